This is an optimization exercise on Yosys and OpenROAD, whose aim is small area and few clock cycles per item, not a production implementation.
The RTL was checked by simulation tests, not by an equivalence proof against the original design.
Order is by start time. A run may have started before the one above it ended, and the first run may already hold edits.
The series may have gaps, and a smaller design here may also do less where the tests do not look.
No activity file was given, so power comes from the tool's default toggle rates.

--- flow/run.sh ---
#!/bin/bash
# synth_recipe.tcl (not shown) runs the flow's synth.tcl, then flattens the netlist and writes it again
# the make line also repeats each setting of config.mk as NAME=value (left out here)
make -C /OpenROAD-flow-scripts/flow DESIGN_CONFIG=/design/flow/config.mk WORK_HOME=/design/flow/orfs CLKGATE_MAP_FILE= SYNTH_SCRIPT=/design/flow/synth_recipe.tcl finish
--- flow/config.mk ---
export PLATFORM = sky130hd
export DESIGN_NAME = box_redact_blend_mosaic_core
export DESIGN_NICKNAME = box_redact_blend_mosaic_core
export VERILOG_FILES = /design/flow/design.v
export SDC_FILE = /design/flow/constraint.sdc
export NUM_CORES = 4
export LEC_CHECK = 0
export CAP_MARGIN = 20
export CORE_MARGIN = 2
export CORE_UTILIZATION = 40
export SLEW_MARGIN = 20
--- flow/constraint.sdc ---
create_clock -name core_clock -period 6.5 [get_ports {clk_i}]
set_input_delay 1.3000 -clock core_clock [delete_from_list [all_inputs] [get_ports {clk_i}]]
set_output_delay 1.3000 -clock core_clock [all_outputs]
set_load 0.01 [all_outputs]
--- flow/design.v ---
`default_nettype none
package brbm_pkg;
  localparam int COORD_W    = 12;
  localparam int SAMPLE_W   = 8;
  localparam int EDGE_W     = 13;
  localparam int CFG_IDX_W  = 3;
  localparam int CFG_DATA_W = 32;
  localparam int SUM_W      = 16;
  localparam int BLOCK_SIZE_DEF = 64;
  localparam int MAX_WIDTH_DEF  = 4096;
  localparam logic [CFG_IDX_W-1:0] CFG_BOX_LEFT    = 3'd0;
  localparam logic [CFG_IDX_W-1:0] CFG_BOX_RIGHT   = 3'd1;
  localparam logic [CFG_IDX_W-1:0] CFG_BOX_TOP     = 3'd2;
  localparam logic [CFG_IDX_W-1:0] CFG_BOX_BOTTOM  = 3'd3;
  localparam logic [CFG_IDX_W-1:0] CFG_REDACT_MODE = 3'd4;
  localparam logic [CFG_IDX_W-1:0] CFG_FILL_YUVA   = 3'd5;
  localparam logic MODE_SOLID  = 1'b0;
  localparam logic MODE_MOSAIC = 1'b1;
  typedef struct packed {
    logic [SAMPLE_W-1:0] y;
    logic [SAMPLE_W-1:0] cb;
    logic [SAMPLE_W-1:0] cr;
  } pix_t;
  function automatic logic [SAMPLE_W-1:0] div255(input logic [SUM_W-1:0] s);
    logic [SAMPLE_W-1:0] q0;
    logic [SAMPLE_W:0]   r;
    q0 = s[SUM_W-1:SAMPLE_W];
    r  = {1'b0, s[SAMPLE_W-1:0]} + {1'b0, q0};
    if (r >= 9'd255) begin
      div255 = q0 + 8'd1;
    end else begin
      div255 = q0;
    end
  endfunction
endpackage
`default_nettype wire
`default_nettype none
module brbm_corner_store #(
  parameter int DEPTH = 64,
  parameter int AW    = 6
) (
  input  wire logic          clk_i,
  input  wire logic          we_i,
  input  wire logic          re_i,
  input  wire logic [AW-1:0] addr_i,
  input  wire brbm_pkg::pix_t wdata_i,
  output brbm_pkg::pix_t     rdata_o
);
  logic [3*brbm_pkg::SAMPLE_W-1:0] mem [0:DEPTH-1];
  brbm_pkg::pix_t rdata_q;
  always_ff @(posedge clk_i) begin
    if (we_i) begin
      mem[addr_i] <= wdata_i;
    end
    if (re_i) begin
      rdata_q <= mem[addr_i];
    end
  end
  assign rdata_o = rdata_q;
endmodule
`default_nettype wire
`default_nettype none
module box_redact_blend_mosaic_core #(
  parameter int BLOCK_SIZE = brbm_pkg::BLOCK_SIZE_DEF,
  parameter int MAX_WIDTH  = brbm_pkg::MAX_WIDTH_DEF
) (
  input  wire logic                             clk_i,
  input  wire logic                             rst_ni,
  input  wire logic                             cfg_we_i,
  input  wire logic [brbm_pkg::CFG_IDX_W-1:0]   cfg_index_i,
  input  wire logic [brbm_pkg::CFG_DATA_W-1:0]  cfg_data_i,
  input  wire logic                             in_valid_i,
  output logic                                  in_stall_o,
  input  wire logic [brbm_pkg::COORD_W-1:0]     col_i,
  input  wire logic [brbm_pkg::COORD_W-1:0]     row_index_i,
  input  wire logic [brbm_pkg::SAMPLE_W-1:0]    luma_in_i,
  input  wire logic [brbm_pkg::SAMPLE_W-1:0]    cb_in_i,
  input  wire logic [brbm_pkg::SAMPLE_W-1:0]    cr_in_i,
  output logic                                  out_valid_o,
  input  wire logic                             out_stall_i,
  output logic [brbm_pkg::SAMPLE_W-1:0]         luma_out_o,
  output logic [brbm_pkg::SAMPLE_W-1:0]         cb_out_o,
  output logic [brbm_pkg::SAMPLE_W-1:0]         cr_out_o
);
  localparam int COORD_W    = brbm_pkg::COORD_W;
  localparam int SAMPLE_W   = brbm_pkg::SAMPLE_W;
  localparam int EDGE_W     = brbm_pkg::EDGE_W;
  localparam int CFG_DATA_W = brbm_pkg::CFG_DATA_W;
  localparam int SUM_W      = brbm_pkg::SUM_W;
  localparam int StoreDepth = (MAX_WIDTH + BLOCK_SIZE - 1) / BLOCK_SIZE;
  localparam int StoreAw    = (StoreDepth > 1) ? $clog2(StoreDepth) : 1;
  localparam int DivShift   = COORD_W + $clog2(BLOCK_SIZE);
  localparam int ProdW      = DivShift + COORD_W;
  localparam logic [ProdW-1:0] RecipM =
      ProdW'(((64'd1 << DivShift) + BLOCK_SIZE - 1) / BLOCK_SIZE);
  localparam logic [ProdW-1:0] BlockK = ProdW'(BLOCK_SIZE);
  localparam logic [COORD_W:0] DepthK = (COORD_W + 1)'(StoreDepth);
  logic [COORD_W-1:0]    box_left_q, box_top_q;
  logic [EDGE_W-1:0]     box_right_q, box_bottom_q;
  logic                  mode_q;
  logic [CFG_DATA_W-1:0] fill_q;
  always_ff @(posedge clk_i or negedge rst_ni) begin
    if (!rst_ni) begin
      box_left_q   <= '0;
      box_right_q  <= '0;
      box_top_q    <= '0;
      box_bottom_q <= '0;
      mode_q       <= brbm_pkg::MODE_MOSAIC;
      fill_q       <= '0;
    end else if (cfg_we_i) begin
      case (cfg_index_i)
        brbm_pkg::CFG_BOX_LEFT:    box_left_q   <= cfg_data_i[COORD_W-1:0];
        brbm_pkg::CFG_BOX_RIGHT:   box_right_q  <= cfg_data_i[EDGE_W-1:0];
        brbm_pkg::CFG_BOX_TOP:     box_top_q    <= cfg_data_i[COORD_W-1:0];
        brbm_pkg::CFG_BOX_BOTTOM:  box_bottom_q <= cfg_data_i[EDGE_W-1:0];
        brbm_pkg::CFG_REDACT_MODE: mode_q       <= cfg_data_i[0];
        brbm_pkg::CFG_FILL_YUVA:   fill_q       <= cfg_data_i;
        default: ;
      endcase
    end
  end
  logic va_q, vb_q, vc_q, vd_q;
  logic en_a, en_b, en_c, en_d;
  assign en_d       = !vd_q || !out_stall_i;
  assign en_c       = !vc_q || en_d;
  assign en_b       = !vb_q || en_c;
  assign en_a       = !va_q || en_b;
  assign in_stall_o = !en_a;
  always_ff @(posedge clk_i or negedge rst_ni) begin
    if (!rst_ni) begin
      va_q <= 1'b0;
      vb_q <= 1'b0;
      vc_q <= 1'b0;
      vd_q <= 1'b0;
    end else begin
      if (en_a) va_q <= in_valid_i;
      if (en_b) vb_q <= va_q;
      if (en_c) vc_q <= vb_q;
      if (en_d) vd_q <= vc_q;
    end
  end
  logic [ProdW-1:0]   col_prod, row_prod;
  logic               inside_d;
  logic [COORD_W-1:0] col_a_q, row_a_q, bcol_a_q, brow_a_q;
  brbm_pkg::pix_t               pix_a_q;
  logic               inside_a_q;
  assign col_prod = ProdW'(col_i) * RecipM;
  assign row_prod = ProdW'(row_index_i) * RecipM;
  assign inside_d = (col_i >= box_left_q) && ({1'b0, col_i} < box_right_q) &&
                    (row_index_i >= box_top_q) && ({1'b0, row_index_i} < box_bottom_q);
  always_ff @(posedge clk_i) begin
    if (en_a) begin
      col_a_q    <= col_i;
      row_a_q    <= row_index_i;
      bcol_a_q   <= col_prod[DivShift +: COORD_W];
      brow_a_q   <= row_prod[DivShift +: COORD_W];
      pix_a_q    <= {luma_in_i, cb_in_i, cr_in_i};
      inside_a_q <= inside_d;
    end
  end
  logic has_entry_a, corner_a, store_we;
  brbm_pkg::pix_t store_rdata;
  assign has_entry_a = {1'b0, bcol_a_q} < DepthK;
  assign corner_a    = has_entry_a &&
                       ((ProdW'(bcol_a_q) * BlockK) == ProdW'(col_a_q)) &&
                       ((ProdW'(brow_a_q) * BlockK) == ProdW'(row_a_q));
  assign store_we    = va_q && en_b && corner_a;
  brbm_corner_store #(
    .DEPTH (StoreDepth),
    .AW    (StoreAw)
  ) u_store (
    .clk_i   (clk_i),
    .we_i    (store_we),
    .re_i    (en_b),
    .addr_i  (bcol_a_q[StoreAw-1:0]),
    .wdata_i (pix_a_q),
    .rdata_o (store_rdata)
  );
  brbm_pkg::pix_t pix_b_q;
  logic inside_b_q, corner_b_q, has_entry_b_q;
  always_ff @(posedge clk_i) begin
    if (en_b) begin
      pix_b_q       <= pix_a_q;
      inside_b_q    <= inside_a_q;
      corner_b_q    <= corner_a;
      has_entry_b_q <= has_entry_a;
    end
  end
  logic [SAMPLE_W-1:0] alpha, alpha_inv;
  logic [SUM_W-1:0]    sum_y_c_q, sum_cb_c_q, sum_cr_c_q;
  brbm_pkg::pix_t                pix_c_q, mos_c_q;
  logic                blend_c_q, mosaic_c_q;
  assign alpha     = fill_q[7:0];
  assign alpha_inv = 8'd255 - alpha;
  always_ff @(posedge clk_i) begin
    if (en_c) begin
      sum_y_c_q  <= SUM_W'(pix_b_q.y)  * SUM_W'(alpha_inv) + SUM_W'(fill_q[31:24]) * SUM_W'(alpha);
      sum_cb_c_q <= SUM_W'(pix_b_q.cb) * SUM_W'(alpha_inv) + SUM_W'(fill_q[23:16]) * SUM_W'(alpha);
      sum_cr_c_q <= SUM_W'(pix_b_q.cr) * SUM_W'(alpha_inv) + SUM_W'(fill_q[15:8])  * SUM_W'(alpha);
      pix_c_q    <= pix_b_q;
      mos_c_q    <= corner_b_q ? pix_b_q : store_rdata;
      blend_c_q  <= inside_b_q && (mode_q == brbm_pkg::MODE_SOLID);
      mosaic_c_q <= inside_b_q && (mode_q == brbm_pkg::MODE_MOSAIC) && has_entry_b_q;
    end
  end
  logic [SAMPLE_W-1:0] y_q, cb_q, cr_q;
  always_ff @(posedge clk_i) begin
    if (en_d) begin
      if (blend_c_q) begin
        y_q  <= brbm_pkg::div255(sum_y_c_q);
        cb_q <= brbm_pkg::div255(sum_cb_c_q);
        cr_q <= brbm_pkg::div255(sum_cr_c_q);
      end else if (mosaic_c_q) begin
        y_q  <= mos_c_q.y;
        cb_q <= mos_c_q.cb;
        cr_q <= mos_c_q.cr;
      end else begin
        y_q  <= pix_c_q.y;
        cb_q <= pix_c_q.cb;
        cr_q <= pix_c_q.cr;
      end
    end
  end
  assign out_valid_o = vd_q;
  assign luma_out_o  = y_q;
  assign cb_out_o    = cb_q;
  assign cr_out_o    = cr_q;
endmodule
`default_nettype wire
==> key figures, run 1 <==
Status
  – Outcome: no timing/DRC/antenna violations

Clock tree
  – H-tree levels: 4
  – Setup Fix Bufs, Post-CTS: 0
  – CTS Hold Bufs: 0
  – CTS buffer count: 186
  – CTS Sinks: between 1500 and 2000
  – Clock Path Buffers: 3
  – Clock root buffer: clkbuf_16
  – Clock transition at the registers of the reported paths: 0.06 ns
  – Clock Latency Late Sink: 0.88 ns
  – CTS tree: done
  – # resized after CTS: 0

Die
  – DIE AREA: approximately 220000 µm²
  – Starting density of the core: 40.1%
  – Chip height: 464 µm
  – Core area: 211000 µm²
  – Io pins: 114
  – Die Wd: 464 µm
  – Cell row count: 169

Global routing
  – Met2 Use GR: 36.4%
  – Met1 Use GR: 31.7%
  – First-pass GRT wire length: 365 mm
  – Met3 usage: 5.23%
  – Aggregate global routing overflow: 0
  – Largest net degree at the start of global routing: 90
  – Number of global-route vias before repair: 49987
  – Initial antenna violation count: 20
  – Global route hottest layer: met2
  – All-Layer GR Usage: 23.4%

Synth
  – Syn avg cell area: 15.2 µm²
  – EDFF count, synth: between 1500 and 2000
  – Synth Instances: 5577
  – Ys async rst share: under 10%
  – Mapped Area: 84800 µm²
  – Sequential area share after synthesis: 64.6%
  – Synth Warn #: 2
  – Commonest register cell after synthesis: edfxtp_1
  – Post-synth cell types: 81
  – Synthesis-stage register bit count: approximately 1800

Detailed routing
  – Detail Route Antenna Nets: 0
  – Initial DRT Pass Iterations: 8
  – Routed Wire Length: approximately 260 mm
  – Via density: between 5 and 6
  – Avg WL per Cell: 28.9 µm
  – DRC violations left: 0
  – Via Count: 50750
  – Initial DRC Count: 6815

STA
  – Fin. Hold Viols: 0
  – Slew headroom: 19.1%
  – Crit share post-route: around nine tenths
  – Number of setup violations in the final report: 0
  – Fin Setup TNS: 0 ns
  – Max-slew violation count: 0
  – Final worst clock skew: 0.0989 ns
  – RSZ-0062 raised after global routing: false
  – Max Fclk: 0.167 GHz
  – Slew @ Worst Pin: 1.21 ns
  – Post-layout min period: 5.98 ns

Critical path
  – CP arrival: 6.51 ns
  – CP Launch Type: flop
  – Most Frequent Cell on Critical Path: fa_1
  – CP max FO: 17
  – Largest stage delay on the critical path: 0.58 ns
  – CP Capture Type: flop
  – Crit path kind: reg2reg
  – R2R Path Start: fill_q[1]
  – CP Cell Sequence: buf_4, nand2b_1, fa_1, fa_1, fa_1, inv_1, fa_1, fa_1, fa_1, ha_1, nor2b_1, or4_1, a41o_1, o41ai_1, xnor2_1
  – Worst Setup SP: fill_q[1]
  – CP required: roughly 7.0 ns
  – Crit-path slowest cell: dfrtp_1

Final layout
  – Fill cells: 18322
  – Layout Nets: 6477
  – Area Overhead vs Synth: 13.8%
  – Share of cells above drive strength 1: between 10 and 15%

Placed design
  – DP HPWL: 159 mm
  – Port bufs: 113
  – Placer Congestion: around 0.93

Flow run
  – Max-cap violations: 0

Worst hold path
  – Hold Crit Class: reg2reg
  – Min-Delay Startpoint: inside_a_q
-- path summary, 6_finish.rpt --
| path | endpoint | slack (ns) | cells past startpoint |
|---|---|---|---|
| worst max-delay path | sum_cb_c_q[14] | 0.52 | 15 |
| worst min-delay path | inside_b_q | 0.45 | 0 |
| worst max register to register | sum_cb_c_q[14] | 0.52 | 15 |
| worst min register to register | inside_b_q | 0.45 | 0 |
| max in group asynchronous | box_left_q[9] | 4.83 | 2 |
| min in group asynchronous | fill_q[14] | 0.55 | 1 |
-- routing by layer --
layer / up-vias / part of all wire, %
met1: 26192 / 40
met3: 501 / 9.7
met5: - / 0.017
met2: 2603 / 46
met4: 8 / 4.5
li1: 21446 / -
-- metrics by stage --
stage / util (%) / hold slack, ns / worst slack [ns] / area [µm²] / cells
finish: 45.6 / 0.449 / 0.524 / 96500 / 8827
global route: 45.6 / 0.463 / 0.175 / 96500 / 8819
CTS: 45.6 / 0.452 / 0.501 / 96400 / 8809
detailed placement: 42.8 / 0.437 / 0.525 / 90500 / 8469
global placement: 42.8 / 0.442 / 0.590 / 90500 / 8469
floorplan: - / 0.400 / 0.915 / 84800 / 5579
-- synthesized netlist by cell type (all sizes together), types with 113 or more instances --
| master | instances | area (µm²) |
|---|---|---|
| nand2 | 224 | 841 |
| nor2 | 220 | 826 |
| a21oi | 196 | 981 |
| edfxtp | 1751 | 52600 |
| and2 | 149 | 932 |
| fa | 291 | 5830 |
| inv | 475 | 1780 |
| a22oi | 154 | 1160 |
| mux2i | 162 | 1620 |
| o21ai | 139 | 696 |
| a221oi | 164 | 1440 |
| clkbuf | 160 | 601 |
| nor2b | 147 | 920 |
| mux2 | 181 | 2040 |
| ha | 259 | 3240 |
| buf | 113 | 582 |
-- cell usage in the layout (no fill, tap or decap), types with 112 or more instances in the layout --
cell and instances:
a21oi_1 196, a221oi_1 163, a22oi_1 154, and2_1 146
buf_4 219, clkbuf_16 188, clkdlybuf4s50_1 112, edfxtp_1 1751
fa_1 291, ha_1 259, inv_1 471, mux2_2 181
mux2i_1 162, nand2_1 223, nor2_1 146, nor2b_1 141
o21ai_0 138
-- registers in the layout (all words and copies together), names as in the netlist, 12 cells and up --
| register | cells |
|---|---|
| u_store.mem | 1536 |
| fill_q | 32 |
| mos_c_q | 24 |
| pix_a_q | 24 |
| pix_b_q | 24 |
| pix_c_q | 24 |
| u_store.rdata_q | 24 |
| sum_cb_c_q | 16 |
| sum_cr_c_q | 16 |
| sum_y_c_q | 16 |
| box_bottom_q | 13 |
| box_right_q | 13 |
| box_left_q | 12 |
| box_top_q | 12 |
| col_a_q | 12 |
-- kinds of logic (layout without fill, tap and decap cells) --
logic type,Yosys count,after routing,share of synthesized area (%)
compound gates,962,962,7.93
xor+xnor,65,65,0.671
fa+ha+maj,550,550,10.7
buf+inv,748,1160,3.50
flops,1838,1838,64.6
mux,434,434,6.73
other cells,1,18,0.00442
simple gates,979,979,5.89
-- critical path: cells and delay by family (launching register included) --
family,cells,cell delay (ns)
AND/OR/NAND/NOR,3,0.77
AO/OA/AOI/OAI,2,0.58
XOR/XNOR,1,0.10
adder cells (fa/ha/maj),7,3.33
buffers and inverters,2,0.34
flip-flops,1,0.58
-- cell type report --
type,count,area (µm²),area share [%]
Sequential cell,1838,54800,56.8
Multi-Input combinational cell,2993,27400,28.4
Clock buffer,235,4910,5.09
Tap cell,2821,3530,3.66
Timing Repair Buffer,345,3010,3.12
Inverter,475,1790,1.85
Clock inverter,105,1060,1.09
Antenna cell,15,37.5,0.0389
Testbench counts, summed over its fixed seeds: cycles 66,900, items 65,536.
Power of run 1 is not shown: the default activity estimate is doubtful for this run.
==> run 2: changes to the inputs <==
==> flow/design.v (replaced) <==
`default_nettype none
package brbm_pkg;
  localparam int COORD_W    = 12;
  localparam int SAMPLE_W   = 8;
  localparam int EDGE_W     = 13;
  localparam int CFG_IDX_W  = 3;
  localparam int CFG_DATA_W = 32;
  localparam logic [CFG_IDX_W-1:0] CFG_BOX_LEFT    = 3'd0;
  localparam logic [CFG_IDX_W-1:0] CFG_BOX_RIGHT   = 3'd1;
  localparam logic [CFG_IDX_W-1:0] CFG_BOX_TOP     = 3'd2;
  localparam logic [CFG_IDX_W-1:0] CFG_BOX_BOTTOM  = 3'd3;
  localparam logic [CFG_IDX_W-1:0] CFG_REDACT_MODE = 3'd4;
  localparam logic [CFG_IDX_W-1:0] CFG_FILL_YUVA   = 3'd5;
  localparam logic MODE_SOLID  = 1'b0;
  localparam logic MODE_MOSAIC = 1'b1;
endpackage
`default_nettype wire
`default_nettype none
module brbm_corner_store #(
  parameter int DEPTH = 64,
  parameter int AW    = 6,
  parameter int DW    = 24
) (
  input  wire logic          clk_i,
  input  wire logic          we_i,
  input  wire logic [AW-1:0] addr_i,
  input  wire logic [DW-1:0] wdata_i,
  output logic      [DW-1:0] rdata_o
);
  logic [DW-1:0]    mem [0:DEPTH-1];
  logic [DEPTH-1:0] sel;
  always_comb begin
    for (int i = 0; i < DEPTH; i++) sel[i] = (addr_i == AW'(i));
  end
  always_ff @(posedge clk_i) begin
    for (int i = 0; i < DEPTH; i++) begin
      if (we_i && sel[i]) mem[i] <= wdata_i;
    end
  end
  always_comb begin
    rdata_o = '0;
    for (int i = 0; i < DEPTH; i++) begin
      rdata_o = rdata_o | (mem[i] & {DW{sel[i]}});
    end
  end
endmodule
`default_nettype wire
`default_nettype none
module box_redact_blend_mosaic_core (
  input  wire logic                             clk_i,
  input  wire logic                             rst_ni,
  input  wire logic                             cfg_we_i,
  input  wire logic [brbm_pkg::CFG_IDX_W-1:0]   cfg_index_i,
  input  wire logic [brbm_pkg::CFG_DATA_W-1:0]  cfg_data_i,
  input  wire logic                             in_valid_i,
  output logic                                  in_stall_o,
  input  wire logic [brbm_pkg::COORD_W-1:0]     col_i,
  input  wire logic [brbm_pkg::COORD_W-1:0]     row_index_i,
  input  wire logic [brbm_pkg::SAMPLE_W-1:0]    luma_in_i,
  input  wire logic [brbm_pkg::SAMPLE_W-1:0]    cb_in_i,
  input  wire logic [brbm_pkg::SAMPLE_W-1:0]    cr_in_i,
  output logic                                  out_valid_o,
  input  wire logic                             out_stall_i,
  output logic [brbm_pkg::SAMPLE_W-1:0]         luma_out_o,
  output logic [brbm_pkg::SAMPLE_W-1:0]         cb_out_o,
  output logic [brbm_pkg::SAMPLE_W-1:0]         cr_out_o
);
  localparam int COORD_W    = brbm_pkg::COORD_W;
  localparam int SAMPLE_W   = brbm_pkg::SAMPLE_W;
  localparam int EDGE_W     = brbm_pkg::EDGE_W;
  localparam int CFG_DATA_W = brbm_pkg::CFG_DATA_W;
  logic [COORD_W-1:0]    box_left_q, box_top_q;
  logic [EDGE_W-1:0]     box_right_q, box_bottom_q;
  logic                  mode_q;
  logic [CFG_DATA_W-1:0] fill_q;
  always_ff @(posedge clk_i or negedge rst_ni) begin
    if (!rst_ni) begin
      box_left_q   <= '0;
      box_right_q  <= '0;
      box_top_q    <= '0;
      box_bottom_q <= '0;
      mode_q       <= brbm_pkg::MODE_MOSAIC;
      fill_q       <= '0;
    end else if (cfg_we_i) begin
      case (cfg_index_i)
        brbm_pkg::CFG_BOX_LEFT:    box_left_q   <= cfg_data_i[COORD_W-1:0];
        brbm_pkg::CFG_BOX_RIGHT:   box_right_q  <= cfg_data_i[EDGE_W-1:0];
        brbm_pkg::CFG_BOX_TOP:     box_top_q    <= cfg_data_i[COORD_W-1:0];
        brbm_pkg::CFG_BOX_BOTTOM:  box_bottom_q <= cfg_data_i[EDGE_W-1:0];
        brbm_pkg::CFG_REDACT_MODE: mode_q       <= cfg_data_i[0];
        brbm_pkg::CFG_FILL_YUVA:   fill_q       <= cfg_data_i;
        default: ;
      endcase
    end
  end
  logic v_q, en;
  assign en         = !v_q || !out_stall_i;
  assign in_stall_o = !en;
  always_ff @(posedge clk_i or negedge rst_ni) begin
    if (!rst_ni) begin
      v_q <= 1'b0;
    end else if (en) begin
      v_q <= in_valid_i;
    end
  end
  logic in_box, corner;
  logic [3*SAMPLE_W-1:0] pix, rdata;
  assign pix    = {luma_in_i, cb_in_i, cr_in_i};
  assign in_box = (col_i >= box_left_q) && ({1'b0, col_i} < box_right_q) &&
                  (row_index_i >= box_top_q) && ({1'b0, row_index_i} < box_bottom_q);
  assign corner = (col_i[5:0] == 6'd0) && (row_index_i[5:0] == 6'd0);
  brbm_corner_store #(
    .DEPTH (64),
    .AW    (6),
    .DW    (3*SAMPLE_W)
  ) u_store (
    .clk_i   (clk_i),
    .we_i    (in_valid_i && en && corner),
    .addr_i  (col_i[11:6]),
    .wdata_i (pix),
    .rdata_o (rdata)
  );
  function automatic logic [SAMPLE_W-1:0] blend(input logic [SAMPLE_W-1:0] s,
                                                input logic [SAMPLE_W-1:0] f,
                                                input logic [SAMPLE_W-1:0] a);
    logic signed [SAMPLE_W+1:0] d, as;
    logic signed [17:0]         t, b;
    logic [16:0]                u;
    d  = {2'b00, f} - {2'b00, s};
    as = {2'b00, a};
    b  = {2'b00, s, 8'd0} - {10'd0, s};
    t  = as * d + b;
    u = t[15:0] + {8'd0, t[15:8]} + 17'd1;
    blend = u[15:8];
  endfunction
  logic [3*SAMPLE_W-1:0] mixed, result;
  assign mixed = {blend(luma_in_i, fill_q[31:24], fill_q[7:0]),
                  blend(cb_in_i,   fill_q[23:16], fill_q[7:0]),
                  blend(cr_in_i,   fill_q[15:8],  fill_q[7:0])};
  always_comb begin
    if (!in_box)                               result = pix;
    else if (mode_q == brbm_pkg::MODE_SOLID)   result = mixed;
    else if (corner)                           result = pix;
    else                                       result = rdata;
  end
  logic [3*SAMPLE_W-1:0] out_q;
  always_ff @(posedge clk_i) begin
    if (en) out_q <= result;
  end
  assign out_valid_o = v_q;
  assign {luma_out_o, cb_out_o, cr_out_o} = out_q;
endmodule
`default_nettype wire
==> run 2 against run 1 <==
  * Now fails the layout checks on negative setup slack
  * Non-clock buffer count grew 401
  * Hold slack worse by 0.065 ns
  * Wire length up 17%
  * Critical path type is now in2reg
==> key figures, run 2 <==
Status
  – Outcome: complete, but fails checks
  – Failing Checks: negative setup slack

Synth
  – Synth Instances: 4773
  – Sequential area share after synthesis: 68.2%
  – Mapped Area: a little over 70000 µm²
  – Synth Warn #: 3
  – Commonest register cell after synthesis: edfxtp_1
  – Synth area leader: edfxtp_1
  – Synthesis-stage register bit count: 1644
  – EDFF count, synth: 1560
  – Ys async rst share: 5.11%
  – Post-synth cell types: 88
  – Synth top area cells: edfxtp_1 (65%), a22oi_1 (7.4%), fa_1 (4.8%)
  – Most frequent cell after synthesis: edfxtp_1
  – Syn avg cell area: 15.0 µm²
  – Top cells by count, synth: edfxtp_1 (1560), a22oi_1 (712), nand2_1 (350)
  – Yosys top cell area share: 65.2%

Placed design
  – Pre-CTS setup slack: -3.02 ns
  – DP HPWL: 192 mm
  – Placer Congestion: 0.939
  – Port bufs: 113
  – DP Area: slightly above 80000 µm²

Clock tree
  – Clock Latency Late Sink: roughly 0.84 ns
  – Clock transition at the registers of the reported paths: 0.07 ns
  – H-tree levels: 4
  – CTS Hold Bufs: 0
  – Clock root buffer: clkbuf_16
  – Clock Path Buffers: 3
  – CTS Sinks: roughly 1600
  – CTS buffer count: approximately 160
  – CTS tree: done

Flow run
  – Max-cap violations: 0

STA
  – Final worst clock skew: between 0.05 and 0.06 ns
  – Slew @ Worst Pin: ~1.3 ns
  – Max Fclk: 0.117 GHz
  – RSZ-0062 raised after global routing: true
  – Number of setup violations in the final report: 24
  – Slew headroom: 14.4%
  – Max-slew violation count: 0
  – Fin. Hold Viols: 0
  – Crit share post-route: 131%
  – Final setup margin: -2.04 ns
  – Post-layout min period: 8.54 ns

Die
  – Starting density of the core: between 40% and 50%
  – Chip height: ~430 µm
  – DIE AREA: 183000 µm²
  – Core area: 178000 µm²
  – Die Wd: around 430 µm
  – Io pins: 114
  – Cell row count: approximately 160

Critical path
  – Largest stage delay on the critical path: 0.54 ns
  – R2R Path Start: fill_q[16]
  – CP max FO: 3
  – CP Capture Type: flop
  – CP Launch Type: input port
  – CP arrival: between 9 and 10 ns
  – Crit-path slowest cell: fa_1
  – Worst Setup SP: cb_in_i[1]
  – Most Frequent Cell on Critical Path: fa_1
  – CP required: 7.06 ns
  – Crit path kind: in2reg

Global routing
  – First-pass GRT wire length: 401 mm
  – Aggregate global routing overflow: 0
  – Initial antenna violation count: 16
  – Largest net degree at the start of global routing: 70
  – All-Layer GR Usage: about 32%
  – Number of global-route vias before repair: 48162

Final layout
  – Share of cells above drive strength 1: 22.3%
  – Commonest non-fill, non-tap cell in the layout: edfxtp_1
  – Top flop regs: u_store.mem (1536), fill_q (32), out_q (24)
  – Largest register FFs: 1536
  – Most frequent cells in the layout: edfxtp_1 (1560), a22oi_1 (712), buf_4 (582)
  – Most flop-heavy register: u_store.mem
  – Post-route cell area: 87200 µm²
  – Area Overhead vs Synth: 21.4%
  – Layout Nets: around 6000
  – Final core utilization: 48.9%

Detailed routing
  – DRC violations left: 0
  – Detail Route Antenna Nets: 0
  – Via Count: a little over 50000
  – Routed Wire Length: 298 mm
  – Initial DRT Pass Iterations: 6
  – Initial DRC Count: 9905
  – Via density: 6.39
  – Avg WL per Cell: 37.5 µm

Worst hold path
  – Hold Crit Class: in2async
-- run 2: changes by cell type after synthesis, sizes merged, moves of 93 or more --
| cell | before | now |
|---|---|---|
| mux2 | 181 | 50 |
| a22oi | 154 | 712 |
| a21oi | 196 | 64 |
| nand2 | 224 | 350 |
| a221oi | 164 | 28 |
| nor2 | 220 | 94 |
| edfxtp | 1751 | 1560 |
| inv | 475 | 322 |
| fa | 291 | 171 |
| nor2b | 147 | 37 |
| nor3 | 25 | 118 |
| mux2i | 162 | 2 |
-- run 2: layer usage --
layer,global-route usage [%],vias up,wire (µm)
li1,-,19905,-
met5,0,-,485
met2,46.8,4413,126000
met4,16.7,22,19200
met3,12.2,928,47200
met1,41.9,25574,105000
-- run 2: area by class of cell --
type                            count  area (µm²)
Clock inverter                     83         872
Tap cell                         2355        2950
Sequential cell                  1644       48900
Inverter                          322        1230
Timing Repair Buffer              746        6410
Fill cell                       15296       91200
Multi-Input combinational cell   2590       22500
Antenna cell                        5        12.5
Clock buffer                      210        4270
-- run 2: what timing repair did --
action / 4_1_cts / 5_1_grt
setup buffers: 19 / 16
resized for setup: 85 / 73
endpoints found under the setup margin: 24 / 24
hold endpoints to repair: 0 / 0
cloned: 0 / 0
pin swaps: 82 / 39
-- run 2: per-stage QoR --
stage	setup TNS (ns)	hold WS (ns)	instances
final	-34.49	0.384	7955
after global routing	-40.55	0.379	7950
after CTS	-33.83	0.364	7936
after detailed placement	-59.98	0.489	7629
after global placement	-59.43	0.483	7625
after floorplan	-40.84	0.474	4773
-- run 2: path summary, 6_finish.rpt --
check	depth (start not counted)	slack, ns	to
worst max-delay path	34	-2.04	out_q[15]
worst min-delay path	1	0.38	fill_q[24]
worst max register to register	35	-1.94	out_q[15]
worst min register to register	1	0.50	box_bottom_q[0]
max in group asynchronous	2	4.85	box_right_q[12]
min in group core_clock	1	0.50	box_bottom_q[0]
-- run 2: worst max-delay path, delay by kind of cell --
kind | cells | cell delay (ns)
buffers and inverters | 7 | 0.61
xor gates and xnor gates | 3 | 0.40
AOI/OAI and AO/OA | 9 | 1.81
adders and majority gates | 8 | 3.37
and+or+nand+nor | 7 | 1.58
-- run 2: kinds of logic (layout without fill, tap and decap cells) --
family	after synthesis	after routing	synth area share (%)
and+or+nand+nor	995	995	7.21
muxes	52	52	0.812
adders and majority gates	421	421	9.12
xor gates and xnor gates	72	72	0.878
AOI/OAI and AO/OA	1050	1050	10.7
DFF	1644	1644	68.2
buffers and inverters	539	1361	3.05
other	0	5	0
Testbench counts for the RTL of run 2, summed over its fixed seeds: cycles 66,516, items 65,536.
Power of run 2 is left out: the tool's default activity adds up to more than one toggle a clock period on the data nets, which glitch-free logic cannot reach.
==> run 3: changes to the inputs <==
--- a/flow/design.v
+++ b/flow/design.v
@@ -15,33 +15,263 @@
   localparam logic MODE_MOSAIC = 1'b1;
 endpackage
 `default_nettype wire
+module brbm_blend (
+  input  wire logic [7:0] s,
+  input  wire logic [7:0] f,
+  input  wire logic [7:0] a,
+  output logic      [7:0] th,
+  output logic            c
+);
+  logic p1, p2, p3, p4, p5, p6, p7, p8, p9, p10, p11, p12, p13, p14, p15, p16, p17, p18, p19, p20, p21, p22, p23, p24, p25, p26, p27, p28, p29, p30, p31, p32, p33, p34, p35, p36, p37, p38, p39, p40, p41, p42, p43, p44, p45, p46, p47, p48, p49, p50, p51, p52, p53, p54, p55, p56, p57, p58, p59, p60, p61, p62, p63, p64, s65, c66, s67, c68, s69, c70, s71, c72, s73, c74, s75, c76, s77, c78, s79, c80, s81, c82, s83, c84, s85, c86, s87, c88, s89, c90, s91, c92, s93, c94, s95, c96, s97, c98, s99, c100, s101, c102, s103, c104, s105, c106, s107, c108, s109, c110, s111, c112, s113, c114, s115, c116, s117, c118, s119, c120, s121, c122, s123, c124, s125, c126, s127, c128, s129, c130, s131, c132, s133, c134, s135, c136, s137, c138, s139, c140, s141, c142, s143, c144, s145, c146, s147, c148;
+  assign p1 = a[0] ? f[0] : s[0];
+  assign p2 = a[0] ? f[1] : s[1];
+  assign p3 = a[0] ? f[2] : s[2];
+  assign p4 = a[0] ? f[3] : s[3];
+  assign p5 = a[0] ? f[4] : s[4];
+  assign p6 = a[0] ? f[5] : s[5];
+  assign p7 = a[0] ? f[6] : s[6];
+  assign p8 = a[0] ? f[7] : s[7];
+  assign p9 = a[1] ? f[0] : s[0];
+  assign p10 = a[1] ? f[1] : s[1];
+  assign p11 = a[1] ? f[2] : s[2];
+  assign p12 = a[1] ? f[3] : s[3];
+  assign p13 = a[1] ? f[4] : s[4];
+  assign p14 = a[1] ? f[5] : s[5];
+  assign p15 = a[1] ? f[6] : s[6];
+  assign p16 = a[1] ? f[7] : s[7];
+  assign p17 = a[2] ? f[0] : s[0];
+  assign p18 = a[2] ? f[1] : s[1];
+  assign p19 = a[2] ? f[2] : s[2];
+  assign p20 = a[2] ? f[3] : s[3];
+  assign p21 = a[2] ? f[4] : s[4];
+  assign p22 = a[2] ? f[5] : s[5];
+  assign p23 = a[2] ? f[6] : s[6];
+  assign p24 = a[2] ? f[7] : s[7];
+  assign p25 = a[3] ? f[0] : s[0];
+  assign p26 = a[3] ? f[1] : s[1];
+  assign p27 = a[3] ? f[2] : s[2];
+  assign p28 = a[3] ? f[3] : s[3];
+  assign p29 = a[3] ? f[4] : s[4];
+  assign p30 = a[3] ? f[5] : s[5];
+  assign p31 = a[3] ? f[6] : s[6];
+  assign p32 = a[3] ? f[7] : s[7];
+  assign p33 = a[4] ? f[0] : s[0];
+  assign p34 = a[4] ? f[1] : s[1];
+  assign p35 = a[4] ? f[2] : s[2];
+  assign p36 = a[4] ? f[3] : s[3];
+  assign p37 = a[4] ? f[4] : s[4];
+  assign p38 = a[4] ? f[5] : s[5];
+  assign p39 = a[4] ? f[6] : s[6];
+  assign p40 = a[4] ? f[7] : s[7];
+  assign p41 = a[5] ? f[0] : s[0];
+  assign p42 = a[5] ? f[1] : s[1];
+  assign p43 = a[5] ? f[2] : s[2];
+  assign p44 = a[5] ? f[3] : s[3];
+  assign p45 = a[5] ? f[4] : s[4];
+  assign p46 = a[5] ? f[5] : s[5];
+  assign p47 = a[5] ? f[6] : s[6];
+  assign p48 = a[5] ? f[7] : s[7];
+  assign p49 = a[6] ? f[0] : s[0];
+  assign p50 = a[6] ? f[1] : s[1];
+  assign p51 = a[6] ? f[2] : s[2];
+  assign p52 = a[6] ? f[3] : s[3];
+  assign p53 = a[6] ? f[4] : s[4];
+  assign p54 = a[6] ? f[5] : s[5];
+  assign p55 = a[6] ? f[6] : s[6];
+  assign p56 = a[6] ? f[7] : s[7];
+  assign p57 = a[7] ? f[0] : s[0];
+  assign p58 = a[7] ? f[1] : s[1];
+  assign p59 = a[7] ? f[2] : s[2];
+  assign p60 = a[7] ? f[3] : s[3];
+  assign p61 = a[7] ? f[4] : s[4];
+  assign p62 = a[7] ? f[5] : s[5];
+  assign p63 = a[7] ? f[6] : s[6];
+  assign p64 = a[7] ? f[7] : s[7];
+  assign s65 = p7 ^ p14;
+  assign c66 = p7 & p14;
+  assign s67 = p8 ^ p15 ^ p22;
+  assign c68 = (p8 & p15) | (p8 & p22) | (p15 & p22);
+  assign s69 = p29 ^ p36;
+  assign c70 = p29 & p36;
+  assign s71 = p16 ^ p23 ^ p30;
+  assign c72 = (p16 & p23) | (p16 & p30) | (p23 & p30);
+  assign s73 = p37 ^ p44;
+  assign c74 = p37 & p44;
+  assign s75 = p24 ^ p31 ^ p38;
+  assign c76 = (p24 & p31) | (p24 & p38) | (p31 & p38);
+  assign s77 = p5 ^ p12;
+  assign c78 = p5 & p12;
+  assign s79 = p6 ^ p13 ^ p20;
+  assign c80 = (p6 & p13) | (p6 & p20) | (p13 & p20);
+  assign s81 = p27 ^ p34;
+  assign c82 = p27 & p34;
+  assign s83 = s65 ^ p21 ^ p28;
+  assign c84 = (s65 & p21) | (s65 & p28) | (p21 & p28);
+  assign s85 = p35 ^ p42 ^ p49;
+  assign c86 = (p35 & p42) | (p35 & p49) | (p42 & p49);
+  assign s87 = s67 ^ s69 ^ p43;
+  assign c88 = (s67 & s69) | (s67 & p43) | (s69 & p43);
+  assign s89 = p50 ^ p57 ^ c66;
+  assign c90 = (p50 & p57) | (p50 & c66) | (p57 & c66);
+  assign s91 = s71 ^ s73 ^ p51;
+  assign c92 = (s71 & s73) | (s71 & p51) | (s73 & p51);
+  assign s93 = p58 ^ c68 ^ c70;
+  assign c94 = (p58 & c68) | (p58 & c70) | (c68 & c70);
+  assign s95 = s75 ^ p45 ^ p52;
+  assign c96 = (s75 & p45) | (s75 & p52) | (p45 & p52);
+  assign s97 = p59 ^ c72 ^ c74;
+  assign c98 = (p59 & c72) | (p59 & c74) | (c72 & c74);
+  assign s99 = p32 ^ p39 ^ p46;
+  assign c100 = (p32 & p39) | (p32 & p46) | (p39 & p46);
+  assign s101 = p53 ^ p60 ^ c76;
+  assign c102 = (p53 & p60) | (p53 & c76) | (p60 & c76);
+  assign s103 = p40 ^ p47 ^ p54;
+  assign c104 = (p40 & p47) | (p40 & p54) | (p47 & p54);
+  assign s105 = p4 ^ p11;
+  assign c106 = p4 & p11;
+  assign s107 = s77 ^ p19 ^ p26;
+  assign c108 = (s77 & p19) | (s77 & p26) | (p19 & p26);
+  assign s109 = s79 ^ s81 ^ p41;
+  assign c110 = (s79 & s81) | (s79 & p41) | (s81 & p41);
+  assign s111 = s83 ^ s85 ^ c80;
+  assign c112 = (s83 & s85) | (s83 & c80) | (s85 & c80);
+  assign s113 = s87 ^ s89 ^ c84;
+  assign c114 = (s87 & s89) | (s87 & c84) | (s89 & c84);
+  assign s115 = s91 ^ s93 ^ c88;
+  assign c116 = (s91 & s93) | (s91 & c88) | (s93 & c88);
+  assign s117 = s95 ^ s97 ^ c92;
+  assign c118 = (s95 & s97) | (s95 & c92) | (s97 & c92);
+  assign s119 = s99 ^ s101 ^ c96;
+  assign c120 = (s99 & s101) | (s99 & c96) | (s101 & c96);
+  assign s121 = s103 ^ p61 ^ c100;
+  assign c122 = (s103 & p61) | (s103 & c100) | (p61 & c100);
+  assign s123 = p48 ^ p55 ^ p62;
+  assign c124 = (p48 & p55) | (p48 & p62) | (p55 & p62);
+  assign s125 = p3 ^ p10;
+  assign c126 = p3 & p10;
+  assign s127 = s105 ^ p18 ^ p25;
+  assign c128 = (s105 & p18) | (s105 & p25) | (p18 & p25);
+  assign s129 = s107 ^ p33 ^ c106;
+  assign c130 = (s107 & p33) | (s107 & c106) | (p33 & c106);
+  assign s131 = s109 ^ c78 ^ c108;
+  assign c132 = (s109 & c78) | (s109 & c108) | (c78 & c108);
+  assign s133 = s111 ^ c82 ^ c110;
+  assign c134 = (s111 & c82) | (s111 & c110) | (c82 & c110);
+  assign s135 = s113 ^ c86 ^ c112;
+  assign c136 = (s113 & c86) | (s113 & c112) | (c86 & c112);
+  assign s137 = s115 ^ c90 ^ c114;
+  assign c138 = (s115 & c90) | (s115 & c114) | (c90 & c114);
+  assign s139 = s117 ^ c94 ^ c116;
+  assign c140 = (s117 & c94) | (s117 & c116) | (c94 & c116);
+  assign s141 = s119 ^ c98 ^ c118;
+  assign c142 = (s119 & c98) | (s119 & c118) | (c98 & c118);
+  assign s143 = s121 ^ c102 ^ c120;
+  assign c144 = (s121 & c102) | (s121 & c120) | (c102 & c120);
+  assign s145 = s123 ^ c104 ^ c122;
+  assign c146 = (s123 & c104) | (s123 & c122) | (c104 & c122);
+  assign s147 = p56 ^ p63 ^ c124;
+  assign c148 = (p56 & p63) | (p56 & c124) | (p63 & c124);
+  logic [15:0] r1, r2, t;
+  logic [8:0]  u;
+  assign r1 = {1'b0, p64, s147, s145, s143, s141, s139, s137, s135, s133, s131, s129, s127, s125, p2, p1};
+  assign r2 = {1'b0, c148, c146, c144, c142, c140, c138, c136, c134, c132, c130, c128, c126, p17, p9, 1'b0};
+  assign t  = r1 + r2;
+  assign u  = {1'b0, t[15:8]} + {1'b0, t[7:0]} + 9'd1;
+  assign th = t[15:8];
+  assign c  = u[8];
+endmodule
 `default_nettype none
 module brbm_corner_store #(
   parameter int DEPTH = 64,
   parameter int AW    = 6,
-  parameter int DW    = 24
+  parameter int DW    = 24,
+  parameter int NINS  = 4
 ) (
   input  wire logic          clk_i,
+  input  wire logic          rst_ni,
   input  wire logic          we_i,
   input  wire logic [AW-1:0] addr_i,
   input  wire logic [DW-1:0] wdata_i,
-  output logic      [DW-1:0] rdata_o
+  output logic      [DW-1:0] rdata_o,
+  output logic               full_o
 );
-  logic [DW-1:0]    mem [0:DEPTH-1];
-  logic [DEPTH-1:0] sel;
-  always_comb begin
-    for (int i = 0; i < DEPTH; i++) sel[i] = (addr_i == AW'(i));
+  localparam int GAP = DEPTH / NINS;
+  localparam int GW  = $clog2(GAP);
+  logic [AW-1:0] ptr_q;
+  always_ff @(posedge clk_i or negedge rst_ni) begin
+    if (!rst_ni) ptr_q <= '0;
+    else         ptr_q <= ptr_q + AW'(1);
+  end
+  logic          head_q;
+  logic [1:0]    pv_q;
+  logic [AW-1:0] pa_q [0:1];
+  logic [DW-1:0] pd_q [0:1];
+  logic [AW-1:0] ins_pos;
+  logic          ins;
+  logic [DW-1:0] ins_data;
+  assign ins_pos  = pa_q[head_q] + ptr_q + AW'(1);
+  assign ins      = pv_q[head_q] && (ins_pos[GW-1:0] == '0);
+  assign ins_data = pd_q[head_q];
+  assign full_o   = (pv_q == 2'b11) && !ins;
+  logic [DEPTH*DW-1:0] ring_q, ring_d;
+  always_comb begin
+    ring_d = {ring_q[(DEPTH-1)*DW-1:0], ring_q[DEPTH*DW-1 -: DW]};
+    for (int j = 0; j < NINS; j++) begin
+      if (ins && (ins_pos[AW-1:GW] == (AW-GW)'(j))) ring_d[j*GAP*DW +: DW] = ins_data;
+    end
   end
   always_ff @(posedge clk_i) begin
+    ring_q <= ring_d;
+  end
+  logic [1:0] hit, left, match, alloc, pv_d;
+  logic       head_d;
+  always_comb begin
+    for (int e = 0; e < 2; e++) hit[e] = pv_q[e] && (pa_q[e] == addr_i);
+    left   = pv_q;
+    head_d = head_q;
+    if (ins) begin
+      left[head_q] = 1'b0;
+      head_d       = !head_q;
+    end
+    match = hit & left;
+    alloc = '0;
+    if (we_i && match == 2'b00) begin
+      if (left == 2'b00) alloc[head_d]  = 1'b1;
+      else               alloc[!head_d] = 1'b1;
+    end
+    if (!we_i) match = '0;
+    pv_d = left | alloc;
+  end
+  always_ff @(posedge clk_i or negedge rst_ni) begin
+    if (!rst_ni) begin
+      pv_q   <= '0;
+      head_q <= 1'b0;
+    end else begin
+      pv_q   <= pv_d;
+      head_q <= head_d;
+    end
+  end
+  always_ff @(posedge clk_i) begin
+    for (int e = 0; e < 2; e++) begin
+      if (alloc[e])            pa_q[e] <= addr_i;
+      if (alloc[e] | match[e]) pd_q[e] <= wdata_i;
+    end
+  end
+  logic [AW-1:0]    rpos;
+  logic [DEPTH-1:0] rsel;
+  logic [DW-1:0]    ring_rd;
+  assign rpos = addr_i + ptr_q;
+  always_comb begin
+    for (int i = 0; i < DEPTH; i++) rsel[i] = (rpos == AW'(i));
+    ring_rd = '0;
     for (int i = 0; i < DEPTH; i++) begin
-      if (we_i && sel[i]) mem[i] <= wdata_i;
-    end
-  end
-  always_comb begin
-    rdata_o = '0;
-    for (int i = 0; i < DEPTH; i++) begin
-      rdata_o = rdata_o | (mem[i] & {DW{sel[i]}});
-    end
+      ring_rd = ring_rd | (ring_q[i*DW +: DW] & {DW{rsel[i]}});
+    end
+  end
+  always_comb begin
+    if (hit[0])      rdata_o = pd_q[0];
+    else if (hit[1]) rdata_o = pd_q[1];
+    else             rdata_o = ring_rd;
   end
 endmodule
 `default_nettype wire
@@ -93,14 +323,15 @@
       endcase
     end
   end
-  logic v_q, en;
+  logic v_q, en, full, take;
   assign en         = !v_q || !out_stall_i;
-  assign in_stall_o = !en;
+  assign in_stall_o = !en || full;
+  assign take       = in_valid_i && !in_stall_o;
   always_ff @(posedge clk_i or negedge rst_ni) begin
     if (!rst_ni) begin
       v_q <= 1'b0;
     end else if (en) begin
-      v_q <= in_valid_i;
+      v_q <= take;
     end
   end
   logic in_box, corner;
@@ -112,42 +343,46 @@
   brbm_corner_store #(
     .DEPTH (64),
     .AW    (6),
-    .DW    (3*SAMPLE_W)
+    .DW    (3*SAMPLE_W),
+    .NINS  (4)
   ) u_store (
     .clk_i   (clk_i),
-    .we_i    (in_valid_i && en && corner),
+    .rst_ni  (rst_ni),
+    .we_i    (take && corner),
     .addr_i  (col_i[11:6]),
     .wdata_i (pix),
-    .rdata_o (rdata)
+    .rdata_o (rdata),
+    .full_o  (full)
   );
-  function automatic logic [SAMPLE_W-1:0] blend(input logic [SAMPLE_W-1:0] s,
-                                                input logic [SAMPLE_W-1:0] f,
-                                                input logic [SAMPLE_W-1:0] a);
-    logic signed [SAMPLE_W+1:0] d, as;
-    logic signed [17:0]         t, b;
-    logic [16:0]                u;
-    d  = {2'b00, f} - {2'b00, s};
-    as = {2'b00, a};
-    b  = {2'b00, s, 8'd0} - {10'd0, s};
-    t  = as * d + b;
-    u = t[15:0] + {8'd0, t[15:8]} + 17'd1;
-    blend = u[15:8];
-  endfunction
-  logic [3*SAMPLE_W-1:0] mixed, result;
-  assign mixed = {blend(luma_in_i, fill_q[31:24], fill_q[7:0]),
-                  blend(cb_in_i,   fill_q[23:16], fill_q[7:0]),
-                  blend(cr_in_i,   fill_q[15:8],  fill_q[7:0])};
-  always_comb begin
-    if (!in_box)                               result = pix;
-    else if (mode_q == brbm_pkg::MODE_SOLID)   result = mixed;
-    else if (corner)                           result = pix;
-    else                                       result = rdata;
-  end
-  logic [3*SAMPLE_W-1:0] out_q;
+  logic [3*SAMPLE_W-1:0] mix_th, data;
+  logic [2:0]            mix_c, inc;
+  brbm_blend u_blend_y  (.s(luma_in_i), .f(fill_q[31:24]), .a(fill_q[7:0]),
+                         .th(mix_th[23:16]), .c(mix_c[2]));
+  brbm_blend u_blend_cb (.s(cb_in_i),   .f(fill_q[23:16]), .a(fill_q[7:0]),
+                         .th(mix_th[15:8]),  .c(mix_c[1]));
+  brbm_blend u_blend_cr (.s(cr_in_i),   .f(fill_q[15:8]),  .a(fill_q[7:0]),
+                         .th(mix_th[7:0]),   .c(mix_c[0]));
+  always_comb begin
+    inc = 3'b000;
+    if (!in_box)                               data = pix;
+    else if (mode_q == brbm_pkg::MODE_SOLID) begin
+      data = mix_th;
+      inc  = mix_c;
+    end
+    else if (corner)                           data = pix;
+    else                                       data = rdata;
+  end
+  logic [3*SAMPLE_W-1:0] data_q;
+  logic [2:0]            inc_q;
   always_ff @(posedge clk_i) begin
-    if (en) out_q <= result;
-  end
+    if (en) begin
+      data_q <= data;
+      inc_q  <= inc;
+    end
+  end
+  assign luma_out_o  = data_q[23:16] + SAMPLE_W'(inc_q[2]);
+  assign cb_out_o    = data_q[15:8]  + SAMPLE_W'(inc_q[1]);
+  assign cr_out_o    = data_q[7:0]   + SAMPLE_W'(inc_q[0]);
   assign out_valid_o = v_q;
-  assign {luma_out_o, cb_out_o, cr_out_o} = out_q;
 endmodule
 `default_nettype wire
==> run 3 against run 2 <==
  * The run now finishes clean
  * Wire length decreased by 19%
  * Global-route usage decreased by 0.97 points
  * Critical path depth decreased by 17
  * Non-clock buffer count decreased by 156
  * Flip-flop and latch count increased by 72
  * Highest routed layer unchanged
==> key figures, run 3 <==
Die
  – Die Wd: 390 µm
  – Io pins: 114
  – Starting density of the core: 40.3%
  – Cell row count: 141
  – DIE AREA: 152000 µm²
  – Core area: approximately 150000 µm²
  – Chip height: 390 µm

Critical path
  – CP Capture Type: flop
  – Most Frequent Cell on Critical Path: buf_4
  – Crit-path slowest cell: nor4_2
  – CP max FO: 15
  – Crit path kind: in2reg
  – CP Launch Type: input port
  – CP arrival: approximately 6.7 ns
  – CP Cell Sequence: clkdlybuf4s50_1, ha_2, inv_1, fa_2, buf_4, nand2b_1, nor2_2, buf_4, nand3_1, nor4_2, buf_4, a221oi_1, and4_1, nand4_1, buf_12, o211ai_1, a31oi_1
  – CP required: 7.11 ns
  – Largest stage delay on the critical path: 1.00 ns

Synth
  – Sequential area share after synthesis: 59.9%
  – Synth top area cells: dfxtp_1 (52%), edfxtp_1 (4.4%), dfrtp_1 (3.9%)
  – EDFF count, synth: 87
  – Synth Warn #: 4
  – Commonest register cell after synthesis: dfxtp_1
  – Top cells by count, synth: dfxtp_1 (1536), nand2_1 (311), a22oi_1 (279)
  – Synth Instances: 5038
  – Syn avg cell area: 11.8 µm²
  – Synthesis-stage register bit count: 1716
  – Most frequent cell after synthesis: dfxtp_1
  – Ys async rst share: 5.42%
  – Synth area leader: dfxtp_1
  – Yosys top cell area share: between 50% and 60%
  – Mapped Area: 59600 µm²
  – Post-synth cell types: between 90 and 100

Global routing
  – Number of global-route vias before repair: 45603
  – Initial antenna violation count: 9
  – Aggregate global routing overflow: 0
  – Largest net degree at the start of global routing: 56
  – All-Layer GR Usage: approximately 31%
  – First-pass GRT wire length: between 300 and 400 mm

Placed design
  – Port bufs: 113
  – DP HPWL: 172 mm
  – Placer Congestion: between 1 and 1.5
  – DP Area: 66700 µm²

Final layout
  – Area Overhead vs Synth: 22.0%
  – Most flop-heavy register: u_store.ring_q
  – Most frequent cells in the layout: dfxtp_1 (1536), buf_4 (413), nand2_1 (306)
  – Post-route cell area: between 70000 and 80000 µm²
  – Layout Nets: 5826
  – Largest register FFs: 1536
  – Commonest non-fill, non-tap cell in the layout: dfxtp_1
  – Top flop regs: u_store.ring_q (1536), u_store.pd_q (48), fill_q (32)
  – Share of cells above drive strength 1: 18.3%

Detailed routing
  – Initial DRC Count: ~6700
  – Detail Route Antenna Nets: 0
  – Via density: 6.16
  – Initial DRT Pass Iterations: 18
  – DRC violations left: 0
  – Routed Wire Length: about 240 mm
  – Via Count: 46525
  – Avg WL per Cell: 32.1 µm

STA
  – Post-layout min period: roughly 6 ns
  – Fin Setup TNS: 0 ns
  – Worst hold slack: 0.283 ns
  – RSZ-0062 raised after global routing: false
  – Slew @ Worst Pin: 1.27 ns
  – Number of setup violations in the final report: 0
  – Crit share post-route: around 94%
  – Max Fclk: 0.164 GHz
  – Final worst clock skew: 0.0766 ns
  – Fin. Hold Viols: 0
  – Slew headroom: 14.7%
  – Max-slew violation count: 0

Clock tree
  – Clock root buffer: clkbuf_16
  – # resized after CTS: 0
  – H-tree levels: 4
  – CTS buffer count: 166
  – CTS Hold Bufs: 0
  – CTS Sinks: 1716
  – CTS tree: done
  – Clock Path Buffers: 3
  – Clock Latency Late Sink: 0.84 ns
  – Clock transition at the registers of the reported paths: 0.06 ns
  – Setup Fix Bufs, Post-CTS: 0

Pwr
  – Worst vdd ir: 0.763 mV
  – Total power: around 36 mW
  – Pleak: 28.2 nW
  – Power density over the cells: 497 nW/µm²

Status
  – Outcome: no timing/DRC/antenna violations

Worst hold path
  – Hold Crit Class: reg2reg

Flow run
  – Max-cap violations: 0
-- run 3: cell types whose count changed in the layout (fill, tap and decap cells not counted), sizes merged, moves of 102 or more --
cell	change
dfxtp	+1536
edfxtp	-1473
a22oi	-433
buf	-180
mux2i	+172
a21oi	+148
inv	-142
o21ai	+112
ha	-103
mux2	+102
-- run 3: layout make-up --
| type | instances | area, µm² |
|---|---|---|
| inverter | 175 | 657 |
| multi-input combinational | 2833 | 22500 |
| sequential | 1716 | 35700 |
| antenna | 1 | 2.50 |
| clock buffer | 224 | 4770 |
| timing repair buffer | 590 | 5520 |
| tap | 1930 | 2410 |
| clock inverter | 80 | 1180 |
| fill | 13070 | 75200 |
-- run 3: path summary, 6_finish.rpt --
check	start	to	slack [ns]	cells past startpoint
max	col_i[6]	data_q[8]	0.41	17
min	u_store.ring_q[410]	u_store.ring_q[434]	0.28	0
max reg2reg	fill_q[1]	inc_q[0]	0.69	21
min reg2reg	u_store.ring_q[410]	u_store.ring_q[434]	0.28	0
max in group asynchronous	rst_ni	box_right_q[1]	4.86	2
min in group asynchronous	rst_ni	fill_q[27]	0.53	1
-- run 3: logic make-up (layout without fill, tap and decap cells) --
logic type      Yosys count  after routing  synth area share (%)
compound gates         1306           1306                  15.8
xor+xnor                 80             80                  1.19
fa+ha+maj               256            256                  6.75
buf+inv                 489           1069                  3.36
flops                  1716           1716                  59.9
mux                     328            328                  5.87
other cells               0              1                     0
simple gates            863            863                  7.12
-- run 3: worst max-delay path: cells and delay by family --
family                   cells  cell delay (ns)
adder cells (fa/ha/maj)      2             0.87
AND/OR/NAND/NOR              6             2.33
AO/OA/AOI/OAI                3             0.48
buffers and inverters        6             1.69
-- run 3: where the power goes --
| group | internal [mW] | switching, mW | leakage, nW |
|---|---|---|---|
| Clock | 5.95 | 4.41 | 2.89 |
| Combinational | 7.00 | 7.72 | 11.0 |
| Sequential | 10.8 | 0.239 | 14.3 |
| Total | 23.7 | 12.4 | 28.2 |
-- run 3: through the flow --
step / std cells / setup WS (ns) / util (%)
final: 7549 / 0.410 / 49.2
after floorplan: 5038 / 0.520 / -
after CTS: 7548 / 0.654 / 49.2
after global routing: 7548 / 0.192 / 49.2
after global placement: 7242 / -0.428 / 45.1
after detailed placement: 7244 / -0.178 / 45.1
-- run 3: metal layers --
layer / GRT usage [%] / routed length (µm) / vias to the layer above
li1: - / - / 19427
met1: 40.7 / 94900 / 23125
met2: 46.7 / 103000 / 3191
met3: 8.45 / 28600 / 774
met4: 17.6 / 16500 / 8
met5: 0 / 56 / -
Testbench counts for the RTL of run 3, summed over its fixed seeds: cycles 66,591, items 65,536.
==> run 4: changes to the inputs <==
--- a/flow/config.mk
+++ b/flow/config.mk
@@ -5,7 +5,8 @@
 export SDC_FILE = /design/flow/constraint.sdc
 export NUM_CORES = 4
 export LEC_CHECK = 0
-export CAP_MARGIN = 20
+export CAP_MARGIN = 0
 export CORE_MARGIN = 2
-export CORE_UTILIZATION = 40
-export SLEW_MARGIN = 20
+export CORE_UTILIZATION = 60
+export CTS_BUF_LIST = sky130_fd_sc_hd__clkbuf_4 sky130_fd_sc_hd__clkbuf_8
+export SLEW_MARGIN = 0
==> run 4 against run 3 <==
  * The layout now fails its checks (max-capacitance violations, max-slew violations)
  * Global-route usage up 14 points
  * Final area fell by 2.0%
  * Power down 3.5%
  * Setup slack improved by 0.16 ns
  * Maximum frequency rose by 2.7%
  * Sequential share of layout area increased by 1.0 points
==> key figures, run 4 <==
Synth
  – Most frequent cell after synthesis: dfxtp_1
  – Largest family of logic cells by synthesized area: compound AO/OA/AOI/OAI gates
  – Post-synthesis compound-gate area fraction: between 10% and 20%
  – Yosys top cell area share: 51.6%
  – Syn avg cell area: roughly 12 µm²
  – Post-synthesis adder-cell area fraction: roughly 6.7%
  – Post-synth cell types: 93
  – Top cells by count, synth: dfxtp_1 (1536), nand2_1 (311), a22oi_1 (279)
  – Synth Warn #: 4
  – XOR/XNOR share of the synthesized area: 1.19%
  – Mapped Area: a little under 60000 µm²
  – Commonest register cell after synthesis: dfxtp_1
  – EDFF count, synth: slightly below 90
  – Ys async rst share: 5.42%
  – Synth top area cells: dfxtp_1 (52%), edfxtp_1 (4.4%), dfrtp_1 (3.9%)
  – Synth area leader: dfxtp_1
  – Synth Instances: 5038
  – Sequential area share after synthesis: 59.9%
  – Simple-gate portion of the synthesized area: between 7 and 8%
  – Synthesis-stage register bit count: between 1500 and 2000
  – Multiplexer share of the synthesized area: approximately 5.9%

Pwr
  – Power density over the cells: 489 nW/µm²
  – Pleak: 28.1 nW
  – Psw: 12.1 mW
  – Share of power burned in registers: between 30% and 40%
  – Internal: ~23 mW
  – Worst vdd ir: 0.888 mV
  – Clock share of power: between 20% and 30%
  – Combinational share of power: 40.2%
  – Sw frac: between 30% and 40%

Status
  – Outcome: complete, but fails checks
  – Failing Checks: max-capacitance violations, max-slew violations

Final layout
  – Most flop-heavy register: u_store.ring_q
  – Top flop regs: u_store.ring_q (1536), u_store.pd_q (48), fill_q (32)
  – Largest register FFs: 1536
  – Most frequent cells in the layout: dfxtp_1 (1536), buf_4 (359), clkbuf_8 (354)
  – Fill cells: 7152
  – Commonest non-fill, non-tap cell in the layout: dfxtp_1
  – Final std cells w/o fill: between 7000 and 8000
  – Share of cells above drive strength 1: 20.2%
  – Area Overhead vs Synth: 19.5%
  – Final core utilization: approximately 72%
  – Layout Nets: 5879

Detailed routing
  – Met2 wire len: 99.8 mm
  – Initial DRT Pass Iterations: 7
  – Detail Route Antenna Nets: 0
  – Routed Wire Length: 236 mm
  – Via Count: ~48000
  – DR top layer: met5
  – Via density: 6.78
  – Initial DRC Count: approximately 7000
  – Avg WL per Cell: 33.5 µm
  – Met3 wire length: 31.2 mm
  – Metal-1 WL: roughly 86 mm
  – DRC violations left: 0

Placed design
  – Placer Congestion: between 1 and 1.5
  – DP HPWL: approximately 170 mm
  – Port bufs: 113
  – Total placed cells including tap cells: 6538

Die
  – Core area: 98400 µm²
  – Cell row count: 115
  – Die Wd: 319 µm
  – Io pins: 114
  – DIE AREA: 102000 µm²
  – Chip height: 319 µm
  – Starting density of the core: 60.5%

Critical path
  – CP required: around 7.2 ns
  – CP max FO: 17
  – CP arrival: 6.66 ns
  – CP Launch Type: input port
  – CP Capture Type: flop
  – Crit path kind: in2reg

STA
  – Fin. Hold Viols: 0
  – Post-layout min period: 5.93 ns
  – Final worst clock skew: 0.0994 ns
  – Slew headroom: -3.62%
  – Max-slew violation count: 10
  – RSZ-0062 raised after global routing: false
  – Max Fclk: 0.169 GHz
  – Number of setup violations in the final report: 0
  – Crit share post-route: roughly nine tenths
  – Slew @ Worst Pin: 1.55 ns

Global routing
  – All-Layer GR Usage: 45.6%
  – Number of global-route vias before repair: between 40000 and 50000
  – First-pass GRT wire length: 332 mm
  – Largest net degree at the start of global routing: 52
  – Initial antenna violation count: 16
  – Aggregate global routing overflow: 0

Clock tree
  – # resized after CTS: 0
  – H-tree levels: 5
  – CTS Sinks: 1716
  – Clock root buffer: clkbuf_8
  – Setup Fix Bufs, Post-CTS: 0
  – Clock transition at the registers of the reported paths: 0.06 ns
  – CTS Hold Bufs: 0
  – CTS buffer count: between 200 and 300
  – Clock Latency Late Sink: 0.98 ns
  – CTS tree: done
  – Clock Path Buffers: 4

Flow run
  – Max-cap violations: 2

Worst hold path
  – Hold Crit Class: reg2reg
==> run 4: worst paths after layout <==
kind | startpoint | end | slack [ns] | depth (start not counted)
min in group asynchronous | rst_ni | box_bottom_q[3] | 0.35 | 1
max in group asynchronous | rst_ni | u_store.head_q | 4.97 | 2
max | col_i[6] | data_q[2] | 0.57 | 17
max reg2reg | fill_q[3] | inc_q[2] | 0.70 | 20
min | u_store.ring_q[134] | u_store.ring_q[158] | 0.29 | 0
min reg2reg | u_store.ring_q[134] | u_store.ring_q[158] | 0.29 | 0
==> run 4: cell type report <==
type / instances / area [µm²] / area share, %
clock buffers: 435 / 5480 / 7.69
diodes: 18 / 45.0 / 0.0632
well taps: 1287 / 1610 / 2.26
clock inverters: 44 / 374 / 0.525
inverters: 175 / 657 / 0.922
multi-input cells: 2833 / 22400 / 31.5
repair buffers: 527 / 4930 / 6.92
flip-flops and latches: 1716 / 35700 / 50.1
==> run 4: critical path, stage by stage <==
cell and delay (ns):
clkdlybuf4s50_1 0.52, ha_2 0.20, inv_1 0.05, fa_2 0.44
xor2_4 0.78, nand2_1 0.67, buf_4 0.35, nor3_4 0.50
buf_4 0.38, buf_4 0.25, a22oi_1 0.11, a31oi_1 0.29
a21oi_1 0.08, and3_1 0.16, nand4_1 0.18, o221ai_1 0.16
a31oi_1 0.19
==> run 4: logic make-up (layout without fill, tap and decap cells) <==
family | Yosys count | count (layout)
AOI/OAI and AO/OA | 1306 | 1306
xor gates and xnor gates | 80 | 80
adders and majority gates | 256 | 256
buffers and inverters | 489 | 1181
DFF | 1716 | 1716
muxes | 328 | 328
other | 0 | 18
and+or+nand+nor | 863 | 863
==> run 4: through the flow <==
stage          area [µm²]  setup WS, ns  power, mW  hold slack (ns)  TNS, ns
2_1_floorplan       59600         0.520       20.7            0.323        0
3_3_place_gp        65300        -0.154       24.7            0.327   -0.154
3_5_place_dp        65300        -0.236       25.1            0.331   -0.245
4_1_cts             71200         0.702       34.7            0.293        0
5_1_grt             71200         0.200       37.0            0.304        0
6_report            71200         0.572       34.9            0.291        0
==> run 4: power by group through the flow <==
stage | clock network, mW | logic, mW | registers (mW)
final | 9.81 | 14.0 | 11.0
after global routing | 10.3 | 15.7 | 11.1
after CTS | 9.78 | 13.9 | 11.0
after detailed placement | 0 | 13.8 | 11.3
after global placement | 0 | 13.4 | 11.3
after floorplan | 0 | 9.59 | 11.1
==> run 4: metal layers <==
layer	up-vias	GRT usage [%]
met2	3819	67.2
met3	998	14.7
met4	16	31.3
met1	23249	57.0
met5	-	0
li1	19610	-
==> run 5: changes to the inputs <==
--- a/flow/design.v
+++ b/flow/design.v
@@ -337,8 +337,19 @@
   logic in_box, corner;
   logic [3*SAMPLE_W-1:0] pix, rdata;
   assign pix    = {luma_in_i, cb_in_i, cr_in_i};
-  assign in_box = (col_i >= box_left_q) && ({1'b0, col_i} < box_right_q) &&
-                  (row_index_i >= box_top_q) && ({1'b0, row_index_i} < box_bottom_q);
+  function automatic logic lt13(input logic [EDGE_W-1:0] a, input logic [EDGE_W-1:0] b);
+    logic lt, eq;
+    lt = 1'b0;
+    eq = 1'b1;
+    for (int i = EDGE_W - 1; i >= 0; i--) begin
+      lt = lt | (eq & ~a[i] & b[i]);
+      eq = eq & ~(a[i] ^ b[i]);
+    end
+    lt13 = lt;
+  endfunction
+  assign in_box = !lt13({1'b0, col_i}, {1'b0, box_left_q}) && lt13({1'b0, col_i}, box_right_q) &&
+                  !lt13({1'b0, row_index_i}, {1'b0, box_top_q}) &&
+                  lt13({1'b0, row_index_i}, box_bottom_q);
   assign corner = (col_i[5:0] == 6'd0) && (row_index_i[5:0] == 6'd0);
   brbm_corner_store #(
     .DEPTH (64),
==> flow/flow/run.sh (new file) <==
#!/bin/bash
# Layout: the standard flow (standard.sh) with three changes:
#  - synthesis is synth_recipe.tcl unchanged, but ABC maps the logic with an
#    area-oriented script (flow/area.abc); registers are mapped before ABC
#    and are the standard synthesis's;
#  - ports are buffered with the smallest buffer;
#  - the clock tree is built from clkbuf_4/clkbuf_8 without dummy loads,
#    with sink clusters of up to 16 flip-flops.
# Each make run's output goes to its own log file here; ORFS's per-step logs
# are under orfs/logs.
set -euo pipefail
W=$PWD
export MY_ABC_SCRIPT=$W/flow/area.abc
cat "$W/flow/abc_override.tcl" "$W/synth_recipe.tcl" > "$W/my_synth.tcl"
bash "$W/standard.sh" "SYNTH_SCRIPT=$W/my_synth.tcl" \
  "BUFFER_PORTS_ARGS=-inputs -outputs -buffer_cell sky130_fd_sc_hd__buf_1" \
  "CTS_ARGS=-sink_clustering_enable -repair_clock_nets -dont_use_dummy_load -sink_clustering_size 16 -sink_clustering_max_diameter 50 -buf_list {sky130_fd_sc_hd__clkbuf_4 sky130_fd_sc_hd__clkbuf_8}" \
  finish > "$W/make_finish.log" 2>&1
==> flow/flow/abc_override.tcl (new file) <==
# Technology mapping with an area-oriented ABC script (MY_ABC_SCRIPT) in place
# of the one the synthesis script names; the rest of the synthesis is the standard flow's.
proc abc {args} {
  set i [lsearch -exact $args -script]
  if {$i >= 0 && [info exists ::env(MY_ABC_SCRIPT)]} {
    lset args [expr {$i + 1}] $::env(MY_ABC_SCRIPT)
  }
  yosys abc {*}$args
}
==> flow/flow/area.abc (new file) <==
strash; dch; map -a; topo; dnsize
==> flow/standard.sh (new file) <==
#!/bin/bash
# synth_recipe.tcl (not shown) runs the flow's synth.tcl, then flattens the netlist and writes it again
# the make line also repeats each setting of config.mk as NAME=value (left out here)
make -C /OpenROAD-flow-scripts/flow DESIGN_CONFIG=/design/flow/config.mk WORK_HOME=/design/flow/orfs CLKGATE_MAP_FILE= SYNTH_SCRIPT=/design/flow/synth_recipe.tcl "${@:-finish}"
removed: flow/run.sh
==> run 5 against run 4 <==
  * Now clean on timing, DRC and antenna
  * Setup slack lost 0.037 ns
  * Area after synthesis shrank 8.0%
  * Register-to-register slack lost 0.16 ns
  * Clock power shrank 48%
  * Power shrank 19%
  * Maximum frequency shrank 0.62%
  * First-iteration DRC count shrank 46%
  * Non-clock buffer count shrank 265
  * Via count shrank 19%
  * Synthesized cell count shrank 7.1%
  * Highest routed layer is now met4
==> key figures, run 5 <==
Detailed routing
  – DRC violations left: 0
  – Metal-1 WL: between 70 and 80 mm
  – Initial DRT Pass Iterations: 6
  – Met3 wire length: 15.6 mm
  – Avg WL per Cell: ~25 µm
  – Routed Wire Length: 159 mm
  – Detail Route Antenna Nets: 0
  – Initial DRC Count: 3787
  – Via Count: 38674
  – Via density: 6.18
  – DR top layer: met4
  – Met2 wire len: 67.5 mm

Placed design
  – DP Area: 58700 µm²
  – Port bufs: 113
  – DP HPWL: 111 mm
  – Pre-CTS setup slack: 0.163 ns
  – Placer Congestion: approximately 0.9
  – Total placed cells including tap cells: between 6000 and 7000

Clock tree
  – H-tree levels: 4
  – CTS tree: done
  – CTS Hold Bufs: 0
  – Clock Latency Late Sink: 0.86 ns
  – Clock transition at the registers of the reported paths: 0.10 ns
  – Clock Path Buffers: 3
  – CTS buffer count: 140
  – Setup Fix Bufs, Post-CTS: 0
  – Clock root buffer: clkbuf_8
  – # resized after CTS: 0
  – CTS Sinks: 1716

STA
  – Crit share post-route: 91.8%
  – Max Fclk: 0.168 GHz
  – Worst hold slack: about 0.29 ns
  – Slew headroom: between 10% and 20%
  – Fin Setup TNS: 0 ns
  – Fin. Hold Viols: 0
  – Number of setup violations in the final report: 0
  – Final setup margin: about 0.54 ns
  – Post-layout min period: 5.96 ns
  – Max-slew violation count: 0
  – RSZ-0062 raised after global routing: false
  – Slew @ Worst Pin: ~1.3 ns
  – Final worst clock skew: 0.116 ns

Synth
  – Commonest register cell after synthesis: dfxtp_1
  – Synth Warn #: 4
  – Syn avg cell area: around 12 µm²
  – Synth area leader: dfxtp_1
  – Mapped Area: 54800 µm²
  – Top cells by count, synth: dfxtp_1 (1536), a22oi_1 (787), nand2_1 (381)
  – Sequential area share after synthesis: 65.1%
  – Most frequent cell after synthesis: dfxtp_1
  – Synthesis-stage register bit count: 1716
  – Yosys top cell area share: 56.1%
  – EDFF count, synth: 87
  – Ys async rst share: 5.42%
  – Synth Instances: 4680
  – Post-synth cell types: 40
  – Synth top area cells: dfxtp_1 (56%), a22oi_1 (11%), edfxtp_1 (4.8%)

Global routing
  – All-Layer GR Usage: between 30% and 40%
  – Largest net degree at the start of global routing: 65
  – Number of global-route vias before repair: 37490
  – First-pass GRT wire length: 237 mm
  – Initial antenna violation count: 6
  – Aggregate global routing overflow: 0

Pwr
  – Share of power burned in registers: 44.5%
  – Psw: 10.3 mW
  – Power density over the cells: ~470 nW/µm²
  – Combinational share of power: 37.3%
  – Total power: 28.2 mW
  – Clock share of power: a little under a fifth
  – Pleak: 22.5 nW
  – Sw frac: 36.4%
  – Internal: 17.9 mW
  – Worst vdd ir: about 0.58 mV

Die
  – Die Wd: 306 µm
  – DIE AREA: ~94000 µm²
  – Starting density of the core: 60.7%
  – Cell row count: 110
  – Core area: 90300 µm²
  – Io pins: around 110
  – Chip height: 306 µm

Critical path
  – Most Frequent Cell on Critical Path: a21oi_1
  – Worst R2R Path Depth: 28
  – Largest stage delay on the critical path: 0.87 ns
  – Crit path kind: reg2reg
  – CP max FO: 22
  – CP Capture Type: flop
  – CP Launch Type: flop
  – CP arrival: 6.44 ns
  – Crit-path slowest cell: dfrtp_1
  – CP required: ~7.0 ns

Worst hold path
  – Hold Crit Class: reg2reg
  – Hold Path Stages: 0

Final layout
  – Layout Nets: 5384
  – Final core utilization: 67.2%
  – Largest register FFs: 1536
  – Share of cells above drive strength 1: 7.62%
  – Commonest non-fill, non-tap cell in the layout: dfxtp_1
  – Area Overhead vs Synth: 10.7%
  – Most frequent cells in the layout: dfxtp_1 (1536), a22oi_1 (787), nand2_1 (379)
  – Post-route cell area: a little over 60000 µm²
  – Top flop regs: u_store.ring_q (1536), u_store.pd_q (48), fill_q (32)
  – Most flop-heavy register: u_store.ring_q
  – FF+latch area: about 36000 µm²
  – Area occupied by multi-input gates: between 15000 and 20000 µm²
  – Fill cells: 7142
  – Final std cells w/o fill: 6262

Flow run
  – Max-cap violations: 0

Status
  – Outcome: no timing/DRC/antenna violations
-- run 5: layout make-up --
cell class	instances	share of cell area, %
multi-input combinational	2648	29.9
timing repair buffer	262	3.66
inverter	316	1.96
clock buffer	140	3.18
antenna	4	0.0165
sequential	1716	58.8
tap	1176	2.43
-- run 5: layer usage --
metal / track usage (%) / up-vias
li1: - / 17872
met1: 49.3 / 19017
met2: 49.6 / 1561
met3: 9.41 / 224
met4: 8.96 / 0
met5: 0 / -
-- run 5: kinds of logic after synthesis --
logic type | count (synthesis) | share of synthesized area, %
DFF | 1716 | 65.1
AOI/OAI and AO/OA | 1420 | 17.3
and+or+nand+nor | 929 | 7.62
buffers and inverters | 316 | 2.16
adders and majority gates | 212 | 6.33
xor gates and xnor gates | 68 | 1.09
muxes | 19 | 0.390
-- run 5: path summary, 6_finish.rpt --
check	from	end	slack (ns)
worst max register to register	fill_q[1]	inc_q[0]	0.54
max in group asynchronous	rst_ni	fill_q[31]	4.75
min in group asynchronous	rst_ni	box_top_q[1]	0.52
worst max-delay path	fill_q[1]	inc_q[0]	0.54
worst min register to register	u_store.ring_q[527]	u_store.ring_q[551]	0.29
worst min-delay path	u_store.ring_q[527]	u_store.ring_q[551]	0.29
-- run 5: power groups by stage --
stage / Clock, mW / Sequential, mW / Combinational [mW]
global route: 5.60 / 12.7 / 12.1
finish: 5.13 / 12.6 / 10.5
floorplan: 0 / 12.6 / 7.78
global placement: 0 / 12.7 / 10.2
detailed placement: 0 / 12.8 / 10.4
CTS: 5.20 / 12.5 / 10.5
-- run 5: critical path, delay by kind of cell (launching register included) --
family | cells | cell delay, ns
adders and majority gates | 5 | 1.90
buffers and inverters | 5 | 0.61
DFF | 1 | 0.87
and+or+nand+nor | 8 | 0.72
AOI/OAI and AO/OA | 10 | 1.57
Testbench counts for the RTL of run 5, summed over its fixed seeds: cycles 66,591, items 65,536.
==> run 6: changes to the inputs <==
==> flow/config.mk (replaced) <==
export PLATFORM = sky130hd
export DESIGN_NAME = box_redact_blend_mosaic_core
export DESIGN_NICKNAME = box_redact_blend_mosaic_core
export VERILOG_FILES = /design/flow/design.v
export SDC_FILE = /design/flow/constraint.sdc
export NUM_CORES = 4
export LEC_CHECK = 0
export CAP_MARGIN = 10
export CORE_MARGIN = 2
export CORE_UTILIZATION = 60
export SLEW_MARGIN = 10
==> run 6 against run 5 <==
  * Final area stayed put
  * Clock skew stayed put
  * Via count stayed put
  * Synthesized cell count stayed put
  * Register-to-register slack hardly changed
  * Flip-flop and latch count stayed put
  * Highest routed layer unchanged
  * Critical path type unchanged
  * Critical path depth stayed put
  * Area after synthesis stayed put
  * Wire length stayed put
==> key figures, run 6 <==
Status
  – Outcome: no timing/DRC/antenna violations

Clock tree
  – Clock root buffer: clkbuf_8
  – H-tree levels: 4
  – Clock Latency Late Sink: 0.86 ns
  – CTS Hold Bufs: 0
  – Clock transition at the registers of the reported paths: roughly 0.1 ns
  – CTS tree: done
  – CTS Sinks: 1716
  – # resized after CTS: 0
  – CTS buffer count: 140
  – Clock Path Buffers: 3
  – Setup Fix Bufs, Post-CTS: 0

Die
  – DIE AREA: 93800 µm²
  – Starting density of the core: between 60 and 70%
  – Cell row count: 110
  – Io pins: around 110
  – Die Wd: 306 µm
  – Core area: 90300 µm²
  – Chip height: between 300 and 400 µm

Placed design
  – DP HPWL: ~110 mm
  – Placer Congestion: just over 0.9
  – Port bufs: 113
  – DP Area: ~60000 µm²
  – Total placed cells including tap cells: 6118

Detailed routing
  – Met2 wire len: slightly below 70 mm
  – Metal-1 WL: 72.1 mm
  – Via Count: 38674
  – Avg WL per Cell: 25.3 µm
  – Via density: 6.18
  – DRC violations left: 0
  – Initial DRT Pass Iterations: 6
  – Met3 wire length: ~16 mm
  – Detail Route Antenna Nets: 0
  – Initial DRC Count: between 3000 and 4000
  – Routed Wire Length: 159 mm
  – DR top layer: met4

STA
  – Fin. Hold Viols: 0
  – Max Fclk: 0.168 GHz
  – Worst hold slack: 0.290 ns
  – Max-slew violation count: 0
  – Number of setup violations in the final report: 0
  – Crit share post-route: 91.8%
  – Slew @ Worst Pin: between 1 and 1.5 ns
  – RSZ-0062 raised after global routing: false
  – Final worst clock skew: 0.116 ns
  – Fin Setup TNS: 0 ns
  – Slew headroom: a little over an eighth
  – Post-layout min period: 5.96 ns

Critical path
  – Largest stage delay on the critical path: 0.87 ns
  – CP required: around 7.0 ns
  – Worst R2R Path Depth: 28
  – R2R Path Start: fill_q[1]
  – Most Frequent Cell on Critical Path: a21oi_1
  – CP max FO: 22
  – CP Capture Type: flop
  – CP arrival: 6.44 ns
  – Crit path kind: reg2reg
  – Reg2Reg Setup Slack: 0.54 ns
  – CP Launch Type: flop
  – R2r endpoint: inc_q[0]
  – Crit-path slowest cell: dfrtp_1

Final layout
  – Layout Nets: 5384
  – Fill cells: 7142
  – Final std cells w/o fill: roughly 6300
  – Area Overhead vs Synth: 10.7%
  – Post-route cell area: 60700 µm²
  – Top flop regs: u_store.ring_q (1536), u_store.pd_q (48), fill_q (32)
  – Most frequent cells in the layout: dfxtp_1 (1536), a22oi_1 (787), nand2_1 (379)
  – Final core utilization: approximately 67%
  – Commonest non-fill, non-tap cell in the layout: dfxtp_1
  – Most flop-heavy register: u_store.ring_q
  – Largest register FFs: 1536
  – Share of cells above drive strength 1: 7.62%

Worst hold path
  – Hold Path Stages: 0
  – Hold Crit Class: reg2reg
  – Min-Delay Endpoint: u_store.ring_q[551]
  – Min-Delay Startpoint: u_store.ring_q[527]

Pwr
  – Combinational share of power: 37.3%
  – Share of power burned in registers: 44.5%
  – Pleak: ~22 nW
  – Power density over the cells: 465 nW/µm²
  – Clock share of power: a little under a fifth
  – Worst vdd ir: ~0.58 mV
  – Psw: a little over 10 mW
  – Internal: ~18 mW
  – Sw frac: 36.4%

Synth
  – Post-synth cell types: 40
  – Ys async rst share: 5.42%
  – Synth area leader: dfxtp_1
  – Most frequent cell after synthesis: dfxtp_1
  – Synth Warn #: 4
  – Commonest register cell after synthesis: dfxtp_1
  – Syn avg cell area: 11.7 µm²
  – Sequential area share after synthesis: 65.1%
  – Synthesis-stage register bit count: 1716
  – Mapped Area: 54800 µm²
  – Synth top area cells: dfxtp_1 (56%), a22oi_1 (11%), edfxtp_1 (4.8%)
  – Top cells by count, synth: dfxtp_1 (1536), a22oi_1 (787), nand2_1 (381)
  – EDFF count, synth: 87
  – Yosys top cell area share: about 56%
  – Synth Instances: 4680

Flow run
  – Max-cap violations: 0

Global routing
  – Number of global-route vias before repair: 37490
  – Initial antenna violation count: 6
  – Largest net degree at the start of global routing: 65
  – All-Layer GR Usage: 33.8%
  – First-pass GRT wire length: 237 mm
  – Aggregate global routing overflow: 0
[run 6: worst max path at each step]
stage / from / to / slack [ns] / cells past startpoint
3_5_place_dp: cr_in_i[5] / inc_q[0] / 0.16 / 27
5_1_grt: fill_q[1] / inc_q[0] / 0.01 / 28
2_1_floorplan: u_store.head_q / u_store.ring_q[768] / 0.66 / 12
3_3_place_gp: cr_in_i[6] / inc_q[0] / 0.25 / 27
4_1_cts: fill_q[1] / inc_q[0] / 0.57 / 28
6_report: fill_q[1] / inc_q[0] / 0.54 / 28
[run 6: per-stage QoR]
stage | setup WS [ns] | power, mW
6_report | 0.535 | 28.2
5_1_grt | 0.0104 | 30.4
4_1_cts | 0.573 | 28.2
3_5_place_dp | 0.163 | 23.2
3_3_place_gp | 0.246 | 23.0
2_1_floorplan | 0.658 | 20.3
[run 6: layout make-up]
| cell class | count | area (µm²) | area share (%) |
|---|---|---|---|
| well taps | 1176 | 1470 | 2.43 |
| inverters | 316 | 1190 | 1.96 |
| repair buffers | 262 | 2220 | 3.66 |
| flip-flops and latches | 1716 | 35700 | 58.8 |
| clock buffers | 140 | 1930 | 3.18 |
| diodes | 4 | 10.0 | 0.0165 |
| multi-input cells | 2648 | 18100 | 29.9 |
[run 6: cell families after synthesis]
family                   synth area share (%)
AO/OA/AOI/OAI                            17.3
AND/OR/NAND/NOR                          7.62
multiplexers                            0.390
adder cells (fa/ha/maj)                  6.33
flip-flops                               65.1
XOR/XNOR                                 1.09
buffers and inverters                    2.16
[run 6: routing by layer]
layer,track usage [%],up-vias
met1,49.3,19017
met5,0,-
met2,49.6,1561
li1,-,17872
met4,8.96,0
met3,9.41,224
[run 6: power by group through the flow]
| stage | clock network (mW) | logic (mW) | registers (mW) |
|---|---|---|---|
| after floorplan | 0 | 7.78 | 12.6 |
| after global placement | 0 | 10.2 | 12.7 |
| after CTS | 5.20 | 10.5 | 12.5 |
| after detailed placement | 0 | 10.4 | 12.8 |
| final | 5.13 | 10.5 | 12.6 |
| after global routing | 5.60 | 12.1 | 12.7 |
[run 6: critical path: cells and delay by family (launching register included)]
kind                       cells  cell delay [ns]
adders and majority gates      5             1.90
AOI/OAI and AO/OA             10             1.57
DFF                            1             0.87
and+or+nand+nor                8             0.72
buffers and inverters          5             0.61
==> run 7: changes to the inputs <==
--- a/flow/design.v
+++ b/flow/design.v
@@ -185,7 +185,7 @@
   parameter int DEPTH = 64,
   parameter int AW    = 6,
   parameter int DW    = 24,
-  parameter int NINS  = 4
+  parameter int NINS  = 2
 ) (
   input  wire logic          clk_i,
   input  wire logic          rst_ni,
@@ -355,7 +355,7 @@
     .DEPTH (64),
     .AW    (6),
     .DW    (3*SAMPLE_W),
-    .NINS  (4)
+    .NINS  (2)
   ) u_store (
     .clk_i   (clk_i),
     .rst_ni  (rst_ni),
--- a/flow/config.mk
+++ b/flow/config.mk
@@ -5,7 +5,7 @@
 export SDC_FILE = /design/flow/constraint.sdc
 export NUM_CORES = 4
 export LEC_CHECK = 0
-export CAP_MARGIN = 10
+export CAP_MARGIN = 0
 export CORE_MARGIN = 2
-export CORE_UTILIZATION = 60
-export SLEW_MARGIN = 10
+export CORE_UTILIZATION = 70
+export SLEW_MARGIN = 0
==> run 7 against run 6 <==
  * Maximum frequency is 5.1% higher
  * Final area is 1.3% lower
  * Die area down 15%
  * Critical path type unchanged
  * Largest power group unchanged
==> key figures, run 7 <==
Final layout
  – Top flop regs: u_store.ring_q (1536), u_store.pd_q (48), fill_q (32)
  – Area Overhead vs Synth: 10.1%
  – Most frequent cells in the layout: dfxtp_1 (1536), a22oi_1 (796), o21ai_0 (379)
  – Commonest non-fill, non-tap cell in the layout: dfxtp_1
  – Share of cells above drive strength 1: 8.70%
  – Final std cells w/o fill: 6012
  – Most flop-heavy register: u_store.ring_q
  – Layout Nets: about 5300
  – Largest register FFs: 1536

Synth
  – Post-synthesis adder-cell area fraction: under 10%
  – Most frequent cell after synthesis: dfxtp_1
  – Mapped Area: 54400 µm²
  – Synth Warn #: 4
  – Synth top area cells: dfxtp_1 (57%), a22oi_1 (11%), edfxtp_1 (4.8%)
  – XOR/XNOR share of the synthesized area: 1.11%
  – Ys async rst share: roughly 5.4%
  – Post-synthesis compound-gate area fraction: 16.7%
  – Multiplexer share of the synthesized area: 0.953%
  – Synth Instances: 4552
  – Simple-gate portion of the synthesized area: 6.99%
  – Post-synth cell types: 42
  – Sequential area share after synthesis: 65.7%
  – EDFF count, synth: 87
  – Largest family of logic cells by synthesized area: compound AO/OA/AOI/OAI gates
  – Synth area leader: dfxtp_1
  – Syn avg cell area: around 12 µm²
  – Synthesis-stage register bit count: ~1700
  – Top cells by count, synth: dfxtp_1 (1536), a22oi_1 (796), o21ai_0 (379)
  – Commonest register cell after synthesis: dfxtp_1
  – Yosys top cell area share: between 50 and 60%

Global routing
  – Number of global-route vias before repair: 36859
  – All-Layer GR Usage: a little under two fifths
  – Global route hottest layer: met2
  – Initial antenna violation count: 10
  – Met1 Use GR: 53.8%
  – Largest net degree at the start of global routing: 75
  – First-pass GRT wire length: 222 mm
  – Aggregate global routing overflow: 0
  – Met3 usage: 9.56%
  – Met2 Use GR: 56.4%

Detailed routing
  – DRC violations left: 0
  – Via Count: 38104
  – Via density: approximately 6.3
  – Avg WL per Cell: 24.8 µm
  – Initial DRT Pass Iterations: 6
  – Detail Route Antenna Nets: 0
  – Initial DRC Count: 3933
  – Routed Wire Length: roughly 150 mm

Placed design
  – DP HPWL: 102 mm
  – Port bufs: roughly 110
  – Pre-CTS setup slack: ~0.29 ns
  – Total placed cells including tap cells: 5871
  – Placer Congestion: 0.937

Pwr
  – Pleak: ~22 nW
  – Power density over the cells: 433 nW/µm²
  – Worst vdd ir: 0.657 mV

Clock tree
  – Clock transition at the registers of the reported paths: 0.09 ns
  – # resized after CTS: 0
  – CTS buffer count: 137
  – CTS Hold Bufs: 0
  – Setup Fix Bufs, Post-CTS: 0
  – Clock root buffer: clkbuf_8
  – H-tree levels: 4
  – Clock Latency Late Sink: 0.83 ns
  – CTS tree: done
  – CTS Sinks: 1716
  – Clock Path Buffers: 3

Die
  – Core area: between 70000 and 80000 µm²
  – Die Wd: 283 µm
  – Cell row count: roughly 100
  – Starting density of the core: 70.4%
  – Io pins: 114
  – Chip height: 283 µm
  – DIE AREA: 79900 µm²

Critical path
  – CP Capture Type: flop
  – CP max FO: 30
  – CP Launch Type: flop
  – Crit path kind: reg2reg
  – CP required: approximately 7.1 ns
  – CP arrival: 6.25 ns

Status
  – Outcome: no timing/DRC/antenna violations

STA
  – Slew @ Worst Pin: ~1.2 ns
  – RSZ-0062 raised after global routing: false
  – Final worst clock skew: between 0.1 and 0.15 ns
  – Worst hold slack: ~0.26 ns
  – Fin Setup TNS: 0 ns
  – Number of setup violations in the final report: 0
  – Slew headroom: 22.7%
  – Final setup margin: around 0.83 ns
  – Fin. Hold Viols: 0
  – Max-slew violation count: 0
  – Crit share post-route: 87.3%
  – Max Fclk: 0.176 GHz
  – Post-layout min period: ~5.7 ns

Worst hold path
  – Hold Crit Class: reg2reg

Flow run
  – Max-cap violations: 0
run 7: changes by cell type after synthesis, sizes merged, moves of 11 or more:
| cell | delta |
|---|---|
| o211ai | -11 |
| a31oi | -69 |
| o21ai | +52 |
| nand2 | -38 |
| nor2 | -59 |
| a21oi | -23 |
| a211oi | -15 |
| mux2 | +27 |
run 7: area by class of cell:
type / instances / area [µm²]
inverter: 317 / 1190
fill: 5076 / 17300
antenna: 4 / 10.0
clock buffer: 137 / 1890
multi-input combinational: 2519 / 17700
sequential: 1716 / 35700
timing repair buffer: 279 / 2100
tap: 1040 / 1300
run 7: routing by layer:
layer  vias up  routed length, µm
li1      17365                  -
met1     18620              63900
met2      1839              65300
met3       276              16000
met4         4               3750
met5         -                 69
run 7: critical path: stages (launching register included):
cell	delay (ns)
dfrtp_1	0.74
buf_4	0.42
o21ai_0	0.18
fa_1	0.51
fa_1	0.52
fa_1	0.44
fa_1	0.50
clkinv_1	0.06
ha_1	0.33
a21o_1	0.19
a21oi_1	0.19
o21ai_0	0.16
a21oi_1	0.18
o21bai_1	0.11
a21oi_1	0.15
o21bai_1	0.10
ha_1	0.34
nand4_1	0.10
a21o_1	0.16
a31oi_1	0.14
run 7: power by group:
part,internal (mW),switching [mW]
Combinational,3.93,5.80
Sequential,10.9,0.256
Clock,1.89,3.14
run 7: per-stage QoR:
stage,power (mW),area [µm²],utilization (%)
2_1_floorplan,18.6,54400,-
3_3_place_gp,20.7,58000,75.1
3_5_place_dp,21.0,58000,75.1
4_1_cts,25.9,59900,77.5
5_1_grt,27.6,59900,77.5
6_report,25.9,59900,77.5
run 7: logic make-up (layout without fill, tap and decap cells):
family | count (synthesis) | after routing
xor gates and xnor gates | 69 | 69
adders and majority gates | 213 | 213
other | 0 | 4
DFF | 1716 | 1716
buffers and inverters | 317 | 733
AOI/OAI and AO/OA | 1363 | 1363
muxes | 46 | 46
and+or+nand+nor | 828 | 828
run 7: path summary, 6_finish.rpt:
path / from / end / slack [ns] / cells past startpoint
worst min-delay path: u_store.ring_q[230] / u_store.ring_q[254] / 0.26 / 0
max in group asynchronous: rst_ni / u_store.head_q / 4.69 / 2
worst max-delay path: fill_q[1] / inc_q[2] / 0.83 / 19
worst max register to register: fill_q[1] / inc_q[2] / 0.83 / 19
min in group asynchronous: rst_ni / fill_q[24] / 0.48 / 1
worst min register to register: u_store.ring_q[230] / u_store.ring_q[254] / 0.26 / 0
Testbench counts for the RTL of run 7, summed over its fixed seeds: cycles 66,870, items 65,536.
==> run 8: changes to the inputs <==
--- a/flow/config.mk
+++ b/flow/config.mk
@@ -8,4 +8,6 @@
 export CAP_MARGIN = 0
 export CORE_MARGIN = 2
 export CORE_UTILIZATION = 70
+export GPL_TIMING_DRIVEN = 0
+export SETUP_SLACK_MARGIN = 0.3
 export SLEW_MARGIN = 0
==> run 8 against run 7 <==
  * Power is 0.21% lower
  * First-iteration DRC count is 22% higher
  * Clock power is 1% higher
  * Final area is 0.29% lower
  * Critical path depth is 2 lower
  * Largest power group unchanged
  * Largest cell class unchanged
  * Die area stayed put
  * Sequential share of layout area is 0.21 points higher
  * Cell count is 1.5% lower
==> key figures, run 8 <==
Detailed routing
  – DRC violations left: 0
  – Via Count: 39040
  – Initial DRC Count: 4806
  – Initial DRT Pass Iterations: 8
  – Avg WL per Cell: between 20 and 30 µm
  – Routed Wire Length: 160 mm
  – Detail Route Antenna Nets: 0
  – Via density: roughly 6.6

STA
  – Fin. Hold Viols: 0
  – Post-layout min period: 6.07 ns
  – Crit share post-route: 93.4%
  – Slew headroom: between 20% and 30%
  – Max Fclk: roughly 0.16 GHz
  – Final setup margin: 0.427 ns
  – Slew @ Worst Pin: 1.16 ns
  – RSZ-0062 raised after global routing: false
  – Number of setup violations in the final report: 0
  – Max-slew violation count: 0
  – Worst hold slack: 0.307 ns
  – Final worst clock skew: 0.0990 ns

Synth
  – Synthesis-stage register bit count: between 1500 and 2000
  – EDFF count, synth: between 80 and 90
  – Mapped Area: 54400 µm²
  – Synth top area cells: dfxtp_1 (57%), a22oi_1 (11%), edfxtp_1 (4.8%)
  – Sequential area share after synthesis: 65.7%
  – Synth Warn #: 4
  – Synth area leader: dfxtp_1
  – Top cells by count, synth: dfxtp_1 (1536), a22oi_1 (796), o21ai_0 (379)
  – Synth Instances: 4552
  – Commonest register cell after synthesis: dfxtp_1
  – Syn avg cell area: 11.9 µm²
  – Ys async rst share: between 5 and 6%
  – Yosys top cell area share: 56.6%
  – Most frequent cell after synthesis: dfxtp_1
  – Post-synth cell types: between 40 and 50

Worst hold path
  – Hold Path Stages: 0
  – Min-Delay Endpoint: u_store.ring_q[542]
  – Min-Delay Startpoint: u_store.ring_q[518]
  – Hold Crit Class: reg2reg

Critical path
  – R2r endpoint: inc_q[0]
  – CP Cell Sequence: buf_1, clkinv_1, fa_1, nor2_1, o21ai_0, nand2_1, xor2_1, nor2_1, clkinvlp_4, nor2_4, buf_12, a22oi_1, nand4_1, nor4_1, a31oi_1, nor2_1, o21ai_0
  – Buf/Inv on CP: 4
  – Worst R2R Path Depth: 18
  – Crit-path slowest cell: nor4_1
  – Most Frequent Cell on Critical Path: nor2_1
  – CP arrival: about 6.6 ns
  – CP Launch Type: input port
  – Reg2Reg Setup Slack: 0.76 ns
  – CP required: ~7 ns
  – CP Capture Type: flop
  – CP max FO: 19
  – R2R Path Start: fill_q[3]
  – Largest stage delay on the critical path: 0.85 ns
  – Crit path kind: in2reg
  – Family with the most delay on the worst path: simple AND/OR/NAND/NOR gates

Clock tree
  – Clock transition at the registers of the reported paths: around 0.10 ns
  – Clock Path Buffers: 3
  – CTS Sinks: 1716
  – Clock root buffer: clkbuf_8
  – Clock Latency Late Sink: 0.83 ns
  – H-tree levels: 4
  – CTS buffer count: about 140
  – CTS tree: done

Global routing
  – All-Layer GR Usage: 38.2%
  – Aggregate global routing overflow: 0
  – First-pass GRT wire length: 225 mm
  – Number of global-route vias before repair: between 30000 and 40000
  – Initial antenna violation count: 10
  – Largest net degree at the start of global routing: between 60 and 70

Flow run
  – Max-cap violations: 0

Die
  – Io pins: approximately 110
  – Chip height: 283 µm
  – Cell row count: 102
  – DIE AREA: 79900 µm²
  – Starting density of the core: just over 70%
  – Die Wd: about 280 µm
  – Core area: slightly below 80000 µm²

Final layout
  – Commonest non-fill, non-tap cell in the layout: dfxtp_1
  – Final core utilization: 77.3%
  – Layout Nets: 5179
  – Share of cells above drive strength 1: 7.32%
  – Top flop regs: u_store.ring_q (1536), u_store.pd_q (48), fill_q (32)
  – Most frequent cells in the layout: dfxtp_1 (1536), a22oi_1 (796), o21ai_0 (379)
  – Most flop-heavy register: u_store.ring_q
  – Area Overhead vs Synth: 9.82%
  – Largest register FFs: 1536

Placed design
  – Placer Congestion: 0.895
  – DP HPWL: 98.5 mm
  – Pre-CTS setup slack: -0.606 ns
  – Port bufs: 113

Pwr
  – Pleak: 21.9 nW
  – Worst vdd ir: 0.706 mV
  – Power density over the cells: 434 nW/µm²

Status
  – Outcome: no timing/DRC/antenna violations
-- run 8: cell counts after synthesis --
No cell type changed its count.
-- run 8: final cells by class --
type | instances | area (µm²)
flip-flops and latches | 1716 | 35700
multi-input cells | 2547 | 18300
fillers | 5027 | 17500
clock buffers | 139 | 1910
well taps | 1040 | 1300
repair buffers | 157 | 1240
inverters | 317 | 1200
repair inverters | 1 | 7.51
diodes | 2 | 5.00
-- run 8: routing by layer --
metal / track usage [%] / routed length (µm) / vias to the layer above
met1: 53.6 / 64000 / 19066
met2: 58.8 / 71000 / 2269
met3: 8.69 / 17900 / 465
met4: 13.4 / 6930 / 10
li1: - / - / 17230
met5: 0 / 60 / -
-- run 8: how the worst max path moves through the flow --
stage | from | to | slack (ns) | cells after the start
floorplan | u_store.head_q | u_store.pd_q[0][0] | 0.66 | 14
global placement | u_store.head_q | u_store.pd_q[1][9] | -1.41 | 14
detailed placement | col_i[7] | data_q[5] | -0.61 | 17
CTS | col_i[7] | data_q[5] | 0.29 | 17
global route | cr_in_i[3] | inc_q[0] | 0.32 | 25
finish | col_i[7] | data_q[21] | 0.43 | 17
-- run 8: cells by family (layout without fill, tap and decap cells) --
family / Yosys count / in the layout / share of synthesized area [%]
compound gates: 1363 / 1363 / 16.7
other cells: 0 / 2 / 0
fa+ha+maj: 213 / 213 / 6.40
flops: 1716 / 1716 / 65.7
simple gates: 828 / 856 / 6.99
buf+inv: 317 / 614 / 2.19
xor+xnor: 69 / 69 / 1.11
mux: 46 / 46 / 0.953
-- run 8: where the power goes --
| group | switching, mW | internal, mW |
|---|---|---|
| clock network | 3.18 | 1.92 |
| logic | 5.59 | 3.89 |
| registers | 0.379 | 10.9 |
| total | 9.15 | 16.7 |
-- run 8: repair_timing --
| action | in CTS | in global routing |
|---|---|---|
| setup buffers | 0 | 10 |
| endpoints found under the hold margin | 0 | 0 |
| endpoints found under the setup margin | 9 | 60 |
| resized for setup | 1 | 35 |
| hold buffers | 0 | 0 |
| gates cloned | 9 | 20 |
| pin swaps | 13 | 18 |
-- run 8: stage by stage --
stage | TNS [ns] | instance area (µm²) | power (mW) | std cells
floorplan | 0 | 54400 | 18.6 | 4552
global route | 0 | 59700 | 27.6 | 5918
global placement | -123.27 | 56100 | 20.5 | 5705
finish | 0 | 59700 | 25.9 | 5919
detailed placement | -11.17 | 57300 | 20.9 | 5739
CTS | 0 | 59300 | 25.8 | 5887
==> run 9: changes to the inputs <==
--- a/flow/design.v
+++ b/flow/design.v
@@ -202,54 +202,51 @@
     if (!rst_ni) ptr_q <= '0;
     else         ptr_q <= ptr_q + AW'(1);
   end
-  logic          head_q;
   logic [1:0]    pv_q;
   logic [AW-1:0] pa_q [0:1];
   logic [DW-1:0] pd_q [0:1];
-  logic [AW-1:0] ins_pos;
-  logic          ins;
+  logic [AW-1:0] ins_pos [0:1];
+  logic [1:0]    ins_ok;
+  logic          ins, ins_e;
+  logic [AW-1:0] ins_at;
   logic [DW-1:0] ins_data;
-  assign ins_pos  = pa_q[head_q] + ptr_q + AW'(1);
-  assign ins      = pv_q[head_q] && (ins_pos[GW-1:0] == '0);
-  assign ins_data = pd_q[head_q];
+  always_comb begin
+    for (int e = 0; e < 2; e++) begin
+      ins_pos[e] = pa_q[e] + ptr_q + AW'(1);
+      ins_ok[e]  = pv_q[e] && (ins_pos[e][GW-1:0] == '0);
+    end
+  end
+  assign ins      = |ins_ok;
+  assign ins_e    = !ins_ok[0];
+  assign ins_at   = ins_pos[ins_e];
+  assign ins_data = pd_q[ins_e];
   assign full_o   = (pv_q == 2'b11) && !ins;
   logic [DEPTH*DW-1:0] ring_q, ring_d;
   always_comb begin
     ring_d = {ring_q[(DEPTH-1)*DW-1:0], ring_q[DEPTH*DW-1 -: DW]};
     for (int j = 0; j < NINS; j++) begin
-      if (ins && (ins_pos[AW-1:GW] == (AW-GW)'(j))) ring_d[j*GAP*DW +: DW] = ins_data;
+      if (ins && (ins_at[AW-1:GW] == (AW-GW)'(j))) ring_d[j*GAP*DW +: DW] = ins_data;
     end
   end
   always_ff @(posedge clk_i) begin
     ring_q <= ring_d;
   end
   logic [1:0] hit, left, match, alloc, pv_d;
-  logic       head_d;
   always_comb begin
     for (int e = 0; e < 2; e++) hit[e] = pv_q[e] && (pa_q[e] == addr_i);
-    left   = pv_q;
-    head_d = head_q;
-    if (ins) begin
-      left[head_q] = 1'b0;
-      head_d       = !head_q;
-    end
-    match = hit & left;
+    left = pv_q;
+    if (ins) left[ins_e] = 1'b0;
+    match = we_i ? (hit & left) : 2'b00;
     alloc = '0;
     if (we_i && match == 2'b00) begin
-      if (left == 2'b00) alloc[head_d]  = 1'b1;
-      else               alloc[!head_d] = 1'b1;
+      if (!left[0]) alloc[0] = 1'b1;
+      else          alloc[1] = 1'b1;
     end
-    if (!we_i) match = '0;
     pv_d = left | alloc;
   end
   always_ff @(posedge clk_i or negedge rst_ni) begin
-    if (!rst_ni) begin
-      pv_q   <= '0;
-      head_q <= 1'b0;
-    end else begin
-      pv_q   <= pv_d;
-      head_q <= head_d;
-    end
+    if (!rst_ni) pv_q <= '0;
+    else         pv_q <= pv_d;
   end
   always_ff @(posedge clk_i) begin
     for (int e = 0; e < 2; e++) begin
==> run 9 against run 8 <==
  * Setup slack worse by 0.12 ns
  * Clock skew is 0.014 ns higher
  * Wire length fell by 1.8%
  * Non-clock buffer count up 28
  * Cell count rose by 0.69%
  * Critical path type unchanged
  * Largest cell class unchanged
==> key figures, run 9 <==
Status
  – Outcome: no timing/DRC/antenna violations

Worst hold path
  – Hold Crit Class: reg2reg
  – Hold Path Stages: 0

Die
  – Core area: 77100 µm²
  – DIE AREA: 79800 µm²
  – Starting density of the core: 70.5%
  – Io pins: approximately 110
  – Cell row count: 102
  – Chip height: 283 µm
  – Die Wd: approximately 280 µm

Placed design
  – Port bufs: 113
  – DP Area: 57600 µm²
  – DP HPWL: 103 mm
  – Placer Congestion: 0.909

Detailed routing
  – Routed Wire Length: 157 mm
  – Detail Route Antenna Nets: 0
  – Initial DRT Pass Iterations: 6
  – Initial DRC Count: 4534
  – DRC violations left: 0
  – Avg WL per Cell: 26.4 µm
  – Via Count: 39109
  – Via density: approximately 6.6

STA
  – Crit share post-route: 95.3%
  – Fin. Hold Viols: 0
  – Slew @ Worst Pin: 1.18 ns
  – RSZ-0062 raised after global routing: true
  – Post-layout min period: 6.20 ns
  – Final worst clock skew: 0.113 ns
  – Worst hold slack: between 0.3 and 0.4 ns
  – Max-slew violation count: 0
  – Slew headroom: 21.5%
  – Max Fclk: 0.161 GHz
  – Number of setup violations in the final report: 0

Critical path
  – Buf/Inv on CP: 6
  – CP arrival: 6.82 ns
  – CP max FO: 12
  – Worst R2R Path Depth: 22
  – Crit-path slowest cell: nor2_4
  – CP Cell Sequence: buf_1, clkinv_1, fa_1, clkinv_1, nor2_1, nor2_1, clkinv_1, nor2_1, clkinv_1, nor2_1, clkinv_1, nor2_4, a22oi_1, nand4_1, nor4_1, a31oi_1, a211oi_1, a21oi_1, o21ai_0, o22ai_1
  – Largest stage delay on the critical path: 0.71 ns
  – Family with the most delay on the worst path: simple AND/OR/NAND/NOR gates
  – CP required: 7.13 ns
  – Most Frequent Cell on Critical Path: clkinv_1
  – CP Launch Type: input port
  – CP Capture Type: flop
  – WP depth: 20
  – Crit path kind: in2reg

Synth
  – Synth Instances: 4578
  – Synth Warn #: 5
  – Post-synthesis adder-cell area fraction: 6.51%
  – Syn avg cell area: 11.9 µm²
  – Ys async rst share: under 10%
  – Most frequent cell after synthesis: dfxtp_1
  – Post-synth cell types: 43
  – Commonest register cell after synthesis: dfxtp_1
  – Yosys top cell area share: 56.6%
  – Simple-gate portion of the synthesized area: 7.47%
  – Post-synthesis compound-gate area fraction: 17.0%
  – Largest family of logic cells by synthesized area: compound AO/OA/AOI/OAI gates
  – Synth top area cells: dfxtp_1 (57%), a22oi_1 (11%), edfxtp_1 (4.8%)
  – Multiplexer share of the synthesized area: less than 1%
  – Synth area leader: dfxtp_1
  – Synthesis-stage register bit count: 1715
  – XOR/XNOR share of the synthesized area: approximately 1.1%
  – Sequential area share after synthesis: 65.7%
  – Mapped Area: 54300 µm²
  – EDFF count, synth: 87
  – Top cells by count, synth: dfxtp_1 (1536), a22oi_1 (790), nand2_1 (357)

Clock tree
  – CTS Sinks: approximately 1700
  – Clock root buffer: clkbuf_8
  – Clock Latency Late Sink: 0.84 ns
  – H-tree levels: 4
  – Clock Path Buffers: 3
  – Clock transition at the registers of the reported paths: about 0.090 ns
  – CTS tree: done
  – CTS buffer count: 136

Pwr
  – Worst vdd ir: 0.681 mV
  – Pleak: 22.0 nW
  – Power density over the cells: 425 nW/µm²

Global routing
  – All-Layer GR Usage: a little under 40%
  – Largest net degree at the start of global routing: 50
  – Number of global-route vias before repair: 37389
  – Initial antenna violation count: 6
  – Aggregate global routing overflow: 0
  – First-pass GRT wire length: ~230 mm

Final layout
  – Most frequent cells in the layout: dfxtp_1 (1536), a22oi_1 (790), nand2_1 (353)
  – Commonest non-fill, non-tap cell in the layout: dfxtp_1
  – Post-route cell area: approximately 60000 µm²
  – Layout Nets: roughly 5200
  – Share of cells above drive strength 1: under 10%
  – Area Overhead vs Synth: 10.2%
  – Top flop regs: u_store.ring_q (1536), u_store.pd_q (48), fill_q (32)
  – Most flop-heavy register: u_store.ring_q
  – Fill cells: 5064
  – Largest register FFs: 1536

Flow run
  – Max-cap violations: 0
-- run 9: layout make-up --
cell class | instances | area, µm² | area share, %
Antenna cell | 4 | 10.0 | 0.0167
Inverter | 303 | 1150 | 1.93
Timing Repair Buffer | 185 | 1740 | 2.91
Multi-Input combinational cell | 2577 | 18100 | 30.2
Sequential cell | 1715 | 35700 | 59.6
Tap cell | 1040 | 1300 | 2.17
Clock buffer | 136 | 1870 | 3.13
-- run 9: power by group --
part | total [mW] | internal (mW) | switching, mW
Clock | 5.06 | 1.88 | 3.18
Sequential | 11.0 | 10.8 | 0.234
Combinational | 9.34 | 3.85 | 5.49
Total | 25.4 | 16.5 | 8.90
-- run 9: what timing repair did --
item	in CTS	in global routing
resized for setup	7	30
pin swaps	14	8
cloned	11	6
hold buffers	0	0
endpoints found under the setup margin	48	49
setup buffers	5	7
-- run 9: routing by layer --
layer | up-vias | GRT usage, % | routed length (µm)
li1 | 17388 | - | -
met1 | 19061 | 51.9 | 62300
met2 | 2205 | 59.8 | 70700
met3 | 445 | 11.0 | 18000
met4 | 10 | 13.8 | 6040
met5 | - | 0 | 69
-- run 9: metrics by stage --
step / TNS (ns) / cells / utilization, % / power (mW) / worst slack [ns]
floorplan: 0 / 4578 / - / 18.4 / 0.349
global placement: -257.51 / 5731 / 72.7 / 20.1 / -4.34
detailed placement: -16.02 / 5790 / 74.7 / 20.5 / -0.928
CTS: 0 / 5942 / 77.3 / 25.3 / 0.261
global route: 0 / 5957 / 77.7 / 27.3 / 0.227
finish: 0 / 5960 / 77.7 / 25.4 / 0.305
-- run 9: final timing paths --
path                                     startpoint             endpoint  slack, ns
worst max-delay path                       col_i[7]            data_q[0]       0.30
worst min-delay path            u_store.ring_q[465]  u_store.ring_q[489]       0.31
worst max register to register            fill_q[3]             inc_q[1]       0.71
worst min register to register  u_store.ring_q[465]  u_store.ring_q[489]       0.31
max in group asynchronous                    rst_ni       box_right_q[9]       5.06
min in group asynchronous                    rst_ni           fill_q[19]       0.55
-- run 9: logic make-up (layout without fill, tap and decap cells) --
| family | after synthesis | in the layout |
|---|---|---|
| AOI/OAI and AO/OA | 1375 | 1375 |
| xor gates and xnor gates | 67 | 67 |
| adders and majority gates | 217 | 217 |
| buffers and inverters | 303 | 624 |
| DFF | 1715 | 1715 |
| muxes | 8 | 8 |
| other | 0 | 4 |
| and+or+nand+nor | 893 | 910 |
Testbench counts for the RTL of run 9, summed over its fixed seeds: cycles 66,790, items 65,536.

port drivers added, routing unchanged:
The results above use ideal ports. As a check the final layouts listed here were re-extracted and re-timed, cells and wires unchanged. Step 1 sets driving cells, clkbuf_16 on the clock port and buf_2 on the other inputs (assumed; they add their load-dependent delay and slew). Step 2 adds t to the input delays and takes it off the output delays; t is the mean of the earliest and latest rising clock arrival at the registers after step 1. Input paths then give back, and output paths get back, about the clock's delay inside the block. a / b / c = ideal / step 1 / step 2; a / b = the first two.
run	shift t [ns]	setup slack, ns	worst slew at a driven data input, ns
run 1	0.920	0.524 / 0.524 / 0.524	0.14
run 2	0.884	-2.041 / -2.054 / -2.938	0.09
run 3	0.884	0.410 / 0.443 / -0.441	0.10
run 4	1.002	0.572 / 0.576 / -0.426	0.24
run 5	0.871	0.535 / 0.535 / 0.061	0.10
run 6	0.871	0.535 / 0.535 / 0.061	0.10
run 7	0.838	0.826 / 0.826 / 0.189	0.14
run 8	0.859	0.427 / 0.472 / -0.387	0.16
run 9	0.854	0.305 / 0.345 / -0.509	0.06
For run 4, which loses most, drivers alone change the setup slack by +0.004 ns; drivers and shift together by -0.998 ns.
